Source: an optimization exercise on an open RTL-to-GDS flow (aim: small area). Production flows keep margins and buffers that such runs may drop.
In this exercise RTL edits were held to simulation tests only and were not proved equivalent to the original.
Runs are listed by start time; runs that overlapped did not see each other's results, and the first one shown may already differ from the original design.
The series may have gaps, and a smaller design here may also do less where the tests do not look.

==> flow/design.v <==
module bf_graph_loader #(
  parameter int LANES  = 32,
  parameter int WIDTH  = 32,
  parameter int ADDR_W = 10,
  parameter int ROWS   = 32
) (
  input  logic                   clk,
  input  logic                   rst_global,
  input  logic                   go,
  input  logic                   abort,
  input  logic [WIDTH-1:0]       in_data,
  input  logic                   in_valid,
  output logic                   in_ready,
  output logic [ADDR_W-1:0]      mem_addr,
  output logic [LANES*WIDTH-1:0] mem_wdata,
  output logic                   mem_we,
  output logic                   mem_sel,
  output logic                   start,
  input  logic                   finish,
  output logic                   busy,
  output logic                   done
);
  localparam int LW = (LANES > 1) ? $clog2(LANES) : 1;
  localparam int RW = (ROWS > 1) ? $clog2(ROWS) : 1;
  logic st_load, st_kick, st_start, st_run, st_done, we_q;
  logic [LW-1:0]          lane_cnt;
  logic [RW-1:0]          row_cnt;
  logic [LANES*WIDTH-1:0] row_q;
  logic idle, accept, row_end, last_end, running;
  assign idle     = ~(st_load | st_kick | st_start | st_run | st_done);
  assign accept   = st_load & in_valid & ~abort;
  assign row_end  = accept & (lane_cnt == LW'(LANES - 1));
  assign last_end = row_end & (row_cnt == RW'(ROWS - 1));
  assign running  = st_start | st_run;
  assign in_ready  = st_load;
  assign mem_we    = we_q;
  assign mem_sel   = st_load | st_kick;
  assign start     = st_start;
  assign done      = st_done;
  assign busy      = ~idle;
  assign mem_addr  = ADDR_W'(row_cnt);
  assign mem_wdata = row_q;
  always_ff @(posedge clk or posedge rst_global) begin
    if (rst_global) begin
      st_load  <= 1'b0;
      st_kick  <= 1'b0;
      st_start <= 1'b0;
      st_run   <= 1'b0;
      st_done  <= 1'b0;
      we_q     <= 1'b0;
    end else begin
      st_load  <= (idle & go) | (st_load & ~abort & ~last_end);
      st_kick  <= last_end;
      st_start <= st_kick;
      st_run   <= running & ~finish;
      st_done  <= running & finish;
      we_q     <= row_end;
    end
  end
  always_ff @(posedge clk) begin
    if (!st_load) lane_cnt <= '0;
    else if (accept) lane_cnt <= lane_cnt + 1'b1;
  end
  always_ff @(posedge clk) begin
    if (!st_load) row_cnt <= '0;
    else if (we_q) row_cnt <= row_cnt + 1'b1;
  end
  logic shift;
  assign shift = accept & (lane_cnt != LW'(LANES - 1));
  always_ff @(posedge clk) begin
    if (shift) row_q[(LANES-1)*WIDTH-1:0] <= {in_data, row_q[(LANES-1)*WIDTH-1:WIDTH]};
  end
  always_ff @(posedge clk) begin
    row_q[LANES*WIDTH-1 -: WIDTH] <= in_data;
  end
endmodule
==> flow/run.sh <==
#!/bin/bash
# synth_recipe.tcl (not shown) runs the flow's synth.tcl, then flattens the netlist and writes it again
# the make line also repeats each setting of config.mk as NAME=value (left out here)
make -C /OpenROAD-flow-scripts/flow DESIGN_CONFIG=/design/flow/config.mk WORK_HOME=/design/flow/orfs CLKGATE_MAP_FILE= SYNTH_SCRIPT=/design/flow/synth_recipe.tcl finish
==> flow/config.mk <==
export PLATFORM = sky130hd
export DESIGN_NAME = bf_graph_loader
export DESIGN_NICKNAME = bf_graph_loader
export VERILOG_FILES = /design/flow/design.v
export SDC_FILE = /design/flow/constraint.sdc
export NUM_CORES = 4
export LEC_CHECK = 0
export CAP_MARGIN = 20
export CORE_MARGIN = 2
export CORE_UTILIZATION = 65
export PLACE_DENSITY = 0.75
export SLEW_MARGIN = 20
==> flow/constraint.sdc <==
create_clock -name core_clock -period 5.0 [get_ports {clk}]
set_input_delay 1.0000 -clock core_clock [delete_from_list [all_inputs] [get_ports {clk}]]
set_output_delay 1.0000 -clock core_clock [all_outputs]
set_load 0.01 [all_outputs]
==> results of run 1 <==
-- cell families after synthesis --
| group | after synthesis | synth area share |
|---|---|---|
| flip-flops | 1040 | 0.988 |
| AND/OR/NAND/NOR | 31 | 0.00506 |
| buffers and inverters | 10 | 0.00185 |
| adder cells (fa/ha/maj) | 4 | 0.00161 |
| XOR/XNOR | 4 | 0.00113 |
| multiplexers | 4 | 0.00129 |
| other | 1 | 0.000120 |
| AO/OA/AOI/OAI | 1 | 0.000522 |
-- synth_stat cells, drive strengths merged --
library cell,number,area share
mux2i,4,0.0013
xor2,2,0.00056
buf,6,0.0014
inv,3,0.00036
nand3b,1,0.00024
nor2,9,0.0011
and3b,1,0.00028
o32ai,1,0.00052
or2,1,0.00020
nand2,8,0.00096
xnor2,2,0.00056
or4,1,0.00036
and3,4,0.00080
nor2b,1,0.00020
dfrtp,6,0.0048
dfxtp,42,0.027
and2,1,0.00020
edfxtp,992,0.96
ha,4,0.0016
nand4,2,0.00040
conb,1,0.00012
nand3,2,0.00032
clkbuf,1,0.00012
==> impl_metrics.ini, run 1 <==
[outcome]
tool.error = [ERROR PPL-0024] Number of IO pins (1078) exceeds maximum number of available positions (800). Increase the die perimeter from 891.50um to 1466.08um.
outcome = aborted with a tool error
stop_stage = I/O pin placement (3_2_place_iop)

[floorplanning]
core.rowCount = 80
die_y_um = 223
initial_utilization = 0.655
die-width_um = 223

[synth]
synth_area_sq_mm = 0.0311
avgSynthCellArea_sq_um = 28.4
ys_seq_elements = 1040
syn_inst = 1095
synth_cell_types = 24
yosysSeqAreaShare = 0.988
yosys_warnings = 1
==> inputs of run 2 (changes only) <==
--- a/flow/config.mk
+++ b/flow/config.mk
@@ -6,7 +6,7 @@
 export NUM_CORES = 4
 export LEC_CHECK = 0
 export CAP_MARGIN = 20
-export CORE_MARGIN = 2
-export CORE_UTILIZATION = 65
-export PLACE_DENSITY = 0.75
+export CORE_AREA = 3 3 647 103
+export DIE_AREA = 0 0 650 106
+export PLACE_DENSITY = 0.65
 export SLEW_MARGIN = 20
==> impl_metrics.ini, run 2 <==
[floorplanning]
die_y_um = 106
die-width_um = 650
core_sq_mm = 0.0613
io_pins = 1078
initial_utilization = 0.508
dieArea_sq_mm = 0.0689
core.rowCount = 35

[synth]
synthTopCellsByArea = edfxtp_1, dfxtp_1, dfrtp_1
synth_cell_types = 24
yosys_warnings = 1
yosysSeqAreaShare = 0.988
avgSynthCellArea_sq_um = 28.4
synth_ff_type = edfxtp_1
syn_inst = 1095
synth_area_sq_mm = 0.0311
synth_edf_count = 992
ys_top_cells_by_count = edfxtp_1, dfxtp_1, nor2_1, nand2_1, dfrtp_1
ys_seq_elements = 1040
yosys.area.top_type_share = 0.957
synthArstFlopShare = 0.00577
post-synth-top-count-cell = edfxtp_1
synth_top_area_cell = edfxtp_1

[global_route]
grt-ovfl-total = 0
antenna_found_initial = 1
first_global_vias = 15600
grt_max_degree = 147
grt_first_pass_wirelength_um = 142000
gr-usage-all-layers = 0.301

[timing]
hold_viol = 0
tns_ns = 0
tightest_slew_ns = 0.895
rsz0062_at_grt = false
max_freq_ghz = 0.303
hold_ws_ns = 0.407
final-setup-viol-count = 0
period_needed_ns = 3.30
relSlewSlack = 0.403
slew_violations = 0
final.setup.worst_slack_ns = 1.70
finClkSkew_ns = 0.0210
fin_crit_sh = 0.659

[critical_path]
cpPeakStageDelay_ns = 0.51
cp_data_required_time_ns = 4.00
crit_fanout = 9
crit_family = simple AND/OR/NAND/NOR gates
r2r_slack_ns = 2.20
crit_chain = or2_1 > or4_4 > clkdlybuf4s50_1
critPathCaptureType = output port
start_kind = flop
arrival_ns = 2.30
slowest_stage = clkdlybuf4s50_1
path_buf_inv = 1
critPathKind = flop to output port

[clocking]
postCtsSetupRepairBufs = 0
clockBufferDepth = 3
clk_transition_reported_paths_ns = 0.08
cts_buffers = 66
cts_max_level = 3
cts_root_buf = clkbuf_16
cts_tree = built
insertion_delay_ns = 0.61
cts_hold_buf = 0
cts_resized = 0
tritoncts_num_sinks = 1040

[final_layout]
largest_register = row_q
largestRegisters = row_q (1024), lane_cnt (5), row_cnt (5)
antennaDiodeCount = 0
finalInstanceArea_sq_mm = 0.0452
mostFrequentLayoutCells = clkdlybuf4s50_1, edfxtp_1, clkbuf_16, dfxtp_1, clkbuf_1
final_common_cell = clkdlybuf4s50_1
nets = 2289
syn2layout_area_growth_pct = 45.1
largest_reg_flops = 1024
layout-drive-gt1-share = 0.0454
fill_cells = 3581

[placed_design]
port_buffers = 1072
hpwlAfterDp_um = 83700
dp_slack_ns = 1.51
place_area_sq_mm = 0.0431
place_congestion = 0.950

[routing]
drc = 0
vias = 16400
wire_per_inst_um = 33.4
postRouteWirelength_um = 105000
firstDrtPassIters = 5
avgViaCountPerCell = 5.22
antenna_left = 0
drt-initial-drc-count = 2466

[job]
timing.max_cap.violations = 0

[outcome]
outcome = finished clean

[hold_path]
hold_class = flop to flop
-- run 2: metrics by stage --
step,instances,utilization
floorplan,1099,-
global placement,3030,0.704
detailed placement,3030,0.704
CTS,3143,0.737
global route,3143,0.737
finish,3143,0.737
-- run 2: path summary, 6_finish.rpt --
path / start / depth (start not counted) / to
min in group asynchronous: rst_global / 2 / st_done
worst max-delay path: st_load / 3 / busy
max in group asynchronous: rst_global / 2 / st_kick
worst min-delay path: st_kick / 0 / st_start
worst max register to register: lane_cnt[0] / 6 / row_q[173]
worst min register to register: st_kick / 0 / st_start
-- run 2: layer usage --
metal | global-route usage | wire length [um] | vias up
met4 | 0.0278 | 745 | 2
met3 | 0.0842 | 9160 | 78
met2 | 0.429 | 45900 | 723
met5 | 0 | 13 | -
li1 | - | - | 6680
met1 | 0.479 | 49200 | 8923
-- run 2: area by class of cell --
class                   instances  area (sq um)  share of cell area
clock buffers                  90          1880              0.0416
repair buffers               1087         11000               0.242
flip-flops and latches       1040         30800               0.681
well taps                     851          1060              0.0236
multi-input cells              49           325             0.00720
clock inverters                23           168             0.00371
inverters                       3          11.3            0.000249
-- run 2: kinds of logic after synthesis --
logic type | Yosys count | share of synthesized area
DFF | 1040 | 0.988
and+or+nand+nor | 31 | 0.00506
buffers and inverters | 10 | 0.00185
adders and majority gates | 4 | 0.00161
xor gates and xnor gates | 4 | 0.00113
muxes | 4 | 0.00129
other | 1 | 0.000120
AOI/OAI and AO/OA | 1 | 0.000522
Power of run 2 is not shown: the default activity estimate is doubtful for this run.
==> inputs of run 3 (changes only) <==
--- a/flow/design.v
+++ b/flow/design.v
@@ -65,10 +65,14 @@
     if (!st_load) row_cnt <= '0;
     else if (we_q) row_cnt <= row_cnt + 1'b1;
   end
-  logic shift;
-  assign shift = accept & (lane_cnt != LW'(LANES - 1));
-  always_ff @(posedge clk) begin
-    if (shift) row_q[(LANES-1)*WIDTH-1:0] <= {in_data, row_q[(LANES-1)*WIDTH-1:WIDTH]};
+  logic keep;
+  assign keep = st_load & ~we_q;
+  for (genvar i = 0; i < LANES - 1; i++) begin : g_lane
+    logic sel;
+    assign sel = accept & (lane_cnt == LW'(i));
+    always_ff @(posedge clk) begin
+      row_q[i*WIDTH +: WIDTH] <= (row_q[i*WIDTH +: WIDTH] & {WIDTH{keep}}) | (in_data & {WIDTH{sel}});
+    end
   end
   always_ff @(posedge clk) begin
     row_q[LANES*WIDTH-1 -: WIDTH] <= in_data;
==> flow/flow/run.sh (new file) <==
#!/bin/bash
# Standard ORFS layout (standard.sh), with two changes:
#  - the per-bit row-lane update is hand-mapped to a22o cells (flow/mapcells.py) before synthesis;
#    the registers are untouched, so synthesis gives them the same names and cells as the standard one;
#  - the port buffers are made of the smallest buffer cell.
set -uo pipefail
python3 flow/mapcells.py design.v > design_mapped.v 2> mapcells.log || exit 1
sed "s#^export VERILOG_FILES = .*#export VERILOG_FILES = $PWD/design_mapped.v#" config.mk > config_mapped.mk
grep -q "design_mapped.v" config_mapped.mk || exit 1
sed "s#DESIGN_CONFIG=[^ ]*#DESIGN_CONFIG=$PWD/config_mapped.mk#" standard.sh > standard_mapped.sh
grep -q "config_mapped.mk" standard_mapped.sh || exit 1
export BUFFER_PORTS_ARGS="-buffer_cell sky130_fd_sc_hd__buf_1"
bash standard_mapped.sh finish > flow_make.log 2>&1
rc=$?
cp -r orfs/logs orfs_logs 2>/dev/null
exit $rc
==> flow/flow/mapcells.py (new file) <==
#!/usr/bin/env python3
"""Hand-map the per-bit row-lane update of bf_graph_loader to sky130 a22o cells.

Reads the design as the layout reads it (design.v) and writes it back with the lane update
    row_q[i*WIDTH +: WIDTH] <= (row_q[i*WIDTH +: WIDTH] & {WIDTH{keep}}) | (in_data & {WIDTH{sel}});
computed by one sky130_fd_sc_hd__a22o_1 per bit, X = (A1 & A2) | (B1 & B2), the same function.
The registers (row_q) are left as they are, so synthesis names and maps them as it does the RTL.
"""
import re
import sys

src = open(sys.argv[1]).read()
pat = re.compile(
    r"always_ff\s*@\s*\(\s*posedge\s+clk\s*\)\s*begin\s*"
    r"row_q\[i\*WIDTH \+: WIDTH\]\s*<=\s*\(row_q\[i\*WIDTH \+: WIDTH\]\s*&\s*\{WIDTH\{keep\}\}\)\s*\|\s*"
    r"\(in_data\s*&\s*\{WIDTH\{sel\}\}\);\s*end")
new = """logic [WIDTH-1:0] d;
    for (genvar b = 0; b < WIDTH; b++) begin : g_bit
      sky130_fd_sc_hd__a22o_1 u_a22o (.A1(row_q[i*WIDTH+b]), .A2(keep), .B1(in_data[b]), .B2(sel), .X(d[b]));
    end
    always_ff @(posedge clk) begin
      row_q[i*WIDTH +: WIDTH] <= d;
    end"""
out, n = pat.subn(new, src)
if n != 1:
    sys.exit("mapcells.py: lane update not found exactly once (%d)" % n)
sys.stdout.write(out)
==> flow/standard.sh (new file) <==
#!/bin/bash
# synth_recipe.tcl (not shown) runs the flow's synth.tcl, then flattens the netlist and writes it again
# the make line also repeats each setting of config.mk as NAME=value (left out here)
make -C /OpenROAD-flow-scripts/flow DESIGN_CONFIG=/design/flow/config.mk WORK_HOME=/design/flow/orfs CLKGATE_MAP_FILE= SYNTH_SCRIPT=/design/flow/synth_recipe.tcl "${@:-finish}"
--- a/flow/config.mk
+++ b/flow/config.mk
@@ -7,6 +7,9 @@
 export LEC_CHECK = 0
 export CAP_MARGIN = 20
 export CORE_AREA = 3 3 647 103
+export CTS_BUF_LIST = sky130_fd_sc_hd__clkbuf_8
+export CTS_CLUSTER_DIAMETER = 30
+export CTS_CLUSTER_SIZE = 15
 export DIE_AREA = 0 0 650 106
 export PLACE_DENSITY = 0.65
 export SLEW_MARGIN = 20
removed: flow/run.sh
==> impl_metrics.ini, run 3 <==
[global_route]
first_global_vias = 24000
antenna_found_initial = 3
grt_max_degree = 224
grt_util_met2 = 0.510
gr-usage-all-layers = 0.327
grt_use_met1 = 0.464
grt-ovfl-total = 0
grt_first_pass_wirelength_um = 171000
grtUsageMet3 = 0.0783
busiest_layer = met2

[floorplanning]
die_y_um = 106
core_sq_mm = 0.0613
core.rowCount = 35
io_pins = 1078
dieArea_sq_mm = 0.0689
die-width_um = 650
initial_utilization = 0.492

[synth]
synth_edf_count = 0
yosysSeqAreaShare = 0.691
avgSynthCellArea_sq_um = 14.1
yosys.area.top_type_share = 0.686
synthArstFlopShare = 0.00577
synthTopCellsByArea = dfxtp_1, a22o_1, dfrtp_1
ys_top_cells_by_count = dfxtp_1, a22o_1, nor2_1, nand2_1, ha_1
synth_ff_type = dfxtp_1
synth_cell_types = 29
yosys_warnings = 1
synth_top_area_cell = dfxtp_1
ys_seq_elements = 1040
syn_inst = 2139
synth_area_sq_mm = 0.0302
post-synth-top-count-cell = dfxtp_1

[final_layout]
fill_cells = 5116
largest_register = row_q
regArea_sq_mm = 0.0209
largestRegisters = row_q (1024), lane_cnt (5), row_cnt (5)
layout.cells.non_filler = 4184
syn2layout_area_growth_pct = 23.2
final_common_cell = buf_1
finalInstanceArea_sq_mm = 0.0371
multi_input_area_sq_mm = 0.00943
nets = 3367
mostFrequentLayoutCells = buf_1, dfxtp_1, a22o_1, clkbuf_8, clkbuf_2
largest_reg_flops = 1024
layout-drive-gt1-share = 0.0579
final_util = 0.606

[timing]
slew_violations = 0
hold_viol = 0
finClkSkew_ns = 0.0311
relSlewSlack = 0.201
period_needed_ns = 3.04
final.setup.worst_slack_ns = 1.96
final-setup-viol-count = 0
max_freq_ghz = 0.329
tightest_slew_ns = 1.20
fin_crit_sh = 0.609
rsz0062_at_grt = false

[critical_path]
critPathKind = flop to output port
cp_data_required_time_ns = 4.00
crit_chain = or2_1 > or4_4 > buf_1
reg2regPathDepth = 4
slowest_stage = dfrtp_2
start_kind = flop
cpPeakStageDelay_ns = 0.49
arrival_ns = 2.04
crit_fanout = 7
critPathCaptureType = output port

[placed_design]
dp.cells = 4082
hpwlAfterDp_um = 80200
place_area_sq_mm = 0.0357
dp_slack_ns = 1.57
place_congestion = 0.909
port_buffers = 1072

[clocking]
cts_max_level = 3
cts_tree = built
clockBufferDepth = 3
postCtsSetupRepairBufs = 0
cts_resized = 0
cts_buffers = 79
tritoncts_num_sinks = 1040
cts_hold_buf = 0
clk_transition_reported_paths_ns = 0.12
cts_root_buf = clkbuf_8
insertion_delay_ns = 0.71

[routing]
wire_per_inst_um = 28.5
drt-initial-drc-count = 3486
antenna_left = 0
postRouteWirelength_um = 119000
avgViaCountPerCell = 6.07
drc = 0
firstDrtPassIters = 5
vias = 25400

[outcome]
outcome = finished clean

[job]
timing.max_cap.violations = 0

[hold_path]
hold_class = primary input to asynchronous set/reset pin
## run 3: worst paths after layout
| path | startpoint | to | slack, ns |
|---|---|---|---|
| min in group core_clock | st_kick | st_start | 0.38 |
| worst max-delay path | st_load | busy | 1.96 |
| max in group asynchronous | rst_global | st_load | 4.60 |
| worst max register to register | st_load | row_q[990] | 2.09 |
| worst min register to register | st_kick | st_start | 0.38 |
| worst min-delay path | rst_global | st_done | 0.18 |
## run 3: stage by stage
step                      hold slack (ns)  setup TNS, ns
after detailed placement            0.372              0
after CTS                           0.141              0
after floorplan                     0.347       -6705.45
after global placement              0.363              0
after global routing                0.150              0
final                               0.179              0
## run 3: worst max-delay path, delay by kind of cell, from the launching register on
| kind | cells | cell delay, ns |
|---|---|---|
| and+or+nand+nor | 2 | 0.72 |
| DFF | 1 | 0.49 |
| buffers and inverters | 1 | 0.15 |
## run 3: final cells by class
type / count / area share
Antenna cell: 2 / 0.000135
Clock buffer: 83 / 0.0308
Clock inverter: 8 / 0.00131
Inverter: 6 / 0.000741
Multi-Input combinational cell: 1086 / 0.254
Sequential cell: 1040 / 0.561
Tap cell: 851 / 0.0287
Timing Repair Buffer: 1108 / 0.123
## run 3: per-layer routing
metal	vias to the layer above	share of wire
met2	1261	0.45
met4	0	0.016
met5	-	0
met3	149	0.089
met1	13100	0.44
li1	10900	-
## run 3: logic make-up (layout without fill, tap and decap cells)
group / Yosys count / after routing / synth area share
compound gates: 995 / 995 / 0.289
xor+xnor: 4 / 4 / 0.00116
fa+ha+maj: 8 / 8 / 0.00332
buf+inv: 17 / 1205 / 0.00290
flops: 1040 / 1040 / 0.691
mux: 4 / 4 / 0.00133
other cells: 1 / 7 / 0.000124
simple gates: 70 / 70 / 0.0107
Power of run 3 is not shown: the default activity estimate is doubtful for this run.
==> inputs of run 4 (changes only) <==
--- a/flow/config.mk
+++ b/flow/config.mk
@@ -7,9 +7,9 @@
 export LEC_CHECK = 0
 export CAP_MARGIN = 20
 export CORE_AREA = 3 3 647 103
-export CTS_BUF_LIST = sky130_fd_sc_hd__clkbuf_8
-export CTS_CLUSTER_DIAMETER = 30
-export CTS_CLUSTER_SIZE = 15
+export CTS_BUF_LIST = sky130_fd_sc_hd__clkbuf_16
+export CTS_CLUSTER_DIAMETER = 60
+export CTS_CLUSTER_SIZE = 30
 export DIE_AREA = 0 0 650 106
 export PLACE_DENSITY = 0.65
 export SLEW_MARGIN = 20
==> impl_metrics.ini, run 4 <==
[synth]
ys_top_cells_by_count = dfxtp_1, a22o_1, nor2_1, nand2_1, ha_1
avgSynthCellArea_sq_um = 14.1
yosys.area.top_type_share = 0.686
ys_seq_elements = 1040
yosysSeqAreaShare = 0.691
synth_edf_count = 0
synth_top_area_cell = dfxtp_1
synth_area_sq_mm = 0.0302
synthTopCellsByArea = dfxtp_1, a22o_1, dfrtp_1
synth_cell_types = 29
yosys_warnings = 1
syn_inst = 2139
synth_ff_type = dfxtp_1
post-synth-top-count-cell = dfxtp_1
synthArstFlopShare = 0.00577

[final_layout]
final_common_cell = buf_1
layout.cells.non_filler = 4135
largest_reg_flops = 1024
nets = 3327
syn2layout_area_growth_pct = 22.6
layout-drive-gt1-share = 0.0448
final_util = 0.604
fill_cells = 5072
largest_register = row_q
largestRegisters = row_q (1024), lane_cnt (5), row_cnt (5)
mostFrequentLayoutCells = buf_1, dfxtp_1, a22o_1, clkbuf_16, clkbuf_2

[clocking]
tritoncts_num_sinks = 1040
clockBufferDepth = 3
cts_root_buf = clkbuf_16
clk_transition_reported_paths_ns = 0.12
cts_max_level = 2
postCtsSetupRepairBufs = 0
cts_buffers = 40
insertion_delay_ns = 0.61
cts_resized = 0
cts_hold_buf = 0
cts_tree = built

[placed_design]
dp.cells = 4082
place_congestion = 0.909
hpwlAfterDp_um = 80200
port_buffers = 1072
dp_slack_ns = 1.57

[floorplanning]
core_sq_mm = 0.0613
initial_utilization = 0.492
io_pins = 1078
die-width_um = 650
dieArea_sq_mm = 0.0689
core.rowCount = 35
die_y_um = 106

[global_route]
first_global_vias = 23500
gr-usage-all-layers = 0.323
antenna_found_initial = 3
grt_first_pass_wirelength_um = 169000
grt-ovfl-total = 0
grt_max_degree = 224

[timing]
rsz0062_at_grt = false
period_needed_ns = 2.97
final-setup-viol-count = 0
fin_crit_sh = 0.594
final.setup.worst_slack_ns = 2.03
hold_viol = 0
relSlewSlack = 0.155
hold_ws_ns = 0.251
max_freq_ghz = 0.336
tightest_slew_ns = 1.27
slew_violations = 0
finClkSkew_ns = 0.0139

[critical_path]
critPathCaptureType = output port
critPathKind = flop to output port
reg2regPathDepth = 4
cp_data_required_time_ns = 4.00
r2r-end = row_q[991]
r2r_slack_ns = 2.19
start_kind = flop
rr_startpoint = st_load
crit_fanout = 7
arrival_ns = 1.97

[routing]
antenna_left = 0
met2_length_um = 53900
wire_per_inst_um = 28.5
postRouteWirelength_um = 118000
firstDrtPassIters = 6
wl_met1_um = 52300
highest_layer = met4
vias = 25100
dr_wl_met3_um = 10100
drt-initial-drc-count = 3273
avgViaCountPerCell = 6.07
drc = 0

[job]
timing.max_cap.violations = 0

[hold_path]
hold_class = primary input to asynchronous set/reset pin

[outcome]
outcome = finished clean
run 4: cell counts after synthesis:
No cell type changed its count.
run 4: critical path: stages (launching register included):
cell and delay (ns):
dfrtp_2 0.49, or2_1 0.27, or4_4 0.45, buf_1 0.15
run 4: layer usage:
layer | vias to the layer above | track usage
li1 | 10800 | -
met1 | 13000 | 0.459
met2 | 1107 | 0.512
met3 | 141 | 0.0714
met4 | 0 | 0.0502
met5 | - | 0
run 4: final cells by class:
class	count	area, sq um	area share
multi-input cells	1086	9430	0.255
diodes	1	2.50	0.0000677
clock buffers	41	1030	0.0277
repair buffers	1107	4560	0.123
well taps	851	1060	0.0288
clock inverters	3	18.8	0.000508
inverters	6	27.5	0.000744
flip-flops and latches	1040	20900	0.564
run 4: cell families after synthesis:
kind of cell,after synthesis,share of synthesized area
other,1,0.000124
DFF,1040,0.691
xor gates and xnor gates,4,0.00116
and+or+nand+nor,70,0.0107
adders and majority gates,8,0.00332
buffers and inverters,17,0.00290
muxes,4,0.00133
AOI/OAI and AO/OA,995,0.289
run 4: worst max path at each step:
stage	from	end	slack (ns)	depth (start not counted)
after floorplan	st_load	row_q[0]	-6.76	3
after global placement	abort	row_q[984]	1.68	5
after detailed placement	abort	row_q[991]	1.57	5
after CTS	st_load	busy	2.00	3
after global routing	st_load	busy	1.97	3
final	st_load	busy	2.03	3
run 4: metrics by stage:
step / cell area, sq um / setup TNS [ns]
final: 37000 / 0
after floorplan: 30200 / -6705.45
after CTS: 36800 / 0
after global routing: 37000 / 0
after detailed placement: 35700 / 0
after global placement: 35700 / 0
Power of run 4 is not shown: the default activity estimate is doubtful for this run.
==> inputs of run 5 (changes only) <==
--- a/flow/config.mk
+++ b/flow/config.mk
@@ -8,8 +8,8 @@
 export CAP_MARGIN = 20
 export CORE_AREA = 3 3 647 103
 export CTS_BUF_LIST = sky130_fd_sc_hd__clkbuf_16
-export CTS_CLUSTER_DIAMETER = 60
-export CTS_CLUSTER_SIZE = 30
+export CTS_CLUSTER_DIAMETER = 45
+export CTS_CLUSTER_SIZE = 24
 export DIE_AREA = 0 0 650 106
 export PLACE_DENSITY = 0.65
 export SLEW_MARGIN = 20
==> impl_metrics.ini, run 5 <==
[outcome]
outcome = finished clean

[synth]
syn_inst = 2139
yosys.area.top_type_share = 0.686
synth_top_area_cell = dfxtp_1
yosysSeqAreaShare = 0.691
synth_ff_type = dfxtp_1
synth_cell_types = 29
yosys_warnings = 1
avgSynthCellArea_sq_um = 14.1
synthArstFlopShare = 0.00577
synth_edf_count = 0
synthTopCellsByArea = dfxtp_1, a22o_1, dfrtp_1
ys_top_cells_by_count = dfxtp_1, a22o_1, nor2_1, nand2_1, ha_1
post-synth-top-count-cell = dfxtp_1
synth_area_sq_mm = 0.0302
ys_seq_elements = 1040

[timing]
fin_crit_sh = 0.600
tightest_slew_ns = 1.23
final.setup.worst_slack_ns = 2.00
relSlewSlack = 0.180
slew_violations = 0
max_freq_ghz = 0.333
hold_viol = 0
finClkSkew_ns = 0.0310
tns_ns = 0
period_needed_ns = 3.00
hold_ws_ns = 0.239
final-setup-viol-count = 0
rsz0062_at_grt = false

[critical_path]
critPathCaptureType = output port
cp_data_required_time_ns = 4.00
crit_fanout = 7
r2r-end = row_q[643]
startpoint = st_load
reg2regPathDepth = 4
critPathKind = flop to output port
cpPeakStageDelay_ns = 0.48
start_kind = flop
arrival_ns = 2.00
r2r_slack_ns = 2.15
rr_startpoint = st_load
crit_chain = or2_1 > or4_4 > buf_1
slowest_stage = dfrtp_2
cp-endpoint = busy

[placed_design]
dp_slack_ns = 1.57
port_buffers = 1072
hpwlAfterDp_um = 80200
place_congestion = 0.909

[hold_path]
hold_class = primary input to asynchronous set/reset pin

[floorplanning]
io_pins = 1078
core.rowCount = 35
initial_utilization = 0.492
die-width_um = 650
die_y_um = 106
dieArea_sq_mm = 0.0689
core_sq_mm = 0.0613

[job]
timing.max_cap.violations = 0

[global_route]
antenna_found_initial = 3
first_global_vias = 23700
gr-usage-all-layers = 0.325
grt_first_pass_wirelength_um = 170000
grt-ovfl-total = 0
grt_max_degree = 224

[clocking]
tritoncts_num_sinks = 1040
cts_tree = built
insertion_delay_ns = 0.63
postCtsSetupRepairBufs = 0
cts_hold_buf = 0
cts_buffers = 49
cts_resized = 0
clockBufferDepth = 3
cts_max_level = 2
clk_transition_reported_paths_ns = 0.10
cts_root_buf = clkbuf_16

[final_layout]
syn2layout_area_growth_pct = 23.3
nets = 3336
largest_reg_flops = 1024
mostFrequentLayoutCells = buf_1, dfxtp_1, a22o_1, clkbuf_16, clkbuf_2
fill_cells = 5056
largest_register = row_q
layout-drive-gt1-share = 0.0471
largestRegisters = row_q (1024), lane_cnt (5), row_cnt (5)
final_util = 0.607
final_common_cell = buf_1

[routing]
drc = 0
highest_layer = met4
antenna_left = 0
avgViaCountPerCell = 6.09
wl_met1_um = 52100
drt-initial-drc-count = 3252
postRouteWirelength_um = 119000
wire_per_inst_um = 28.6
firstDrtPassIters = 6
vias = 25200
met2_length_um = 54100
dr_wl_met3_um = 10600
-- run 5: through the flow --
step | instances | instance area [sq um]
2_1_floorplan | 2143 | 30200
3_3_place_gp | 4081 | 35700
3_5_place_dp | 4082 | 35700
4_1_cts | 4135 | 37000
5_1_grt | 4143 | 37200
6_report | 4144 | 37200
-- run 5: worst min-delay path by stage --
stage | slack [ns] | end
4_1_cts | 0.22 | st_done
6_report | 0.24 | st_done
3_5_place_dp | 0.37 | st_start
3_3_place_gp | 0.36 | st_start
2_1_floorplan | 0.35 | st_start
5_1_grt | 0.23 | st_run
-- run 5: cells by family (layout without fill, tap and decap cells) --
kind of cell	after synthesis	after routing	synth area share
flops	1040	1040	0.691
other cells	1	6	0.000124
mux	4	4	0.00133
xor+xnor	4	4	0.00116
simple gates	70	70	0.0107
fa+ha+maj	8	8	0.00332
buf+inv	17	1166	0.00290
compound gates	995	995	0.289
-- run 5: area by class of cell --
cell class | count | area (sq um) | area share
Sequential cell | 1040 | 20900 | 0.561
Multi-Input combinational cell | 1086 | 9430 | 0.254
Timing Repair Buffer | 1107 | 4560 | 0.123
Clock buffer | 49 | 1230 | 0.0330
Tap cell | 851 | 1060 | 0.0286
Clock inverter | 4 | 27.5 | 0.000740
Inverter | 6 | 27.5 | 0.000740
Antenna cell | 1 | 2.50 | 0.0000673
-- run 5: critical path: cells and delay by family (launching register included) --
family,cells,cell delay [ns]
and+or+nand+nor,2,0.73
DFF,1,0.48
buffers and inverters,1,0.15
-- run 5: metal layers --
metal / up-vias / track usage
li1: 10800 / -
met1: 13100 / 0.461
met2: 1194 / 0.514
met3: 163 / 0.0730
met4: 0 / 0.0548
met5: - / 0
Power of run 5 is not shown: the default activity estimate is doubtful for this run.
==> inputs of run 6 (changes only) <==
--- a/flow/config.mk
+++ b/flow/config.mk
@@ -5,11 +5,11 @@
 export SDC_FILE = /design/flow/constraint.sdc
 export NUM_CORES = 4
 export LEC_CHECK = 0
-export CAP_MARGIN = 20
+export CAP_MARGIN = 5
 export CORE_AREA = 3 3 647 103
 export CTS_BUF_LIST = sky130_fd_sc_hd__clkbuf_16
 export CTS_CLUSTER_DIAMETER = 45
 export CTS_CLUSTER_SIZE = 24
 export DIE_AREA = 0 0 650 106
 export PLACE_DENSITY = 0.65
-export SLEW_MARGIN = 20
+export SLEW_MARGIN = 5
==> impl_metrics.ini, run 6 <==
[final_layout]
antennaDiodeCount = 0
final_util = 0.603
nets = 3327
syn2layout_area_growth_pct = 22.6
largest_register = row_q
largest_reg_flops = 1024
mostFrequentLayoutCells = buf_1, dfxtp_1, a22o_1, clkbuf_16, clkbuf_2
layout-drive-gt1-share = 0.0442
final_common_cell = buf_1
largestRegisters = row_q (1024), lane_cnt (5), row_cnt (5)

[hold_path]
hold_class = primary input to asynchronous set/reset pin

[timing]
max_freq_ghz = 0.337
hold_ws_ns = 0.242
rsz0062_at_grt = false
tightest_slew_ns = 1.32
final-setup-viol-count = 0
period_needed_ns = 2.97
slew_violations = 0
hold_viol = 0
fin_crit_sh = 0.594
relSlewSlack = 0.123
finClkSkew_ns = 0.0281

[critical_path]
critPathKind = flop to output port
arrival_ns = 1.97
crit_fanout = 7
r2r_slack_ns = 2.13
critPathCaptureType = output port
start_kind = flop
cp_data_required_time_ns = 4.00

[routing]
avgViaCountPerCell = 6.07
drc = 0
antenna_left = 0
wire_per_inst_um = 28.7
vias = 25100
firstDrtPassIters = 6
drt-initial-drc-count = 2959
postRouteWirelength_um = 119000

[clocking]
insertion_delay_ns = 0.62
clk_transition_reported_paths_ns = 0.11
clockBufferDepth = 3
cts_tree = built
cts_hold_buf = 0
postCtsSetupRepairBufs = 0
cts_max_level = 2
cts_root_buf = clkbuf_16
cts_resized = 0
cts_buffers = 49
tritoncts_num_sinks = 1040

[synth]
avgSynthCellArea_sq_um = 14.1
ys_top_cells_by_count = dfxtp_1, a22o_1, nor2_1, nand2_1, ha_1
syn_inst = 2139
synthArstFlopShare = 0.00577
synth_edf_count = 0
synthTopCellsByArea = dfxtp_1, a22o_1, dfrtp_1
yosys.area.top_type_share = 0.686
synth_cell_types = 29
synth_area_sq_mm = 0.0302
yosys_warnings = 1
yosysSeqAreaShare = 0.691
synth_top_area_cell = dfxtp_1
post-synth-top-count-cell = dfxtp_1
synth_ff_type = dfxtp_1
ys_seq_elements = 1040

[placed_design]
place_congestion = 0.909
port_buffers = 1072
hpwlAfterDp_um = 80200

[floorplanning]
dieArea_sq_mm = 0.0689
die-width_um = 650
core.rowCount = 35
core_sq_mm = 0.0613
die_y_um = 106
io_pins = 1078
initial_utilization = 0.492

[global_route]
antenna_found_initial = 4
first_global_vias = 23800
gr-usage-all-layers = 0.326
grt_first_pass_wirelength_um = 170000
grt_max_degree = 224
grt-ovfl-total = 0

[outcome]
outcome = finished clean

[job]
timing.max_cap.violations = 0
## run 6: cell counts after synthesis
Identical to the previous run, type by type.
## run 6: metrics by stage
stage	setup slack, ns	instance area, sq um	cells	TNS (ns)
after floorplan	-6.76	30200	2143	-6705.45
after global placement	1.68	35700	4081	0
after detailed placement	1.59	35700	4081	0
after CTS	2.02	37000	4134	0
after global routing	1.97	37000	4134	0
final	2.03	37000	4134	0
## run 6: cells by family (layout without fill, tap and decap cells)
logic type	count (synthesis)	count (layout)	synth area share
buffers and inverters	17	1157	0.00290
adder cells (fa/ha/maj)	8	8	0.00332
other	1	5	0.000124
multiplexers	4	4	0.00133
XOR/XNOR	4	4	0.00116
AND/OR/NAND/NOR	70	70	0.0107
AO/OA/AOI/OAI	995	995	0.289
flip-flops	1040	1040	0.691
## run 6: final cells by class
cell class | instances | area, sq um
fillers | 5096 | 24300
inverters | 6 | 27.5
clock inverters | 4 | 27.5
clock buffers | 49 | 1230
flip-flops and latches | 1040 | 20900
multi-input cells | 1086 | 9430
well taps | 851 | 1060
repair buffers | 1098 | 4330
## run 6: critical path, cell delays in order, from the launching register on
cell,delay (ns)
dfrtp_2,0.49
or2_1,0.27
or4_4,0.44
buf_1,0.15
## run 6: final timing paths
check / start / end / depth (start not counted)
setup / recovery: st_load / busy / 3
setup reg to reg: st_load / row_q[666] / 4
max in group asynchronous: rst_global / st_load / 2
hold reg to reg: st_kick / st_start / 0
hold / removal: rst_global / st_done / 2
min in group core_clock: st_kick / st_start / 0
## run 6: metal layers
| metal | GRT usage | up-vias | wire (um) | part of all wire |
|---|---|---|---|---|
| met3 | 0.0913 | 172 | 11200 | 0.094 |
| met1 | 0.453 | 13000 | 51900 | 0.44 |
| li1 | - | 10800 | - | - |
| met5 | 0 | - | 0 | 0 |
| met4 | 0.0630 | 0 | 2260 | 0.019 |
| met2 | 0.508 | 1184 | 53300 | 0.45 |
Power of run 6 is not shown: the default activity estimate is doubtful for this run.
==> inputs of run 7 (changes only) <==
==> flow/config.mk (replaced) <==
export PLATFORM = sky130hd
export DESIGN_NAME = bf_graph_loader
export DESIGN_NICKNAME = bf_graph_loader
export VERILOG_FILES = /design/flow/design.v
export SDC_FILE = /design/flow/constraint.sdc
export NUM_CORES = 4
export LEC_CHECK = 0
export CAP_MARGIN = 20
export CORE_AREA = 3 3 647 103
export CTS_BUF_LIST = sky130_fd_sc_hd__clkbuf_16
export CTS_CLUSTER_DIAMETER = 45
export CTS_CLUSTER_SIZE = 30
export DIE_AREA = 0 0 650 106
export PLACE_DENSITY = 0.85
export SLEW_MARGIN = 20
==> impl_metrics.ini, run 7 <==
[floorplanning]
io_pins = 1078
die_y_um = 106
initial_utilization = 0.492
core_sq_mm = 0.0613
core.rowCount = 35
dieArea_sq_mm = 0.0689
die-width_um = 650

[hold_path]
hold_class = flop to flop

[critical_path]
crit_fanout = 7
arrival_ns = 2.03
cp_data_required_time_ns = 4.00
start_kind = flop
critPathCaptureType = output port
critPathKind = flop to output port

[final_layout]
largestRegisters = row_q (1024), lane_cnt (5), row_cnt (5)
antennaDiodeCount = 0
mostFrequentLayoutCells = buf_1, dfxtp_1, a22o_1, clkbuf_16, buf_4
nets = 3335
layout.cells.non_filler = 4141
multi_input_area_sq_mm = 0.00944
fill_cells = 4892
finalInstanceArea_sq_mm = 0.0370
final_util = 0.604
layout-drive-gt1-share = 0.0468
largest_register = row_q
largest_reg_flops = 1024
final_common_cell = buf_1
regArea_sq_mm = 0.0209
syn2layout_area_growth_pct = 22.7

[timing]
finClkSkew_ns = 0.0288
period_needed_ns = 3.03
rsz0062_at_grt = false
tns_ns = 0
final-setup-viol-count = 0
fin_crit_sh = 0.606
relSlewSlack = 0.174
max_freq_ghz = 0.330
slew_violations = 0
hold_viol = 0
tightest_slew_ns = 1.24

[synth]
synthTopCellsByArea = dfxtp_1, a22o_1, dfrtp_1
syn_inst = 2139
ys_top_cells_by_count = dfxtp_1, a22o_1, nor2_1, nand2_1, ha_1
synth_edf_count = 0
synth_area_sq_mm = 0.0302
synth_ff_type = dfxtp_1
yosys.area.top_type_share = 0.686
synth_cell_types = 29
yosys_warnings = 1
avgSynthCellArea_sq_um = 14.1
yosysSeqAreaShare = 0.691
synth_top_area_cell = dfxtp_1
synthArstFlopShare = 0.00577
ys_seq_elements = 1040
post-synth-top-count-cell = dfxtp_1

[clocking]
cts_root_buf = clkbuf_16
cts_buffers = 40
cts_tree = built
insertion_delay_ns = 0.62
cts_max_level = 2
cts_hold_buf = 0
tritoncts_num_sinks = 1040
cts_resized = 0
postCtsSetupRepairBufs = 0
clockBufferDepth = 3
clk_transition_reported_paths_ns = 0.12

[placed_design]
port_buffers = 1072
place_congestion = 0.884
dp.cells = 4092
place_area_sq_mm = 0.0358
hpwlAfterDp_um = 75100

[job]
timing.max_cap.violations = 0

[routing]
drc = 0
postRouteWirelength_um = 112000
avgViaCountPerCell = 6.08
wire_per_inst_um = 27.0
vias = 25200
drt-initial-drc-count = 3223
antenna_left = 0
firstDrtPassIters = 5

[global_route]
grt_first_pass_wirelength_um = 158000
gr-usage-all-layers = 0.303
grt-ovfl-total = 0
antenna_found_initial = 4
grt_max_degree = 191
first_global_vias = 23500

[outcome]
outcome = finished clean
==> run 7: kinds of logic after synthesis <==
group | synth area share
AOI/OAI and AO/OA | 0.289
xor gates and xnor gates | 0.00116
adders and majority gates | 0.00332
and+or+nand+nor | 0.0107
muxes | 0.00133
buffers and inverters | 0.00290
other | 0.000124
DFF | 0.691
==> run 7: final timing paths <==
path                       startpoint    endpoint  slack, ns  cells past startpoint
min                           st_kick    st_start       0.40                      0
min reg2reg                   st_kick    st_start       0.40                      0
max in group asynchronous  rst_global     st_load       4.34                      2
min in group asynchronous  rst_global        we_q       0.44                      2
max reg2reg                   st_load  row_q[801]       2.11                      4
max                           st_load        busy       1.97                      3
==> run 7: layout make-up <==
cell class,instances,area share
Inverter,6,0.000744
Timing Repair Buffer,1115,0.124
Clock inverter,2,0.000406
Multi-Input combinational cell,1086,0.255
Sequential cell,1040,0.563
Tap cell,851,0.0288
Clock buffer,41,0.0277
==> run 7: stage by stage <==
step / setup slack [ns] / hold WS (ns)
after detailed placement: 1.58 / 0.370
after global routing: 1.90 / 0.408
after floorplan: -6.76 / 0.347
after CTS: 1.97 / 0.393
final: 1.97 / 0.402
after global placement: 1.68 / 0.361
==> run 7: layer usage <==
metal / part of all wire / global-route usage / up-vias
met5: 0.00012 / 0 / -
met4: 0.031 / 0.105 / 2
met3: 0.11 / 0.0702 / 280
met2: 0.48 / 0.506 / 1420
met1: 0.38 / 0.388 / 12700
li1: - / - / 10800
==> run 7: worst max-delay path, cell delays in order (launching register included) <==
cell     delay (ns)
dfrtp_2        0.51
or2_1          0.27
or4_4          0.45
buf_1          0.18
Power of run 7 is not shown: the default activity estimate is doubtful for this run.
==> inputs of run 8 (changes only) <==
--- a/flow/design.v
+++ b/flow/design.v
@@ -22,36 +22,34 @@
 );
   localparam int LW = (LANES > 1) ? $clog2(LANES) : 1;
   localparam int RW = (ROWS > 1) ? $clog2(ROWS) : 1;
-  logic st_load, st_kick, st_start, st_run, st_done, we_q;
+  logic st_load, st_start, st_run, st_done, we_q;
   logic [LW-1:0]          lane_cnt;
   logic [RW-1:0]          row_cnt;
   logic [LANES*WIDTH-1:0] row_q;
-  logic idle, accept, row_end, last_end, running;
-  assign idle     = ~(st_load | st_kick | st_start | st_run | st_done);
+  logic busy_c, accept, row_end, last_end, running;
+  assign busy_c   = st_load | we_q | st_start | st_run | st_done;
   assign accept   = st_load & in_valid & ~abort;
   assign row_end  = accept & (lane_cnt == LW'(LANES - 1));
   assign last_end = row_end & (row_cnt == RW'(ROWS - 1));
   assign running  = st_start | st_run;
   assign in_ready  = st_load;
   assign mem_we    = we_q;
-  assign mem_sel   = st_load | st_kick;
+  assign mem_sel   = st_load | we_q;
   assign start     = st_start;
   assign done      = st_done;
-  assign busy      = ~idle;
+  assign busy      = busy_c;
   assign mem_addr  = ADDR_W'(row_cnt);
   assign mem_wdata = row_q;
   always_ff @(posedge clk or posedge rst_global) begin
     if (rst_global) begin
       st_load  <= 1'b0;
-      st_kick  <= 1'b0;
       st_start <= 1'b0;
       st_run   <= 1'b0;
       st_done  <= 1'b0;
       we_q     <= 1'b0;
     end else begin
-      st_load  <= (idle & go) | (st_load & ~abort & ~last_end);
-      st_kick  <= last_end;
-      st_start <= st_kick;
+      st_load  <= (~busy_c & go) | (st_load & ~abort & ~last_end);
+      st_start <= we_q & ~st_load;
       st_run   <= running & ~finish;
       st_done  <= running & finish;
       we_q     <= row_end;
==> flow/config.mk (replaced) <==
export PLATFORM = sky130hd
export DESIGN_NAME = bf_graph_loader
export DESIGN_NICKNAME = bf_graph_loader
export VERILOG_FILES = /design/flow/design.v
export SDC_FILE = /design/flow/constraint.sdc
export NUM_CORES = 4
export LEC_CHECK = 0
export CAP_MARGIN = 5
export CORE_AREA = 3 3 647 103
export CTS_BUF_LIST = sky130_fd_sc_hd__clkbuf_16
export CTS_CLUSTER_DIAMETER = 45
export CTS_CLUSTER_SIZE = 24
export DIE_AREA = 0 0 650 106
export PLACE_DENSITY = 0.65
export SLEW_MARGIN = 5
==> impl_metrics.ini, run 8 <==
[global_route]
grt_max_degree = 187
antenna_found_initial = 3
gr-usage-all-layers = 0.327
first_global_vias = 23800
grt_first_pass_wirelength_um = 170000
grt-ovfl-total = 0

[timing]
max_freq_ghz = 0.322
relSlewSlack = 0.141
slew_violations = 0
final-setup-viol-count = 0
finClkSkew_ns = 0.0187
final.setup.worst_slack_ns = 1.89
hold_viol = 0
fin_crit_sh = 0.622
rsz0062_at_grt = false
period_needed_ns = 3.11
tightest_slew_ns = 1.29

[routing]
drc = 0
firstDrtPassIters = 5
vias = 25100
avgViaCountPerCell = 6.08
drt-initial-drc-count = 3057
postRouteWirelength_um = 119000
antenna_left = 0
wire_per_inst_um = 28.8

[placed_design]
port_buffers = 1072
hpwlAfterDp_um = 80600
dp_slack_ns = 1.55
place_congestion = 0.899

[clocking]
cts_tree = built
insertion_delay_ns = 0.64
cts_hold_buf = 0
clk_transition_reported_paths_ns = 0.11
cts_root_buf = clkbuf_16
cts_resized = 0
tritoncts_num_sinks = 1039
cts_buffers = 49
clockBufferDepth = 3
cts_max_level = 2
postCtsSetupRepairBufs = 0

[final_layout]
largest_reg_flops = 1024
syn2layout_area_growth_pct = 22.6
final_common_cell = buf_1
nets = 3325
antennaDiodeCount = 0
largest_register = row_q
largestRegisters = row_q (1024), lane_cnt (5), row_cnt (5)
mostFrequentLayoutCells = buf_1, dfxtp_1, a22o_1, clkbuf_16, clkbuf_2
layout-drive-gt1-share = 0.0445

[synth]
synth_ff_type = dfxtp_1
synth_edf_count = 0
post-synth-top-count-cell = dfxtp_1
synthTopCellsByArea = dfxtp_1, a22o_1, nor2_1
synth_top_area_cell = dfxtp_1
ys_top_cells_by_count = dfxtp_1, a22o_1, nor2_1, nand2_1, ha_1
yosys_warnings = 1
syn_inst = 2137
synthArstFlopShare = 0.00481
synth_area_sq_mm = 0.0301
yosys.area.top_type_share = 0.687
yosysSeqAreaShare = 0.691
synth_cell_types = 29
ys_seq_elements = 1039
avgSynthCellArea_sq_um = 14.1

[critical_path]
startpoint = we_q
critPathCaptureType = output port
critPathKind = flop to output port
rr_startpoint = st_load
crit_chain = or2_4 > or4_4 > buf_1
arrival_ns = 2.11
crit_fanout = 9
cp_data_required_time_ns = 4.00
slowest_stage = dfrtp_1
start_kind = flop
reg2regPathDepth = 4
r2r-end = row_q[580]
path_buf_inv = 1
crit_family = simple AND/OR/NAND/NOR gates
r2r_slack_ns = 2.11
cp-endpoint = busy
cp.depth = 3
cpPeakStageDelay_ns = 0.54

[floorplanning]
dieArea_sq_mm = 0.0689
core.rowCount = 35
die-width_um = 650
die_y_um = 106
initial_utilization = 0.492
core_sq_mm = 0.0613
io_pins = 1078

[outcome]
outcome = finished clean

[hold_path]
hold_class = primary input to asynchronous set/reset pin

[job]
timing.max_cap.violations = 0
-- run 8: cells by family after synthesis --
logic type	synth area share
AOI/OAI and AO/OA	0.289
xor gates and xnor gates	0.00116
adders and majority gates	0.00332
buffers and inverters	0.00291
DFF	0.691
muxes	0.00133
other	0.000124
and+or+nand+nor	0.0108
-- run 8: final cells by class --
type / instances / area, sq um
clock inverter: 7 / 52.6
fill: 5042 / 24300
sequential: 1039 / 20800
timing repair buffer: 1097 / 4310
tap: 851 / 1060
inverter: 6 / 25.0
multi-input combinational: 1086 / 9440
clock buffer: 49 / 1230
-- run 8: worst min path at each step --
stage,depth (start not counted),slack (ns),start,endpoint
2_1_floorplan,1,0.47,lane_cnt[3],lane_cnt[3]
3_5_place_dp,1,0.47,row_q[309],row_q[309]
4_1_cts,2,0.20,rst_global,st_done
5_1_grt,2,0.20,rst_global,st_done
3_3_place_gp,1,0.46,row_q[501],row_q[501]
6_report,2,0.23,rst_global,st_done
-- run 8: stage by stage --
step | cell area, sq um | hold slack, ns | setup TNS [ns] | std cells | util
finish | 36900 | 0.230 | 0 | 4135 | 0.603
global route | 36900 | 0.198 | 0 | 4135 | 0.603
CTS | 36900 | 0.199 | 0 | 4135 | 0.603
detailed placement | 35700 | 0.468 | 0 | 4079 | 0.582
global placement | 35700 | 0.465 | 0 | 4079 | 0.582
floorplan | 30200 | 0.471 | -6658.66 | 2141 | -
-- run 8: metal layers --
layer	track usage	up-vias	routed length (um)
met5	0	-	0
li1	-	10800	-
met4	0.0696	0	2310
met2	0.508	1193	53700
met1	0.455	13000	51900
met3	0.0910	187	11300
Power of run 8 is not shown: the default activity estimate is doubtful for this run.
==> inputs of run 9 (changes only) <==
--- a/flow/config.mk
+++ b/flow/config.mk
@@ -5,11 +5,11 @@
 export SDC_FILE = /design/flow/constraint.sdc
 export NUM_CORES = 4
 export LEC_CHECK = 0
-export CAP_MARGIN = 5
+export CAP_MARGIN = 0
 export CORE_AREA = 3 3 647 103
 export CTS_BUF_LIST = sky130_fd_sc_hd__clkbuf_16
 export CTS_CLUSTER_DIAMETER = 45
 export CTS_CLUSTER_SIZE = 24
 export DIE_AREA = 0 0 650 106
 export PLACE_DENSITY = 0.65
-export SLEW_MARGIN = 5
+export SLEW_MARGIN = 0
==> impl_metrics.ini, run 9 <==
[timing]
hold_viol = 0
relSlewSlack = 0.0968
fin_crit_sh = 0.624
slew_violations = 0
tightest_slew_ns = 1.35
period_needed_ns = 3.12
finClkSkew_ns = 0.0192
tns_ns = 0
max_freq_ghz = 0.321
rsz0062_at_grt = false
final-setup-viol-count = 0
final.setup.worst_slack_ns = 1.88

[final_layout]
multi_input_area_sq_mm = 0.00943
largestRegisters = row_q (1024), lane_cnt (5), row_cnt (5)
nets = 3325
regArea_sq_mm = 0.0208
largest_reg_flops = 1024
largest_register = row_q
final_common_cell = buf_1
layout.cells.non_filler = 4135
fill_cells = 5047
syn2layout_area_growth_pct = 22.6
final_util = 0.603
layout-drive-gt1-share = 0.0445
antennaDiodeCount = 0
mostFrequentLayoutCells = buf_1, dfxtp_1, a22o_1, clkbuf_16, clkbuf_2

[floorplanning]
die-width_um = 650
dieArea_sq_mm = 0.0689
io_pins = 1078
die_y_um = 106
core_sq_mm = 0.0613
initial_utilization = 0.492
core.rowCount = 35

[synth]
ys_top_cells_by_count = dfxtp_1, a22o_1, nor2_1, nand2_1, ha_1
syn_inst = 2137
yosys.area.top_type_share = 0.687
synthTopCellsByArea = dfxtp_1, a22o_1, nor2_1
synthArstFlopShare = 0.00481
yosys_warnings = 1
yosysSeqAreaShare = 0.691
synth_ff_type = dfxtp_1
post-synth-top-count-cell = dfxtp_1
avgSynthCellArea_sq_um = 14.1
synth_area_sq_mm = 0.0301
synth_cell_types = 29
synth_top_area_cell = dfxtp_1
synth_edf_count = 0
ys_seq_elements = 1039

[routing]
postRouteWirelength_um = 119000
avgViaCountPerCell = 6.08
wire_per_inst_um = 28.8
vias = 25200
antenna_left = 0
drt-initial-drc-count = 3197
firstDrtPassIters = 5
drc = 0

[critical_path]
cp_data_required_time_ns = 4.00
start_kind = flop
r2r_slack_ns = 2.12
critPathKind = flop to output port
critPathCaptureType = output port
rr_startpoint = st_load
reg2regPathDepth = 4
arrival_ns = 2.12
crit_fanout = 9
r2r-end = row_q[553]

[placed_design]
dp_slack_ns = 1.55
place_congestion = 0.899
port_buffers = 1072
hpwlAfterDp_um = 80600
dp.cells = 4079

[clocking]
clk_transition_reported_paths_ns = 0.11
cts_root_buf = clkbuf_16
cts_buffers = 49
cts_max_level = 2
postCtsSetupRepairBufs = 0
tritoncts_num_sinks = 1039
insertion_delay_ns = 0.64
cts_resized = 0
cts_hold_buf = 0
cts_tree = built
clockBufferDepth = 3

[global_route]
grt_first_pass_wirelength_um = 170000
grt_max_degree = 187
antenna_found_initial = 3
grt-ovfl-total = 0
gr-usage-all-layers = 0.327
first_global_vias = 23800

[job]
timing.max_cap.violations = 0

[hold_path]
hold_class = primary input to asynchronous set/reset pin

[outcome]
outcome = finished clean
-- run 9: cell families (layout without fill, tap and decap cells) --
| logic type | after synthesis | after routing | synth area share |
|---|---|---|---|
| compound gates | 995 | 995 | 0.289 |
| xor+xnor | 4 | 4 | 0.00116 |
| fa+ha+maj | 8 | 8 | 0.00332 |
| simple gates | 70 | 70 | 0.0108 |
| flops | 1039 | 1039 | 0.691 |
| other cells | 1 | 5 | 0.000124 |
| mux | 4 | 4 | 0.00133 |
| buf+inv | 16 | 1159 | 0.00291 |
-- run 9: per-stage QoR --
stage                     cell area [sq um]  hold slack, ns
after floorplan                       30200           0.471
after detailed placement              35700           0.468
final                                 36900           0.219
after global placement                35700           0.465
after CTS                             36900           0.199
after global routing                  36900           0.198
-- run 9: worst max-delay path, stage by stage (launching register included) --
cell and delay, ns:
dfrtp_1 0.54, or2_4 0.32, or4_4 0.47, buf_1 0.15
-- run 9: how the worst max path moves through the flow --
stage                       to  depth (start not counted)  startpoint  slack (ns)
detailed placement  row_q[553]                          5       abort        1.55
CTS                       busy                          3        we_q        1.89
global route              busy                          3        we_q        1.83
global placement    row_q[550]                          5       abort        1.72
floorplan             row_q[0]                          3        we_q       -6.71
finish                    busy                          3        we_q        1.88
-- run 9: final cells by class --
| cell class | instances | area share |
|---|---|---|
| Inverter | 6 | 0.000677 |
| Multi-Input combinational cell | 1086 | 0.255 |
| Clock inverter | 7 | 0.00142 |
| Clock buffer | 49 | 0.0332 |
| Timing Repair Buffer | 1097 | 0.117 |
| Sequential cell | 1039 | 0.564 |
| Tap cell | 851 | 0.0288 |
-- run 9: metal layers --
metal,vias up,global-route usage,wire length [um]
li1,10800,-,-
met1,13000,0.455,51800
met2,1218,0.508,53700
met3,170,0.0910,11300
met4,0,0.0696,2190
met5,-,0,0
Power of run 9 is not shown: the default activity estimate is doubtful for this run.
==> inputs of run 10 (changes only) <==
--- a/flow/config.mk
+++ b/flow/config.mk
@@ -6,10 +6,10 @@
 export NUM_CORES = 4
 export LEC_CHECK = 0
 export CAP_MARGIN = 0
-export CORE_AREA = 3 3 647 103
+export CORE_AREA = 3 3 597 133
 export CTS_BUF_LIST = sky130_fd_sc_hd__clkbuf_16
 export CTS_CLUSTER_DIAMETER = 45
 export CTS_CLUSTER_SIZE = 24
-export DIE_AREA = 0 0 650 106
+export DIE_AREA = 0 0 600 136
 export PLACE_DENSITY = 0.65
 export SLEW_MARGIN = 0
==> impl_metrics.ini, run 10 <==
[synth]
synthArstFlopShare = 0.00481
synth_cell_types = 29
synth_top_area_cell = dfxtp_1
ys_top_cells_by_count = dfxtp_1, a22o_1, nor2_1, nand2_1, ha_1
synth_ff_type = dfxtp_1
post-synth-top-count-cell = dfxtp_1
synth_edf_count = 0
yosys.area.top_type_share = 0.687
ys_seq_elements = 1039
yosysSeqAreaShare = 0.691
synth_area_sq_mm = 0.0301
yosys_warnings = 1
avgSynthCellArea_sq_um = 14.1
synthTopCellsByArea = dfxtp_1, a22o_1, nor2_1
syn_inst = 2137

[placed_design]
place_congestion = 0.820
hpwlAfterDp_um = 78300
place_area_sq_mm = 0.0360
port_buffers = 1072

[critical_path]
slowest_stage = dfrtp_1
cpPeakStageDelay_ns = 0.56
start_kind = flop
critPathKind = flop to output port
critPathCaptureType = output port
r2r_slack_ns = 2.30
arrival_ns = 2.12
cp_data_required_time_ns = 4.00
crit_chain = or2_4 > or4_4 > buf_1
crit_fanout = 9

[routing]
drt-initial-drc-count = 2286
vias = 24200
wire_per_inst_um = 27.0
avgViaCountPerCell = 5.63
antenna_left = 0
firstDrtPassIters = 5
postRouteWirelength_um = 116000
drc = 0

[clocking]
postCtsSetupRepairBufs = 0
cts_hold_buf = 0
cts_buffers = 49
clk_transition_reported_paths_ns = 0.11
insertion_delay_ns = 0.64
tritoncts_num_sinks = 1039
cts_tree = built
cts_root_buf = clkbuf_16
cts_max_level = 2
clockBufferDepth = 3
cts_resized = 0

[global_route]
first_global_vias = 22000
antenna_found_initial = 5
grt_max_degree = 191
grt_first_pass_wirelength_um = 160000
grt-ovfl-total = 0
gr-usage-all-layers = 0.265

[floorplanning]
initial_utilization = 0.406
io_pins = 1078
die_y_um = 136
die-width_um = 600
core_sq_mm = 0.0742
core.rowCount = 46
dieArea_sq_mm = 0.0816

[timing]
hold_viol = 0
max_freq_ghz = 0.321
slew_violations = 0
period_needed_ns = 3.12
finClkSkew_ns = 0.0356
relSlewSlack = 0.151
fin_crit_sh = 0.624
rsz0062_at_grt = false
tightest_slew_ns = 1.27
final-setup-viol-count = 0

[final_layout]
mostFrequentLayoutCells = buf_1, dfxtp_1, a22o_1, clkbuf_16, buf_4
finalInstanceArea_sq_mm = 0.0373
layout-drive-gt1-share = 0.0494
final_common_cell = buf_1
syn2layout_area_growth_pct = 23.8
largest_register = row_q
nets = 3340
fill_cells = 6910
largest_reg_flops = 1024
largestRegisters = row_q (1024), lane_cnt (5), row_cnt (5)

[outcome]
outcome = finished clean

[job]
timing.max_cap.violations = 0

[hold_path]
hold_class = primary input to asynchronous set/reset pin
## run 10: cell types whose count changed in the layout (fill, tap and decap cells not counted), moves of 2 or more
cell | before | now
buf_4 | 20 | 34
clkbuf_16 | 49 | 51
inv_1 | 9 | 7
nor2_2 | 8 | 6
nor2_4 | 23 | 25
## run 10: final cells by class
class                   instances  area, sq um  area share
multi-input cells            1086         9440       0.253
diodes                          1         2.50   0.0000671
clock inverters                 5         40.0     0.00107
inverters                       6         25.0    0.000671
flip-flops and latches       1039        20800       0.558
clock buffers                  51         1280      0.0342
well taps                    1008         1260      0.0338
repair buffers               1112         4440       0.119
## run 10: logic make-up after synthesis
kind of cell    Yosys count  share of synthesized area
fa+ha+maj                 8                    0.00332
other cells               1                   0.000124
buf+inv                  16                    0.00291
mux                       4                    0.00133
xor+xnor                  4                    0.00116
simple gates             70                     0.0108
compound gates          995                      0.289
flops                  1039                      0.691
## run 10: metrics by stage
step | hold WS, ns | utilization | setup slack (ns) | TNS (ns) | cells
6_report | 0.435 | 0.503 | 1.88 | 0 | 4308
3_3_place_gp | 0.463 | 0.485 | 1.78 | 0 | 4251
3_5_place_dp | 0.468 | 0.485 | 1.67 | 0 | 4251
2_1_floorplan | 0.471 | - | -6.71 | -6658.66 | 2141
5_1_grt | 0.396 | 0.502 | 1.82 | 0 | 4307
4_1_cts | 0.386 | 0.502 | 1.86 | 0 | 4307
## run 10: per-layer routing
metal	global-route usage	up-vias	wire length [um]
met5	0	-	0
met4	0.0775	0	3250
met3	0.0299	192	6730
met2	0.463	829	58700
met1	0.347	12400	47700
li1	-	10800	-
## run 10: final timing paths
path	end	startpoint	cells after the start
min in group core_clock	row_q[936]	row_q[936]	1
max in group asynchronous	st_load	rst_global	2
worst max register to register	row_q[932]	st_load	4
worst min register to register	row_q[936]	row_q[936]	1
worst max-delay path	busy	we_q	3
worst min-delay path	st_run	rst_global	2
## run 10: worst max-delay path: cells and delay by family, from the launching register on
family	cells	cell delay [ns]
simple gates	2	0.77
flops	1	0.56
buf+inv	1	0.17
Power of run 10 is not shown: the default activity estimate is doubtful for this run.
==> inputs of run 11 (changes only) <==
--- a/flow/config.mk
+++ b/flow/config.mk
@@ -6,10 +6,12 @@
 export NUM_CORES = 4
 export LEC_CHECK = 0
 export CAP_MARGIN = 0
-export CORE_AREA = 3 3 597 133
+export CORE_AREA = 3 3 647 103
 export CTS_BUF_LIST = sky130_fd_sc_hd__clkbuf_16
 export CTS_CLUSTER_DIAMETER = 45
 export CTS_CLUSTER_SIZE = 24
-export DIE_AREA = 0 0 600 136
+export DIE_AREA = 0 0 650 106
+export GPL_ROUTABILITY_DRIVEN = 0
+export GPL_TIMING_DRIVEN = 0
 export PLACE_DENSITY = 0.65
 export SLEW_MARGIN = 0
==> impl_metrics.ini, run 11 <==
[synth]
synth_cell_types = 29
yosysSeqAreaShare = 0.691
synth_area_sq_mm = 0.0301
syn_inst = 2137
post-synth-top-count-cell = dfxtp_1
avgSynthCellArea_sq_um = 14.1
synth_top_area_cell = dfxtp_1
synthTopCellsByArea = dfxtp_1, a22o_1, nor2_1
yosys_warnings = 1
synth_edf_count = 0
ys_top_cells_by_count = dfxtp_1, a22o_1, nor2_1, nand2_1, ha_1
yosys.area.top_type_share = 0.687
synth_ff_type = dfxtp_1
ys_seq_elements = 1039
synthArstFlopShare = 0.00481

[timing]
relSlewSlack = 0.192
tns_ns = 0
finClkSkew_ns = 0.0262
final-setup-viol-count = 0
slew_violations = 0
hold_ws_ns = 0.239
max_freq_ghz = 0.312
hold_viol = 0
fin_crit_sh = 0.642
rsz0062_at_grt = false
period_needed_ns = 3.21
tightest_slew_ns = 1.21

[clocking]
postCtsSetupRepairBufs = 0
cts_root_buf = clkbuf_16
insertion_delay_ns = 0.64
cts_resized = 0
cts_buffers = 49
clockBufferDepth = 3
cts_tree = built
cts_max_level = 2
cts_hold_buf = 0
clk_transition_reported_paths_ns = 0.11
tritoncts_num_sinks = 1039

[global_route]
grt_first_pass_wirelength_um = 171000
antenna_found_initial = 0
first_global_vias = 24100
grt-ovfl-total = 0
grt_max_degree = 51
gr-usage-all-layers = 0.327

[final_layout]
mostFrequentLayoutCells = buf_1, dfxtp_1, a22o_1, clkbuf_16, buf_12
largestRegisters = row_q (1024), lane_cnt (5), row_cnt (5)
layout.cells.non_filler = 4182
largest_reg_flops = 1024
syn2layout_area_growth_pct = 26.7
layout-drive-gt1-share = 0.0573
fill_cells = 4957
final_common_cell = buf_1
final_util = 0.623
nets = 3375
antennaDiodeCount = 0
largest_register = row_q

[critical_path]
cp_data_required_time_ns = 5.56
crit_top_cell = buf_12
arrival_ns = 3.76
r2r-end = row_q[826]
cp.depth = 10
cpPeakStageDelay_ns = 0.61
cp-endpoint = row_q[826]
reg2regPathDepth = 10
crit_fanout = 50
r2r_slack_ns = 1.79
slowest_stage = nor2_4
critPathKind = flop to flop
start_kind = flop
startpoint = st_load
crit_chain = inv_4 > nor2_4 > buf_16 > buf_12 > buf_12 > buf_16 > buf_12 > buf_12 > buf_12 > a22o_1
critPathCaptureType = flop
rr_startpoint = st_load
crit_family = buffers and inverters
path_buf_inv = 8

[floorplanning]
core.rowCount = 35
core_sq_mm = 0.0613
io_pins = 1078
initial_utilization = 0.492
dieArea_sq_mm = 0.0689
die_y_um = 106
die-width_um = 650

[routing]
postRouteWirelength_um = 118000
vias = 25300
drc = 0
drt-initial-drc-count = 3107
firstDrtPassIters = 5
avgViaCountPerCell = 6.04
antenna_left = 0
wire_per_inst_um = 28.1

[placed_design]
port_buffers = 1072
hpwlAfterDp_um = 83500
dp.cells = 4129

[job]
timing.max_cap.violations = 0

[hold_path]
hold_class = primary input to asynchronous set/reset pin

[outcome]
outcome = finished clean
-- run 11: cells by family (layout without fill, tap and decap cells) --
kind of cell | count (synthesis) | in the layout | synth area share
AOI/OAI and AO/OA | 995 | 995 | 0.289
xor gates and xnor gates | 4 | 4 | 0.00116
adders and majority gates | 8 | 8 | 0.00332
muxes | 4 | 4 | 0.00133
other | 1 | 5 | 0.000124
and+or+nand+nor | 70 | 70 | 0.0108
buffers and inverters | 16 | 1206 | 0.00291
DFF | 1039 | 1039 | 0.691
-- run 11: cell type report --
cell class              count  area, sq um  area share
plain buffers              10         65.1     0.00170
clock buffers              49         1230      0.0321
clock inverters             4         31.3    0.000819
inverters                   6         25.0    0.000656
multi-input cells        1086         9440       0.247
flip-flops and latches   1039        20800       0.546
well taps                 851         1060      0.0279
repair buffers           1137         5500       0.144
-- run 11: per-stage QoR --
stage                     instance area, sq um  setup slack, ns
final                                    38200             1.79
after global routing                     38200             1.60
after CTS                                38200             1.87
after detailed placement                 36900             1.72
after global placement                   35300           -11.20
after floorplan                          30200            -6.71
-- run 11: worst min-delay path by stage --
stage	end	slack, ns
CTS	we_q	0.23
floorplan	lane_cnt[3]	0.47
global route	we_q	0.24
global placement	row_q[720]	0.47
detailed placement	row_q[931]	0.47
finish	st_load	0.24
-- run 11: per-layer routing --
layer | vias up | track usage | wire [um]
met1 | 13000 | 0.453 | 50700
met2 | 1188 | 0.517 | 53800
met3 | 183 | 0.0830 | 10800
met4 | 0 | 0.0693 | 2480
met5 | - | 0 | 0
li1 | 10900 | - | -
Power of run 11 is not shown: the default activity estimate is doubtful for this run.
==> inputs of run 12 (changes only) <==
==> flow/config.mk (replaced) <==
export PLATFORM = sky130hd
export DESIGN_NAME = bf_graph_loader
export DESIGN_NICKNAME = bf_graph_loader
export VERILOG_FILES = /design/flow/design.v
export SDC_FILE = /design/flow/constraint.sdc
export NUM_CORES = 4
export LEC_CHECK = 0
export CAP_MARGIN = 0
export CORE_AREA = 3 3 677 92
export CTS_BUF_LIST = sky130_fd_sc_hd__clkbuf_16
export CTS_CLUSTER_DIAMETER = 45
export CTS_CLUSTER_SIZE = 24
export DIE_AREA = 0 0 680 95
export PLACE_DENSITY = 0.7
export SLEW_MARGIN = 0
==> impl_metrics.ini, run 12 <==
[final_layout]
multi_input_area_sq_mm = 0.00942
layout-drive-gt1-share = 0.0442
antennaDiodeCount = 0
syn2layout_area_growth_pct = 22.3
largest_register = row_q
nets = 3326
final_common_cell = buf_1
mostFrequentLayoutCells = buf_1, dfxtp_1, a22o_1, clkbuf_16, clkbuf_2
fill_cells = 4481
largest_reg_flops = 1024
layout.cells.non_filler = 4073
largestRegisters = row_q (1024), lane_cnt (5), row_cnt (5)
regArea_sq_mm = 0.0208

[global_route]
grt_use_met1 = 0.503
first_global_vias = 23200
grtUsageMet3 = 0.110
grt_util_met2 = 0.507
grt_first_pass_wirelength_um = 167000
busiest_layer = met2
grt_max_degree = 230
gr-usage-all-layers = 0.347
grt-ovfl-total = 0
antenna_found_initial = 4

[clocking]
clockBufferDepth = 3
cts_hold_buf = 0
postCtsSetupRepairBufs = 0
insertion_delay_ns = 0.63
cts_tree = built
cts_resized = 0
cts_root_buf = clkbuf_16
clk_transition_reported_paths_ns = 0.10
cts_buffers = 49
tritoncts_num_sinks = 1039
cts_max_level = 2

[routing]
firstDrtPassIters = 5
wire_per_inst_um = 29.0
drt-initial-drc-count = 3314
drc = 0
antenna_left = 0
vias = 25400
postRouteWirelength_um = 118000
avgViaCountPerCell = 6.23

[synth]
synth_area_sq_mm = 0.0301
synthArstFlopShare = 0.00481
synth_ff_type = dfxtp_1
yosysSeqAreaShare = 0.691
ys_top_cells_by_count = dfxtp_1, a22o_1, nor2_1, nand2_1, ha_1
post-synth-top-count-cell = dfxtp_1
synth_cell_types = 29
synthTopCellsByArea = dfxtp_1, a22o_1, nor2_1
synth_edf_count = 0
synth_top_area_cell = dfxtp_1
yosys_warnings = 1
yosys.area.top_type_share = 0.687
syn_inst = 2137
avgSynthCellArea_sq_um = 14.1
ys_seq_elements = 1039

[timing]
final.setup.worst_slack_ns = 1.80
slew_violations = 0
hold_ws_ns = 0.248
finClkSkew_ns = 0.0234
max_freq_ghz = 0.312
hold_viol = 0
rsz0062_at_grt = false
period_needed_ns = 3.20
final-setup-viol-count = 0
relSlewSlack = 0.0976
tightest_slew_ns = 1.35
fin_crit_sh = 0.640

[floorplanning]
die_y_um = 95
core.rowCount = 31
core_sq_mm = 0.0568
die-width_um = 680
initial_utilization = 0.531
io_pins = 1078
dieArea_sq_mm = 0.0646

[critical_path]
cp_data_required_time_ns = 5.57
r2r-end = row_q[911]
r2r_slack_ns = 1.81
critPathKind = primary input to flop
reg2regPathDepth = 4
crit_fanout = 32
start_kind = primary input
critPathCaptureType = flop
rr_startpoint = st_load
arrival_ns = 3.77
startpoint = abort

[placed_design]
dp_slack_ns = 1.39
hpwlAfterDp_um = 81300
port_buffers = 1072
dp.cells = 4021
place_congestion = 0.915

[outcome]
outcome = finished clean

[hold_path]
hold_class = primary input to asynchronous set/reset pin

[job]
timing.max_cap.violations = 0
==> run 12: cell counts after synthesis <==
No cell type changed its count.
==> run 12: layout make-up <==
cell class,instances,area share
inverters,6,0.000679
clock buffers,49,0.0333
well taps,792,0.0269
flip-flops and latches,1039,0.565
clock inverters,3,0.000747
repair buffers,1098,0.118
multi-input cells,1086,0.256
==> run 12: through the flow <==
step,setup TNS [ns],instance area [sq um],util
global route,0,36900,0.649
global placement,0,35600,0.627
detailed placement,0,35600,0.627
floorplan,-6658.66,30200,-
CTS,0,36900,0.649
finish,0,36900,0.649
==> run 12: per-layer routing <==
layer  up-vias  wire (um)
li1      10800          -
met4         2       1680
met5         -         72
met2      1445      51200
met3       173      13700
met1     13000      51600
==> run 12: worst max-delay path, cell delays in order <==
cell and delay, ns:
buf_1 0.11, and3b_1 0.52, nand3_1 0.66, nor2_2 1.20, a22o_1 0.27
==> run 12: cells by family (layout without fill, tap and decap cells) <==
group,Yosys count,in the layout,synth area share
multiplexers,4,4,0.00133
adder cells (fa/ha/maj),8,8,0.00332
other,1,5,0.000124
AND/OR/NAND/NOR,70,70,0.0108
buffers and inverters,16,1156,0.00291
XOR/XNOR,4,4,0.00116
AO/OA/AOI/OAI,995,995,0.289
flip-flops,1039,1039,0.691
==> run 12: worst max-delay path by stage <==
stage	to	slack, ns
5_1_grt	row_q[919]	1.71
2_1_floorplan	row_q[0]	-6.71
6_report	row_q[911]	1.80
3_3_place_gp	row_q[913]	1.46
3_5_place_dp	row_q[924]	1.39
4_1_cts	busy	1.84
Power of run 12 is not shown: the default activity estimate is doubtful for this run.
==> inputs of run 13 (changes only) <==
--- a/flow/config.mk
+++ b/flow/config.mk
@@ -6,10 +6,10 @@
 export NUM_CORES = 4
 export LEC_CHECK = 0
 export CAP_MARGIN = 0
-export CORE_AREA = 3 3 677 92
+export CORE_AREA = 3 3 797 69
 export CTS_BUF_LIST = sky130_fd_sc_hd__clkbuf_16
 export CTS_CLUSTER_DIAMETER = 45
 export CTS_CLUSTER_SIZE = 24
-export DIE_AREA = 0 0 680 95
-export PLACE_DENSITY = 0.7
+export DIE_AREA = 0 0 800 72
+export PLACE_DENSITY = 0.8
 export SLEW_MARGIN = 0
==> impl_metrics.ini, run 13 <==
[clocking]
cts_max_level = 2
cts_hold_buf = 0
cts_resized = 0
clockBufferDepth = 3
clk_transition_reported_paths_ns = 0.10
tritoncts_num_sinks = 1039
cts_root_buf = clkbuf_16
insertion_delay_ns = 0.66
cts_tree = built
postCtsSetupRepairBufs = 0
cts_buffers = 49

[floorplanning]
io_pins = 1078
initial_utilization = 0.607
dieArea_sq_mm = 0.0576
core_sq_mm = 0.0496
die-width_um = 800
die_y_um = 72
core.rowCount = 23

[final_layout]
largest_reg_flops = 1024
largest_register = row_q
final_common_cell = buf_1
multi_input_area_sq_mm = 0.00943
largestRegisters = row_q (1024), lane_cnt (5), row_cnt (5)
nets = 3348
layout-drive-gt1-share = 0.0506
syn2layout_area_growth_pct = 22.6
mostFrequentLayoutCells = buf_1, dfxtp_1, a22o_1, clkbuf_16, buf_4
fill_cells = 3306
finalInstanceArea_sq_mm = 0.0369
regArea_sq_mm = 0.0208
final_util = 0.744

[synth]
synth_comb_area_leader = compound AO/OA/AOI/OAI gates
synth-compound-area-share = 0.289
synthArstFlopShare = 0.00481
synth_cell_types = 29
synth_edf_count = 0
synthTopCellsByArea = dfxtp_1, a22o_1, nor2_1
yosys.area_share.simple = 0.0108
synth_xor_area_frac = 0.00116
yosys_warnings = 1
post-synth-top-count-cell = dfxtp_1
synthAdderAreaFrac = 0.00332
avgSynthCellArea_sq_um = 14.1
ys_seq_elements = 1039
synth_area_sq_mm = 0.0301
muxShareOfSynthArea = 0.00133
syn_inst = 2137
synth_ff_type = dfxtp_1
yosys.area.top_type_share = 0.687
yosysSeqAreaShare = 0.691
ys_top_cells_by_count = dfxtp_1, a22o_1, nor2_1, nand2_1, ha_1
synth_top_area_cell = dfxtp_1

[routing]
avgViaCountPerCell = 6.55
vias = 26300
postRouteWirelength_um = 123000
firstDrtPassIters = 6
drt-initial-drc-count = 3813
wire_per_inst_um = 30.6
antenna_left = 0
drc = 0

[hold_path]
hold_class = primary input to asynchronous set/reset pin

[placed_design]
place_congestion = 0.968
port_buffers = 1072
dp_slack_ns = 1.52
hpwlAfterDp_um = 85100
place_area_sq_mm = 0.0357

[timing]
hold_viol = 0
tightest_slew_ns = 1.36
relSlewSlack = 0.0909
final-setup-viol-count = 0
rsz0062_at_grt = false
hold_ws_ns = 0.210
final.setup.worst_slack_ns = 1.89
slew_violations = 0
period_needed_ns = 3.11
finClkSkew_ns = 0.0341
max_freq_ghz = 0.322
fin_crit_sh = 0.622

[critical_path]
critPathCaptureType = output port
critPathKind = flop to output port
arrival_ns = 2.11
r2r_slack_ns = 1.95
cpPeakStageDelay_ns = 0.55
path_buf_inv = 1
cp_data_required_time_ns = 4.00
crit_chain = or2_4 > or4_4 > buf_1
crit_fanout = 9
slowest_stage = dfrtp_1
reg2regPathDepth = 4
start_kind = flop
cp.depth = 3
crit_family = simple AND/OR/NAND/NOR gates

[global_route]
grt-ovfl-total = 0
first_global_vias = 23600
antenna_found_initial = 3
gr-usage-all-layers = 0.410
grt_first_pass_wirelength_um = 174000
grt_max_degree = 197

[outcome]
outcome = finished clean

[job]
timing.max_cap.violations = 0
-- run 13: final cells by class --
class                   count  area share
clock buffers              49      0.0332
repair buffers           1120       0.122
well taps                 712      0.0241
diodes                      1   0.0000677
multi-input cells        1086       0.255
clock inverters             3    0.000745
flip-flops and latches   1039       0.564
inverters                   6    0.000677
-- run 13: final timing paths --
path                            start         end
max                              we_q        busy
min                        rst_global     st_done
max reg2reg                   st_load  row_q[591]
min reg2reg                row_q[736]  row_q[736]
max in group asynchronous  rst_global     st_load
min in group core_clock    row_q[736]  row_q[736]
-- run 13: per-layer routing --
layer,part of all wire,global-route usage,vias to the layer above
met5,0,0,-
met4,0.013,0.0535,0
met3,0.17,0.219,197
met2,0.39,0.544,1976
met1,0.43,0.593,13300
li1,-,-,10800
-- run 13: kinds of logic (layout without fill, tap and decap cells) --
group | after synthesis | count (layout)
buffers and inverters | 16 | 1178
muxes | 4 | 4
other | 1 | 6
AOI/OAI and AO/OA | 995 | 995
adders and majority gates | 8 | 8
DFF | 1039 | 1039
xor gates and xnor gates | 4 | 4
and+or+nand+nor | 70 | 70
-- run 13: metrics by stage --
step	setup TNS, ns	std cells
2_1_floorplan	-6658.66	2141
4_1_cts	0	4015
3_5_place_dp	0	3963
6_report	0	4016
5_1_grt	0	4016
3_3_place_gp	0	3963
Power of run 13 is not shown: the default activity estimate is doubtful for this run.
==> inputs of run 14 (changes only) <==
--- a/flow/config.mk
+++ b/flow/config.mk
@@ -6,10 +6,10 @@
 export NUM_CORES = 4
 export LEC_CHECK = 0
 export CAP_MARGIN = 0
-export CORE_AREA = 3 3 797 69
+export CORE_AREA = 3 3 757 75
 export CTS_BUF_LIST = sky130_fd_sc_hd__clkbuf_16
 export CTS_CLUSTER_DIAMETER = 45
 export CTS_CLUSTER_SIZE = 24
-export DIE_AREA = 0 0 800 72
+export DIE_AREA = 0 0 760 78
 export PLACE_DENSITY = 0.8
 export SLEW_MARGIN = 0
==> impl_metrics.ini, run 14 <==
[outcome]
outcome = finished clean

[synth]
synth_ff_type = dfxtp_1
synth_top_area_cell = dfxtp_1
yosys_warnings = 1
yosysSeqAreaShare = 0.691
synth_cell_types = 29
synthTopCellsByArea = dfxtp_1, a22o_1, nor2_1
post-synth-top-count-cell = dfxtp_1
synth_edf_count = 0
synthArstFlopShare = 0.00481
ys_seq_elements = 1039
syn_inst = 2137
synth_area_sq_mm = 0.0301
yosys.area.top_type_share = 0.687
avgSynthCellArea_sq_um = 14.1
ys_top_cells_by_count = dfxtp_1, a22o_1, nor2_1, nand2_1, ha_1

[floorplanning]
dieArea_sq_mm = 0.0593
core_sq_mm = 0.0512
die-width_um = 760
core.rowCount = 25
die_y_um = 78
io_pins = 1078
initial_utilization = 0.588

[final_layout]
largest_reg_flops = 1024
layout-drive-gt1-share = 0.0442
final_common_cell = buf_1
layout.cells.non_filler = 4011
mostFrequentLayoutCells = buf_1, dfxtp_1, a22o_1, clkbuf_16, clkbuf_2
nets = 3323
largest_register = row_q
syn2layout_area_growth_pct = 22.2
fill_cells = 3595
largestRegisters = row_q (1024), lane_cnt (5), row_cnt (5)

[routing]
drc = 0
drt-initial-drc-count = 4078
antenna_left = 0
firstDrtPassIters = 7
postRouteWirelength_um = 118000
avgViaCountPerCell = 6.51
vias = 26100
wire_per_inst_um = 29.4

[clocking]
tritoncts_num_sinks = 1039
cts_resized = 0
clk_transition_reported_paths_ns = 0.10
cts_root_buf = clkbuf_16
cts_max_level = 2
clockBufferDepth = 3
cts_tree = built
insertion_delay_ns = 0.67
cts_hold_buf = 0
cts_buffers = 49
postCtsSetupRepairBufs = 0

[timing]
rsz0062_at_grt = false
hold_viol = 0
fin_crit_sh = 0.631
tightest_slew_ns = 1.33
finClkSkew_ns = 0.0220
relSlewSlack = 0.109
period_needed_ns = 3.15
max_freq_ghz = 0.317
slew_violations = 0
tns_ns = 0
final-setup-viol-count = 0

[critical_path]
path_buf_inv = 1
start_kind = flop
crit_family = simple AND/OR/NAND/NOR gates
slowest_stage = dfrtp_1
cpPeakStageDelay_ns = 0.58
critPathKind = flop to output port
arrival_ns = 2.15
crit_fanout = 9
crit_chain = or2_4 > or4_4 > buf_1
cp_data_required_time_ns = 4.00
critPathCaptureType = output port

[placed_design]
place_congestion = 0.950
dp.cells = 3955
hpwlAfterDp_um = 81200
port_buffers = 1072

[global_route]
antenna_found_initial = 4
grt_max_degree = 166
gr-usage-all-layers = 0.381
grt_first_pass_wirelength_um = 169000
grt-ovfl-total = 0
first_global_vias = 23400

[hold_path]
hold_class = primary input to asynchronous set/reset pin

[job]
timing.max_cap.violations = 0
==> run 14: area by class of cell <==
type | count | area, sq um | share of cell area
inverters | 6 | 25.0 | 0.000680
clock inverters | 4 | 36.3 | 0.000986
multi-input cells | 1086 | 9430 | 0.256
well taps | 729 | 912 | 0.0248
clock buffers | 51 | 1280 | 0.0347
repair buffers | 1095 | 4310 | 0.117
flip-flops and latches | 1039 | 20800 | 0.566
diodes | 1 | 2.50 | 0.0000680
==> run 14: cells by family (layout without fill, tap and decap cells) <==
family	Yosys count	in the layout	synth area share
flops	1039	1039	0.691
compound gates	995	995	0.289
simple gates	70	70	0.0108
buf+inv	16	1156	0.00291
fa+ha+maj	8	8	0.00332
xor+xnor	4	4	0.00116
mux	4	4	0.00133
other cells	1	6	0.000124
==> run 14: layer usage <==
layer	wire length [um]	vias up	GRT usage
met4	1010	2	0.0413
met2	48500	1901	0.536
li1	-	10800	-
met3	17000	142	0.140
met1	51100	13300	0.569
met5	157	-	0
==> run 14: path summary, 6_finish.rpt <==
kind / from / endpoint / slack, ns / cells past startpoint
worst min-delay path: rst_global / st_start / 0.20 / 2
worst max register to register: st_load / row_q[748] / 2.03 / 4
min in group core_clock: row_q[811] / row_q[811] / 0.49 / 1
max in group asynchronous: rst_global / st_load / 4.62 / 2
worst max-delay path: we_q / busy / 1.85 / 3
worst min register to register: row_q[811] / row_q[811] / 0.49 / 1
==> run 14: metrics by stage <==
step	hold WS (ns)	worst slack, ns	utilization	cell area, sq um
6_report	0.196	1.85	0.719	36800
3_5_place_dp	0.468	1.51	0.693	35500
3_3_place_gp	0.464	1.59	0.693	35500
5_1_grt	0.172	1.78	0.719	36800
4_1_cts	0.178	1.86	0.718	36800
2_1_floorplan	0.471	-6.71	-	30200
Power of run 14 is not shown: the default activity estimate is doubtful for this run.
==> inputs of run 15 (changes only) <==
--- a/flow/config.mk
+++ b/flow/config.mk
@@ -6,10 +6,10 @@
 export NUM_CORES = 4
 export LEC_CHECK = 0
 export CAP_MARGIN = 0
-export CORE_AREA = 3 3 757 75
+export CORE_AREA = 3 3 717 81
 export CTS_BUF_LIST = sky130_fd_sc_hd__clkbuf_16
 export CTS_CLUSTER_DIAMETER = 45
 export CTS_CLUSTER_SIZE = 24
-export DIE_AREA = 0 0 760 78
-export PLACE_DENSITY = 0.8
+export DIE_AREA = 0 0 720 84
+export PLACE_DENSITY = 0.75
 export SLEW_MARGIN = 0
==> impl_metrics.ini, run 15 <==
[timing]
slew_violations = 0
final-setup-viol-count = 0
max_freq_ghz = 0.321
period_needed_ns = 3.12
relSlewSlack = 0.0816
hold_viol = 0
finClkSkew_ns = 0.0326
fin_crit_sh = 0.623
tns_ns = 0
rsz0062_at_grt = false
tightest_slew_ns = 1.38

[clocking]
cts_max_level = 2
cts_tree = built
cts_buffers = 49
clk_transition_reported_paths_ns = 0.10
cts_resized = 0
tritoncts_num_sinks = 1039
cts_root_buf = clkbuf_16
cts_hold_buf = 0
postCtsSetupRepairBufs = 0
clockBufferDepth = 3
insertion_delay_ns = 0.66

[global_route]
first_global_vias = 23300
grt_first_pass_wirelength_um = 169000
antenna_found_initial = 1
grt-ovfl-total = 0
grt_max_degree = 212
gr-usage-all-layers = 0.370

[final_layout]
largest_reg_flops = 1024
multi_input_area_sq_mm = 0.00943
largestRegisters = row_q (1024), lane_cnt (5), row_cnt (5)
regArea_sq_mm = 0.0208
syn2layout_area_growth_pct = 21.7
mostFrequentLayoutCells = buf_1, dfxtp_1, a22o_1, clkbuf_16, clkbuf_2
nets = 3314
final_common_cell = buf_1
largest_register = row_q
fill_cells = 3911
layout-drive-gt1-share = 0.0410

[routing]
wire_per_inst_um = 29.1
drc = 0
firstDrtPassIters = 6
antenna_left = 0
avgViaCountPerCell = 6.34
postRouteWirelength_um = 117000
vias = 25400
drt-initial-drc-count = 3563

[outcome]
outcome = finished clean

[critical_path]
r2r_slack_ns = 1.97
arrival_ns = 2.12
cpPeakStageDelay_ns = 0.55
cp.depth = 3
crit_chain = or2_4 > or4_4 > buf_1
reg2regPathDepth = 4
crit_family = simple AND/OR/NAND/NOR gates
cp_data_required_time_ns = 4.00
slowest_stage = dfrtp_1
startpoint = we_q
critPathCaptureType = output port
crit_fanout = 9
path_buf_inv = 1
cp-endpoint = busy
start_kind = flop
rr_startpoint = st_load
critPathKind = flop to output port
r2r-end = row_q[911]

[synth]
synthArstFlopShare = 0.00481
ys_seq_elements = 1039
yosys_warnings = 1
syn_inst = 2137
synth_cell_types = 29
synthTopCellsByArea = dfxtp_1, a22o_1, nor2_1
yosys.area.top_type_share = 0.687
yosysSeqAreaShare = 0.691
synth_ff_type = dfxtp_1
synth_top_area_cell = dfxtp_1
post-synth-top-count-cell = dfxtp_1
ys_top_cells_by_count = dfxtp_1, a22o_1, nor2_1, nand2_1, ha_1
avgSynthCellArea_sq_um = 14.1
synth_edf_count = 0
synth_area_sq_mm = 0.0301

[floorplanning]
core.rowCount = 27
die-width_um = 720
io_pins = 1078
core_sq_mm = 0.0524
dieArea_sq_mm = 0.0605
initial_utilization = 0.575
die_y_um = 84

[hold_path]
hold_class = primary input to asynchronous set/reset pin

[placed_design]
hpwlAfterDp_um = 80600
place_congestion = 0.931
port_buffers = 1072

[job]
timing.max_cap.violations = 0
run 15: changes by cell type in the layout (fill, tap and decap cells not counted):
cell       delta
buf_12        -2
and2_2        +1
inv_6         -1
and2_1        -1
buf_4         -7
clkbuf_16     -2
run 15: per-stage QoR:
step	instance area (sq um)	std cells	setup WS, ns	hold slack [ns]	util
6_report	36700	4009	1.88	0.194	0.700
5_1_grt	36700	4008	1.84	0.203	0.700
4_1_cts	36700	4008	1.88	0.192	0.700
3_5_place_dp	35400	3956	1.54	0.468	0.676
3_3_place_gp	35400	3956	1.62	0.465	0.676
2_1_floorplan	30200	2141	-6.71	0.471	-
run 15: worst reg2reg max path, delay by kind of cell, from the launching register on:
kind | cells | cell delay (ns)
compound gates | 1 | 0.27
flops | 1 | 0.48
simple gates | 3 | 2.19
run 15: worst min path at each step:
stage,from,endpoint,cells past startpoint
CTS,rst_global,st_load,2
floorplan,lane_cnt[3],lane_cnt[3],1
global placement,row_q[139],row_q[139],1
global route,rst_global,st_load,2
finish,rst_global,st_load,2
detailed placement,row_q[48],row_q[48],1
run 15: area by class of cell:
type	instances	share of cell area
diodes	1	0.0000682
clock buffers	49	0.0334
clock inverters	3	0.000750
inverters	6	0.000682
multi-input cells	1086	0.257
flip-flops and latches	1039	0.568
well taps	739	0.0252
repair buffers	1086	0.115
run 15: kinds of logic (layout without fill, tap and decap cells):
group	count (synthesis)	in the layout	share of synthesized area
xor gates and xnor gates	4	4	0.00116
buffers and inverters	16	1144	0.00291
and+or+nand+nor	70	70	0.0108
DFF	1039	1039	0.691
other	1	6	0.000124
AOI/OAI and AO/OA	995	995	0.289
adders and majority gates	8	8	0.00332
muxes	4	4	0.00133
run 15: per-layer routing:
layer / global-route usage / vias up / routed length [um]
li1: - / 10800 / -
met1: 0.547 / 13000 / 51300
met2: 0.518 / 1536 / 48400
met3: 0.141 / 151 / 15700
met4: 0.0467 / 0 / 1390
met5: 0 / - / 0
Power of run 15 is not shown: the default activity estimate is doubtful for this run.
==> inputs of run 16 (changes only) <==
--- a/flow/config.mk
+++ b/flow/config.mk
@@ -8,8 +8,8 @@
 export CAP_MARGIN = 0
 export CORE_AREA = 3 3 717 81
 export CTS_BUF_LIST = sky130_fd_sc_hd__clkbuf_16
-export CTS_CLUSTER_DIAMETER = 45
-export CTS_CLUSTER_SIZE = 24
+export CTS_CLUSTER_DIAMETER = 40
+export CTS_CLUSTER_SIZE = 28
 export DIE_AREA = 0 0 720 84
-export PLACE_DENSITY = 0.75
+export PLACE_DENSITY = 0.85
 export SLEW_MARGIN = 0
==> impl_metrics.ini, run 16 <==
[global_route]
busiest_layer = met2
grtUsageMet3 = 0.121
grt-ovfl-total = 0
grt_use_met1 = 0.507
grt_util_met2 = 0.537
first_global_vias = 24100
gr-usage-all-layers = 0.361
antenna_found_initial = 1
grt_first_pass_wirelength_um = 168000
grt_max_degree = 178

[floorplanning]
core_sq_mm = 0.0524
die-width_um = 720
initial_utilization = 0.575
core.rowCount = 27
dieArea_sq_mm = 0.0605
die_y_um = 84
io_pins = 1078

[final_layout]
final_common_cell = buf_1
largest_reg_flops = 1024
largest_register = row_q
multi_input_area_sq_mm = 0.00942
fill_cells = 3602
regArea_sq_mm = 0.0208
antennaDiodeCount = 0
layout-drive-gt1-share = 0.0442
finalInstanceArea_sq_mm = 0.0367
syn2layout_area_growth_pct = 21.8
largestRegisters = row_q (1024), lane_cnt (5), row_cnt (5)
nets = 3323
mostFrequentLayoutCells = buf_1, dfxtp_1, a22o_1, clkbuf_16, clkbuf_2

[synth]
avgSynthCellArea_sq_um = 14.1
ys_seq_elements = 1039
synth_edf_count = 0
yosysSeqAreaShare = 0.691
synthTopCellsByArea = dfxtp_1, a22o_1, nor2_1
syn_inst = 2137
synthArstFlopShare = 0.00481
yosys.area.top_type_share = 0.687
synth_top_area_cell = dfxtp_1
yosys_warnings = 1
synth_area_sq_mm = 0.0301
synth_cell_types = 29
ys_top_cells_by_count = dfxtp_1, a22o_1, nor2_1, nand2_1, ha_1
post-synth-top-count-cell = dfxtp_1
synth_ff_type = dfxtp_1

[outcome]
outcome = finished clean

[routing]
postRouteWirelength_um = 115000
drt-initial-drc-count = 4253
wire_per_inst_um = 28.6
avgViaCountPerCell = 6.51
drc = 0
firstDrtPassIters = 6
antenna_left = 0
vias = 26200

[timing]
max_freq_ghz = 0.323
tightest_slew_ns = 1.39
final.setup.worst_slack_ns = 1.91
rsz0062_at_grt = false
period_needed_ns = 3.09
finClkSkew_ns = 0.0450
final-setup-viol-count = 0
slew_violations = 0
relSlewSlack = 0.0707
hold_viol = 0
fin_crit_sh = 0.619
tns_ns = 0
hold_ws_ns = 0.204

[placed_design]
place_area_sq_mm = 0.0355
hpwlAfterDp_um = 79000
dp_slack_ns = 1.55
place_congestion = 0.972
port_buffers = 1072

[hold_path]
hold_class = primary input to asynchronous set/reset pin

[critical_path]
path_buf_inv = 1
crit_chain = or2_4 > or4_4 > buf_1
crit_family = simple AND/OR/NAND/NOR gates
cpPeakStageDelay_ns = 0.53
slowest_stage = dfrtp_1
arrival_ns = 2.09
cp_data_required_time_ns = 4.00
critPathKind = flop to output port
start_kind = flop
crit_fanout = 9
r2r_slack_ns = 2.03
critPathCaptureType = output port

[clocking]
clockBufferDepth = 3
cts_hold_buf = 0
cts_max_level = 2
insertion_delay_ns = 0.64
tritoncts_num_sinks = 1039
cts_buffers = 43
clk_transition_reported_paths_ns = 0.11
cts_resized = 0
cts_tree = built
cts_root_buf = clkbuf_16
postCtsSetupRepairBufs = 0

[job]
timing.max_cap.violations = 0
run 16: cell type report:
type                            count  share of cell area
Inverter                            6            0.000682
Clock inverter                      3             0.00102
Tap cell                          739              0.0252
Clock buffer                       45              0.0307
Timing Repair Buffer             1101               0.119
Sequential cell                  1039               0.567
Multi-Input combinational cell   1086               0.256
run 16: final timing paths:
path | start | end | depth (start not counted)
setup / recovery | we_q | busy | 3
hold / removal | rst_global | we_q | 2
setup reg to reg | st_load | row_q[567] | 4
hold reg to reg | row_q[249] | row_q[249] | 1
max in group asynchronous | rst_global | st_load | 2
min in group core_clock | row_q[249] | row_q[249] | 1
run 16: routing by layer:
metal	share of wire	routed length, um
met5	0	0
met4	0.025	2820
met3	0.14	16100
met2	0.43	49300
met1	0.41	46700
run 16: cell families after synthesis:
group           count (synthesis)  share of synthesized area
buf+inv                        16                    0.00291
xor+xnor                        4                    0.00116
mux                             4                    0.00133
flops                        1039                      0.691
simple gates                   70                     0.0108
fa+ha+maj                       8                    0.00332
compound gates                995                      0.289
other cells                     1                   0.000124
run 16: stage by stage:
step,instances,util
finish,4019,0.701
global route,4019,0.701
CTS,4019,0.701
detailed placement,3971,0.678
global placement,3971,0.678
floorplan,2141,-
Power of run 16 is not shown: the default activity estimate is doubtful for this run.
==> inputs of run 17 (changes only) <==
--- a/flow/config.mk
+++ b/flow/config.mk
@@ -9,7 +9,7 @@
 export CORE_AREA = 3 3 717 81
 export CTS_BUF_LIST = sky130_fd_sc_hd__clkbuf_16
 export CTS_CLUSTER_DIAMETER = 40
-export CTS_CLUSTER_SIZE = 28
+export CTS_CLUSTER_SIZE = 30
 export DIE_AREA = 0 0 720 84
-export PLACE_DENSITY = 0.85
+export PLACE_DENSITY = 0.75
 export SLEW_MARGIN = 0
==> impl_metrics.ini, run 17 <==
[clocking]
cts_hold_buf = 0
cts_tree = built
cts_buffers = 40
cts_root_buf = clkbuf_16
clockBufferDepth = 3
postCtsSetupRepairBufs = 0
clk_transition_reported_paths_ns = 0.12
insertion_delay_ns = 0.65
cts_max_level = 2
cts_resized = 0
tritoncts_num_sinks = 1039

[routing]
firstDrtPassIters = 8
drt-initial-drc-count = 3722
postRouteWirelength_um = 116000
avgViaCountPerCell = 6.34
drc = 0
vias = 25400
wire_per_inst_um = 29.1
antenna_left = 0

[final_layout]
syn2layout_area_growth_pct = 21.0
largestRegisters = row_q (1024), lane_cnt (5), row_cnt (5)
nets = 3305
finalInstanceArea_sq_mm = 0.0365
final_common_cell = buf_1
final_util = 0.696
largest_register = row_q
layout.cells.non_filler = 4001
layout-drive-gt1-share = 0.0386
largest_reg_flops = 1024
mostFrequentLayoutCells = buf_1, dfxtp_1, a22o_1, clkbuf_16, clkbuf_2

[outcome]
outcome = finished clean

[timing]
final-setup-viol-count = 0
rsz0062_at_grt = false
final.setup.worst_slack_ns = 1.89
finClkSkew_ns = 0.0175
tightest_slew_ns = 1.39
max_freq_ghz = 0.322
period_needed_ns = 3.11
slew_violations = 0
fin_crit_sh = 0.621
relSlewSlack = 0.0731
hold_viol = 0

[global_route]
grt_max_degree = 212
antenna_found_initial = 1
grt-ovfl-total = 0
first_global_vias = 23300
gr-usage-all-layers = 0.369
grt_first_pass_wirelength_um = 168000

[critical_path]
start_kind = flop
cpPeakStageDelay_ns = 0.56
critPathKind = flop to output port
path_buf_inv = 1
crit_chain = or2_4 > or4_4 > buf_1
slowest_stage = dfrtp_1
cp_data_required_time_ns = 4.00
cp.depth = 3
crit_family = simple AND/OR/NAND/NOR gates
arrival_ns = 2.11
critPathCaptureType = output port
reg2regPathDepth = 4
crit_fanout = 9

[floorplanning]
initial_utilization = 0.575
core_sq_mm = 0.0524
die_y_um = 84
core.rowCount = 27
die-width_um = 720
io_pins = 1078
dieArea_sq_mm = 0.0605

[synth]
yosys.area.top_type_share = 0.687
synth_ff_type = dfxtp_1
yosys.area_share.simple = 0.0108
synth_comb_area_leader = compound AO/OA/AOI/OAI gates
avgSynthCellArea_sq_um = 14.1
muxShareOfSynthArea = 0.00133
synth_cell_types = 29
ys_top_cells_by_count = dfxtp_1, a22o_1, nor2_1, nand2_1, ha_1
synth_xor_area_frac = 0.00116
synth_edf_count = 0
synthAdderAreaFrac = 0.00332
synthTopCellsByArea = dfxtp_1, a22o_1, nor2_1
yosysSeqAreaShare = 0.691
syn_inst = 2137
ys_seq_elements = 1039
synth-compound-area-share = 0.289
yosys_warnings = 1
synthArstFlopShare = 0.00481
synth_top_area_cell = dfxtp_1
synth_area_sq_mm = 0.0301
post-synth-top-count-cell = dfxtp_1

[placed_design]
hpwlAfterDp_um = 80600
dp_slack_ns = 1.54
place_congestion = 0.931
port_buffers = 1072
place_area_sq_mm = 0.0354
dp.cells = 3956

[hold_path]
hold_class = primary input to asynchronous set/reset pin

[job]
timing.max_cap.violations = 0
-- run 17: layout make-up --
cell class | instances | area, sq um
Multi-Input combinational cell | 1086 | 9430
Antenna cell | 1 | 2.50
Clock buffer | 41 | 1030
Inverter | 6 | 25.0
Sequential cell | 1039 | 20800
Tap cell | 739 | 925
Fill cell | 3915 | 15900
Clock inverter | 3 | 23.8
Timing Repair Buffer | 1086 | 4220
-- run 17: worst paths after layout --
check	endpoint	from	slack [ns]
worst max-delay path	busy	we_q	1.89
worst min-delay path	st_done	rst_global	0.20
worst min register to register	row_q[845]	row_q[845]	0.49
worst max register to register	row_q[911]	st_load	2.03
max in group asynchronous	st_load	rst_global	4.62
min in group core_clock	row_q[845]	row_q[845]	0.49
-- run 17: layer usage --
layer / routed length [um] / part of all wire / vias up / GRT usage
li1: - / - / 10700 / -
met1: 51500 / 0.44 / 12900 / 0.548
met2: 48300 / 0.41 / 1596 / 0.519
met3: 15300 / 0.13 / 137 / 0.133
met4: 1320 / 0.011 / 0 / 0.0446
met5: 0 / 0 / - / 0
-- run 17: kinds of logic after synthesis --
kind of cell | after synthesis
AOI/OAI and AO/OA | 995
xor gates and xnor gates | 4
adders and majority gates | 8
buffers and inverters | 16
DFF | 1039
muxes | 4
other | 1
and+or+nand+nor | 70
-- run 17: per-stage QoR --
| stage | TNS [ns] | hold slack, ns |
|---|---|---|
| after floorplan | -6658.66 | 0.471 |
| after global placement | 0 | 0.465 |
| after detailed placement | 0 | 0.468 |
| after CTS | 0 | 0.190 |
| after global routing | 0 | 0.197 |
| final | 0 | 0.202 |
Power of run 17 is not shown: the default activity estimate is doubtful for this run.
==> inputs of run 18 (changes only) <==
--- a/flow/config.mk
+++ b/flow/config.mk
@@ -8,8 +8,8 @@
 export CAP_MARGIN = 0
 export CORE_AREA = 3 3 717 81
 export CTS_BUF_LIST = sky130_fd_sc_hd__clkbuf_16
-export CTS_CLUSTER_DIAMETER = 40
+export CTS_CLUSTER_DIAMETER = 35
 export CTS_CLUSTER_SIZE = 30
 export DIE_AREA = 0 0 720 84
-export PLACE_DENSITY = 0.75
+export PLACE_DENSITY = 0.7
 export SLEW_MARGIN = 0
==> impl_metrics.ini, run 18 <==
[outcome]
outcome = finished clean

[timing]
rsz0062_at_grt = false
hold_viol = 0
tns_ns = 0
max_freq_ghz = 0.323
relSlewSlack = 0.152
period_needed_ns = 3.10
finClkSkew_ns = 0.0264
slew_violations = 0
final-setup-viol-count = 0
fin_crit_sh = 0.620
tightest_slew_ns = 1.27

[floorplanning]
dieArea_sq_mm = 0.0605
initial_utilization = 0.575
core_sq_mm = 0.0524
io_pins = 1078
die-width_um = 720
core.rowCount = 27
die_y_um = 84

[placed_design]
port_buffers = 1072
place_congestion = 0.909
hpwlAfterDp_um = 79400

[job]
timing.max_cap.violations = 0

[synth]
syn_inst = 2137
synth_area_sq_mm = 0.0301
post-synth-top-count-cell = dfxtp_1
synthTopCellsByArea = dfxtp_1, a22o_1, nor2_1
ys_top_cells_by_count = dfxtp_1, a22o_1, nor2_1, nand2_1, ha_1
synth_top_area_cell = dfxtp_1
yosys.area.top_type_share = 0.687
synth_edf_count = 0
yosysSeqAreaShare = 0.691
synth_ff_type = dfxtp_1
ys_seq_elements = 1039
avgSynthCellArea_sq_um = 14.1
yosys_warnings = 1
synth_cell_types = 29
synthArstFlopShare = 0.00481

[clocking]
cts_tree = built
cts_max_level = 2
insertion_delay_ns = 0.65
cts_hold_buf = 0
clockBufferDepth = 3
cts_buffers = 40
clk_transition_reported_paths_ns = 0.12
postCtsSetupRepairBufs = 0
cts_resized = 0
tritoncts_num_sinks = 1039
cts_root_buf = clkbuf_16

[final_layout]
largestRegisters = row_q (1024), lane_cnt (5), row_cnt (5)
syn2layout_area_growth_pct = 21.6
mostFrequentLayoutCells = buf_1, dfxtp_1, a22o_1, clkbuf_16, clkbuf_2
largest_reg_flops = 1024
largest_register = row_q
multi_input_area_sq_mm = 0.00943
layout-drive-gt1-share = 0.0430
fill_cells = 3973
regArea_sq_mm = 0.0208
final_common_cell = buf_1
nets = 3320

[critical_path]
critPathKind = flop to output port
reg2regPathDepth = 4
start_kind = flop
crit_fanout = 9
arrival_ns = 2.10
critPathCaptureType = output port
cp_data_required_time_ns = 4.00

[routing]
firstDrtPassIters = 6
vias = 25000
drt-initial-drc-count = 3218
drc = 0
wire_per_inst_um = 28.4
postRouteWirelength_um = 114000
avgViaCountPerCell = 6.22
antenna_left = 0

[global_route]
grt-ovfl-total = 0
first_global_vias = 22800
gr-usage-all-layers = 0.362
antenna_found_initial = 3
grt_max_degree = 154
grt_first_pass_wirelength_um = 165000

[hold_path]
hold_class = primary input to asynchronous set/reset pin
==> run 18: critical path, stage by stage, from the launching register on <==
cell and delay [ns]:
dfrtp_1 0.54, or2_4 0.31, or4_4 0.45, buf_1 0.15
==> run 18: worst paths after layout <==
| check | start | endpoint | slack, ns |
|---|---|---|---|
| worst min register to register | row_q[436] | row_q[436] | 0.49 |
| worst max-delay path | we_q | busy | 1.90 |
| worst max register to register | st_load | row_q[773] | 2.08 |
| min in group core_clock | row_q[436] | row_q[436] | 0.49 |
| worst min-delay path | rst_global | st_done | 0.20 |
| max in group asynchronous | rst_global | st_load | 4.62 |
==> run 18: stage by stage <==
stage	hold WS (ns)	setup WS, ns	util	instance area, sq um	instances
2_1_floorplan	0.471	-6.71	-	30200	2141
3_3_place_gp	0.465	1.58	0.679	35600	3971
3_5_place_dp	0.468	1.49	0.679	35600	3971
4_1_cts	0.174	1.89	0.700	36700	4015
5_1_grt	0.188	1.82	0.700	36700	4016
6_report	0.196	1.90	0.700	36700	4016
==> run 18: routing by layer <==
metal | vias to the layer above | GRT usage | share of wire
met4 | 0 | 0.0350 | 0.0076
met2 | 1282 | 0.505 | 0.41
li1 | 10800 | - | -
met1 | 12800 | 0.545 | 0.46
met3 | 90 | 0.131 | 0.12
met5 | - | 0 | 0
==> run 18: area by class of cell <==
| class | count | share of cell area |
|---|---|---|
| Sequential cell | 1039 | 0.568 |
| Multi-Input combinational cell | 1086 | 0.257 |
| Timing Repair Buffer | 1101 | 0.120 |
| Clock buffer | 41 | 0.0280 |
| Tap cell | 739 | 0.0252 |
| Inverter | 6 | 0.000683 |
| Clock inverter | 3 | 0.000649 |
| Antenna cell | 1 | 0.0000683 |
==> run 18: cells by family (layout without fill, tap and decap cells) <==
kind of cell | count (synthesis) | count (layout) | synth area share
adder cells (fa/ha/maj) | 8 | 8 | 0.00332
other | 1 | 6 | 0.000124
buffers and inverters | 16 | 1151 | 0.00291
AND/OR/NAND/NOR | 70 | 70 | 0.0108
flip-flops | 1039 | 1039 | 0.691
multiplexers | 4 | 4 | 0.00133
AO/OA/AOI/OAI | 995 | 995 | 0.289
XOR/XNOR | 4 | 4 | 0.00116
Power of run 18 is not shown: the default activity estimate is doubtful for this run.
==> inputs of run 19 (changes only) <==
--- a/flow/config.mk
+++ b/flow/config.mk
@@ -8,8 +8,8 @@
 export CAP_MARGIN = 0
 export CORE_AREA = 3 3 717 81
 export CTS_BUF_LIST = sky130_fd_sc_hd__clkbuf_16
-export CTS_CLUSTER_DIAMETER = 35
+export CTS_CLUSTER_DIAMETER = 40
 export CTS_CLUSTER_SIZE = 30
 export DIE_AREA = 0 0 720 84
-export PLACE_DENSITY = 0.7
+export PLACE_DENSITY = 0.8
 export SLEW_MARGIN = 0
==> impl_metrics.ini, run 19 <==
[critical_path]
cpPeakStageDelay_ns = 0.56
critPathCaptureType = output port
critPathKind = flop to output port
path_buf_inv = 1
arrival_ns = 2.13
crit_family = simple AND/OR/NAND/NOR gates
reg2regPathDepth = 4
start_kind = flop
slowest_stage = dfrtp_1
r2r-end = row_q[935]
cp_data_required_time_ns = 4.00
r2r_slack_ns = 1.99
rr_startpoint = st_load
crit_chain = or2_4 > or4_4 > buf_1
crit_fanout = 9

[synth]
yosysSeqAreaShare = 0.691
synthTopCellsByArea = dfxtp_1, a22o_1, nor2_1
synthArstFlopShare = 0.00481
synth_edf_count = 0
synth_area_sq_mm = 0.0301
avgSynthCellArea_sq_um = 14.1
synth_cell_types = 29
ys_top_cells_by_count = dfxtp_1, a22o_1, nor2_1, nand2_1, ha_1
ys_seq_elements = 1039
yosys_warnings = 1
yosys.area.top_type_share = 0.687
post-synth-top-count-cell = dfxtp_1
synth_top_area_cell = dfxtp_1
synth_ff_type = dfxtp_1
syn_inst = 2137

[timing]
slew_violations = 0
relSlewSlack = 0.0782
period_needed_ns = 3.13
finClkSkew_ns = 0.0221
tightest_slew_ns = 1.38
final.setup.worst_slack_ns = 1.87
fin_crit_sh = 0.626
hold_viol = 0
final-setup-viol-count = 0
max_freq_ghz = 0.320
rsz0062_at_grt = false
tns_ns = 0

[job]
timing.max_cap.violations = 0

[floorplanning]
core_sq_mm = 0.0524
die-width_um = 720
io_pins = 1078
dieArea_sq_mm = 0.0605
die_y_um = 84
initial_utilization = 0.575
core.rowCount = 27

[global_route]
grt-ovfl-total = 0
antenna_found_initial = 3
gr-usage-all-layers = 0.366
grt_first_pass_wirelength_um = 169000
first_global_vias = 23500
grt_max_degree = 202

[clocking]
cts_hold_buf = 0
tritoncts_num_sinks = 1039
clk_transition_reported_paths_ns = 0.12
cts_max_level = 2
cts_root_buf = clkbuf_16
cts_buffers = 40
cts_tree = built
clockBufferDepth = 3
cts_resized = 0
postCtsSetupRepairBufs = 0
insertion_delay_ns = 0.64

[placed_design]
port_buffers = 1072
place_area_sq_mm = 0.0355
hpwlAfterDp_um = 80400
dp_slack_ns = 1.46
place_congestion = 0.953

[routing]
avgViaCountPerCell = 6.54
firstDrtPassIters = 6
antenna_left = 0
wire_per_inst_um = 29.0
vias = 26200
drc = 0
drt-initial-drc-count = 4120
postRouteWirelength_um = 116000

[final_layout]
final_common_cell = buf_1
layout-drive-gt1-share = 0.0407
largestRegisters = row_q (1024), lane_cnt (5), row_cnt (5)
mostFrequentLayoutCells = buf_1, dfxtp_1, a22o_1, clkbuf_16, clkbuf_2
largest_register = row_q
finalInstanceArea_sq_mm = 0.0365
syn2layout_area_growth_pct = 21.2
nets = 3310
largest_reg_flops = 1024

[outcome]
outcome = finished clean

[hold_path]
hold_class = primary input to asynchronous set/reset pin
==> run 19: cell counts after synthesis <==
No cell type changed its count.
==> run 19: worst max-delay path by stage <==
| stage | start | cells after the start | slack [ns] | endpoint |
|---|---|---|---|---|
| floorplan | we_q | 3 | -6.71 | row_q[0] |
| CTS | we_q | 3 | 1.87 | busy |
| global placement | abort | 5 | 1.60 | row_q[930] |
| finish | we_q | 3 | 1.87 | busy |
| global route | we_q | 3 | 1.84 | busy |
| detailed placement | abort | 5 | 1.46 | row_q[935] |
==> run 19: kinds of logic (layout without fill, tap and decap cells) <==
kind of cell,count (synthesis),after routing,synth area share
fa+ha+maj,8,8,0.00332
flops,1039,1039,0.691
mux,4,4,0.00133
xor+xnor,4,4,0.00116
compound gates,995,995,0.289
other cells,1,6,0.000124
buf+inv,16,1145,0.00291
simple gates,70,70,0.0108
==> run 19: layout make-up <==
type / instances / area, sq um
Fill cell: 3767 / 15900
Multi-Input combinational cell: 1086 / 9420
Antenna cell: 1 / 2.50
Inverter: 6 / 25.0
Timing Repair Buffer: 1091 / 4270
Clock inverter: 7 / 48.8
Tap cell: 739 / 925
Clock buffer: 41 / 1030
Sequential cell: 1039 / 20800
==> run 19: metal layers <==
metal | vias up | share of wire | track usage | routed length (um)
li1 | 10700 | - | - | -
met5 | - | 0 | 0 | 0
met3 | 173 | 0.13 | 0.111 | 15500
met1 | 13400 | 0.43 | 0.543 | 49900
met2 | 1907 | 0.42 | 0.527 | 49400
met4 | 0 | 0.013 | 0.0589 | 1570
==> run 19: metrics by stage <==
stage | instances | util | hold WS, ns
final | 4010 | 0.697 | 0.227
after global routing | 4009 | 0.697 | 0.222
after CTS | 4009 | 0.697 | 0.210
after detailed placement | 3961 | 0.677 | 0.468
after global placement | 3961 | 0.677 | 0.464
after floorplan | 2141 | - | 0.471
==> run 19: worst reg2reg max path, cell delays in order, from the launching register on <==
cell	delay (ns)
dfrtp_2	0.50
and3b_1	0.53
nand3_1	0.48
nor2_2	1.17
a22o_1	0.27
Power of run 19 is not shown: the default activity estimate is doubtful for this run.
==> inputs of run 20 (changes only) <==
--- a/flow/config.mk
+++ b/flow/config.mk
@@ -11,5 +11,6 @@
 export CTS_CLUSTER_DIAMETER = 40
 export CTS_CLUSTER_SIZE = 30
 export DIE_AREA = 0 0 720 84
-export PLACE_DENSITY = 0.8
+export GPL_ROUTABILITY_DRIVEN = 0
+export PLACE_DENSITY = 0.75
 export SLEW_MARGIN = 0
==> impl_metrics.ini, run 20 <==
[outcome]
outcome = finished clean

[global_route]
first_global_vias = 23300
grt_max_degree = 212
grt_use_met1 = 0.548
antenna_found_initial = 1
grt-ovfl-total = 0
grt_first_pass_wirelength_um = 168000
busiest_layer = met1
grt_util_met2 = 0.519
gr-usage-all-layers = 0.369
grtUsageMet3 = 0.133

[final_layout]
mostFrequentLayoutCells = buf_1, dfxtp_1, a22o_1, clkbuf_16, clkbuf_2
nets = 3305
largest_reg_flops = 1024
layout-drive-gt1-share = 0.0386
largestRegisters = row_q (1024), lane_cnt (5), row_cnt (5)
syn2layout_area_growth_pct = 21.0
final_common_cell = buf_1
final_util = 0.696
largest_register = row_q

[timing]
period_needed_ns = 3.11
rsz0062_at_grt = false
final-setup-viol-count = 0
hold_viol = 0
fin_crit_sh = 0.621
tightest_slew_ns = 1.39
finClkSkew_ns = 0.0175
max_freq_ghz = 0.322
slew_violations = 0
relSlewSlack = 0.0731

[synth]
yosysSeqAreaShare = 0.691
synth_area_sq_mm = 0.0301
synthTopCellsByArea = dfxtp_1, a22o_1, nor2_1
synth_edf_count = 0
synthArstFlopShare = 0.00481
synth_cell_types = 29
synth_ff_type = dfxtp_1
ys_seq_elements = 1039
yosys.area.top_type_share = 0.687
syn_inst = 2137
yosys_warnings = 1
avgSynthCellArea_sq_um = 14.1
synth_top_area_cell = dfxtp_1
post-synth-top-count-cell = dfxtp_1
ys_top_cells_by_count = dfxtp_1, a22o_1, nor2_1, nand2_1, ha_1

[routing]
firstDrtPassIters = 8
drc = 0
antenna_left = 0
vias = 25400
avgViaCountPerCell = 6.34
postRouteWirelength_um = 116000
wire_per_inst_um = 29.1
drt-initial-drc-count = 3722

[clocking]
cts_tree = built
cts_root_buf = clkbuf_16
cts_resized = 0
insertion_delay_ns = 0.65
postCtsSetupRepairBufs = 0
clockBufferDepth = 3
tritoncts_num_sinks = 1039
cts_max_level = 2
cts_hold_buf = 0
cts_buffers = 40
clk_transition_reported_paths_ns = 0.12

[critical_path]
rr_startpoint = st_load
start_kind = flop
path_buf_inv = 1
arrival_ns = 2.11
reg2regPathDepth = 4
cpPeakStageDelay_ns = 0.56
slowest_stage = dfrtp_1
crit_fanout = 9
r2r-end = row_q[911]
r2r_slack_ns = 2.03
crit_chain = or2_4 > or4_4 > buf_1
cp_data_required_time_ns = 4.00
crit_family = simple AND/OR/NAND/NOR gates
critPathKind = flop to output port
critPathCaptureType = output port

[job]
timing.max_cap.violations = 0

[floorplanning]
dieArea_sq_mm = 0.0605
core.rowCount = 27
io_pins = 1078
die_y_um = 84
core_sq_mm = 0.0524
die-width_um = 720
initial_utilization = 0.575

[placed_design]
hpwlAfterDp_um = 80600
port_buffers = 1072

[hold_path]
hold_class = primary input to asynchronous set/reset pin
run 20: through the flow:
step	std cells	TNS [ns]	hold slack [ns]	setup slack (ns)	instance area [sq um]
2_1_floorplan	2141	-6658.66	0.471	-6.71	30200
3_3_place_gp	3956	0	0.465	1.62	35400
3_5_place_dp	3956	0	0.468	1.54	35400
4_1_cts	4000	0	0.190	1.88	36500
5_1_grt	4000	0	0.197	1.83	36500
6_report	4001	0	0.202	1.89	36500
run 20: cell families after synthesis:
family	after synthesis	synth area share
flip-flops	1039	0.691
AND/OR/NAND/NOR	70	0.0108
buffers and inverters	16	0.00291
adder cells (fa/ha/maj)	8	0.00332
AO/OA/AOI/OAI	995	0.289
other	1	0.000124
XOR/XNOR	4	0.00116
multiplexers	4	0.00133
run 20: layout make-up:
class / count / area [sq um]
Sequential cell: 1039 / 20800
Timing Repair Buffer: 1086 / 4220
Clock inverter: 3 / 23.8
Fill cell: 3915 / 15900
Tap cell: 739 / 925
Antenna cell: 1 / 2.50
Inverter: 6 / 25.0
Clock buffer: 41 / 1030
Multi-Input combinational cell: 1086 / 9430
run 20: metal layers:
layer	share of wire	vias to the layer above
li1	-	10700
met1	0.44	12900
met2	0.41	1596
met3	0.13	137
met4	0.011	0
met5	0	-
run 20: worst max-delay path by stage:
| stage | startpoint | endpoint | slack [ns] | depth (start not counted) |
|---|---|---|---|---|
| 2_1_floorplan | we_q | row_q[0] | -6.71 | 3 |
| 3_3_place_gp | abort | row_q[950] | 1.62 | 5 |
| 3_5_place_dp | abort | row_q[911] | 1.54 | 5 |
| 4_1_cts | we_q | busy | 1.88 | 3 |
| 5_1_grt | we_q | busy | 1.83 | 3 |
| 6_report | we_q | busy | 1.89 | 3 |
Power of run 20 is not shown: the default activity estimate is doubtful for this run.

## separate check: timing with driven ports
The flow's constraints put no driver on any port. The routed layouts listed below were extracted and timed again, unchanged, in two steps. Step 1 sets driving cells, clkbuf_16 on the clock port and buf_2 on the other inputs (assumed; they add their load-dependent delay and slew). Step 2 adds t to the input delays and takes it off the output delays; t is the mean of the earliest and latest rising clock arrival at the registers after step 1. Input paths then give back, and output paths get back, about the clock's delay inside the block. Slacks: ideal / step 1 / step 2; pairs: ideal / step 1.
run | shift t [ns] | slack for setup (ns) | clock arrival spread, ns | slew at the worst register clock pin (ns) | worst slew at a driven data input, ns
run 2 | 0.649 | 1.705 / 1.655 / 1.467 | 0.026 / 0.026 | 0.09 / 0.09 | 0.10
run 3 | 0.740 | 1.957 / 1.901 / 1.358 | 0.045 / 0.045 | 0.12 / 0.12 | 0.06
run 4 | 0.671 | 2.028 / 1.967 / 1.482 | 0.024 / 0.023 | 0.12 / 0.12 | 0.06
run 5 | 0.683 | 2.001 / 1.939 / 1.427 | 0.038 / 0.038 | 0.11 / 0.11 | 0.06
run 6 | 0.673 | 2.029 / 1.967 / 1.417 | 0.035 / 0.035 | 0.11 / 0.11 | 0.06
run 7 | 0.660 | 1.971 / 1.912 / 1.455 | 0.029 / 0.028 | 0.12 / 0.12 | 0.07
run 8 | 0.697 | 1.891 / 1.830 / 1.471 | 0.029 / 0.029 | 0.11 / 0.11 | 0.05
run 9 | 0.698 | 1.882 / 1.821 / 1.479 | 0.031 / 0.031 | 0.11 / 0.11 | 0.06
run 10 | 0.663 | 1.882 / 1.840 / 1.568 | 0.036 / 0.035 | 0.11 / 0.11 | 0.08
run 11 | 0.688 | 1.791 / 1.791 / 1.554 | 0.027 / 0.027 | 0.11 / 0.11 | 0.05
run 12 | 0.689 | 1.800 / 1.786 / 1.143 | 0.024 / 0.025 | 0.11 / 0.11 | 0.05
run 13 | 0.724 | 1.892 / 1.815 / 1.265 | 0.038 / 0.037 | 0.11 / 0.11 | 0.04
run 14 | 0.734 | 1.847 / 1.762 / 1.340 | 0.033 / 0.033 | 0.11 / 0.11 | 0.05
run 15 | 0.732 | 1.884 / 1.798 / 1.299 | 0.038 / 0.038 | 0.11 / 0.11 | 0.04
run 16 | 0.686 | 1.907 / 1.841 / 1.381 | 0.046 / 0.046 | 0.12 / 0.12 | 0.04
run 17 | 0.725 | 1.894 / 1.808 / 1.357 | 0.019 / 0.020 | 0.12 / 0.12 | 0.04
run 18 | 0.720 | 1.900 / 1.815 / 1.402 | 0.030 / 0.030 | 0.12 / 0.12 | 0.05
run 19 | 0.726 | 1.871 / 1.785 / 1.308 | 0.035 / 0.035 | 0.12 / 0.12 | 0.05
run 20 | 0.725 | 1.894 / 1.808 / 1.357 | 0.019 / 0.020 | 0.12 / 0.12 | 0.04
After both steps every run listed still meets setup and hold. The setup slack of run 12, which loses most, moves by -0.014 ns with the drivers and by -0.657 ns with both steps.
